From an optimization exercise on the open Yosys and OpenROAD flow, aimed at small area, a short achievable clock period and few clock cycles; shortcuts taken in it are not production practice. In this exercise RTL edits were held to simulation tests only and were not proved equivalent to the original. Order is by start time. A run may have started before the one above it ended, and the first run may already hold edits. The series may have gaps, and a smaller design here may also do less where the tests do not look. Power figures rest on the tool's default switching activity, not on a simulated workload.

--- flow/design.v ---
package fbtt_pkg;
   localparam int MaxTracks = 32;
   localparam int MaxBoxes  = 32;
   localparam int CoordBits = 12;
   localparam int AreaBits = 25;
   localparam int SideBits = 13;
   localparam int PermBits = 10;
   localparam int CntBits  = 6;
   localparam int SumBits  = 30;
   localparam logic [CntBits-1:0] CountMax = {CntBits{1'b1}};
   localparam logic [SumBits-1:0] SumMax   = {SumBits{1'b1}};
   localparam logic [9:0]         PerMille = 10'd1000;
   localparam logic [2:0] CsrMinArea   = 3'd0;
   localparam logic [2:0] CsrMinSide   = 3'd1;
   localparam logic [2:0] CsrOverlap   = 3'd2;
   localparam logic [2:0] CsrMissLimit = 3'd3;
   localparam logic [2:0] CsrRetire    = 3'd4;
   localparam logic [2:0] CsrStable    = 3'd5;
   localparam logic [2:0] CsrStableMin = 3'd6;
   typedef struct packed {
      logic [11:0] box_x;
      logic [11:0] box_y;
      logic [12:0] box_w;
      logic [12:0] box_h;
      logic [24:0] contour_area;
      logic        box_present;
      logic        frame_end;
   } req_type;
   typedef struct packed {
      logic [11:0] stable_x;
      logic [11:0] stable_y;
      logic [12:0] stable_w;
      logic [12:0] stable_h;
      logic        stable_valid;
      logic [29:0] fore_area_sum;
      logic        boxes_dropped;
      logic        last_result;
   } rsp_type;
   typedef enum logic [3:0] {
      ST_IDLE,
      ST_SUM_RD,
      ST_SUM_ACC,
      ST_TRK_RD,
      ST_BOX_RD,
      ST_CMP1,
      ST_CMP2,
      ST_TRK_WR,
      ST_NEW_RD,
      ST_NEW_WR,
      ST_EMIT_RD,
      ST_EMIT_CHK,
      ST_EMIT_OUT,
      ST_DONE
   } state_type;
endpackage
module fbtt_ram #(
   parameter int Width = 8,
   parameter int Depth = 32
) (
   input  logic                     clock,
   input  logic                     wr_en,
   input  logic [$clog2(Depth)-1:0] wr_addr,
   input  logic [Width-1:0]         wr_data,
   input  logic [$clog2(Depth)-1:0] rd_addr,
   output logic [Width-1:0]         rd_data
);
   logic [Width-1:0] mem_ff [Depth];
   always_ff @(posedge clock) begin
      if (wr_en) begin
         mem_ff[wr_addr] <= wr_data;
      end
      rd_data <= mem_ff[rd_addr];
   end
endmodule
import fbtt_pkg::*;
module foreground_box_track_table_unit #(
   parameter int MAX_TRACKS = fbtt_pkg::MaxTracks,
   parameter int MAX_BOXES  = fbtt_pkg::MaxBoxes
) (
   input  logic        clock,
   input  logic        reset,
   input  logic        req_valid,
   output logic        req_ready,
   input  fbtt_pkg::req_type req_data,
   output logic        rsp_valid,
   input  logic        rsp_ready,
   output fbtt_pkg::rsp_type rsp_data,
   input  logic        csr_valid,
   output logic        csr_ready,
   input  logic [2:0]  csr_index,
   input  logic [31:0] csr_data
);
   localparam int TA = (MAX_TRACKS > 1) ? $clog2(MAX_TRACKS) : 1;
   localparam int BA = (MAX_BOXES > 1) ? $clog2(MAX_BOXES) : 1;
   localparam int TC = $clog2(MAX_TRACKS + 1);
   localparam int BC = $clog2(MAX_BOXES + 1);
   localparam int BoxBits = 2 * CoordBits + 2 * (CoordBits + 1);
   localparam int TrkBits = BoxBits + 2 * CntBits;
   localparam int EB = CoordBits + 1;
   logic [AreaBits-1:0] min_area_ff, stable_min_ff;
   logic [SideBits-1:0] min_side_ff;
   logic [PermBits-1:0] overlap_ff;
   logic [CntBits-1:0]  miss_limit_ff, retire_ff, stable_cnt_ff;
   assign csr_ready = 1'b1;
   always_ff @(posedge clock) begin
      if (reset) begin
         min_area_ff   <= AreaBits'(100);
         min_side_ff   <= SideBits'(15);
         overlap_ff    <= PermBits'(950);
         miss_limit_ff <= CntBits'(10);
         retire_ff     <= CntBits'(20);
         stable_cnt_ff <= CntBits'(40);
         stable_min_ff <= AreaBits'(250);
      end else if (csr_valid) begin
         unique case (csr_index)
            CsrMinArea:   min_area_ff   <= csr_data[AreaBits-1:0];
            CsrMinSide:   min_side_ff   <= csr_data[SideBits-1:0];
            CsrOverlap:   overlap_ff    <= csr_data[PermBits-1:0];
            CsrMissLimit: miss_limit_ff <= csr_data[CntBits-1:0];
            CsrRetire:    retire_ff     <= csr_data[CntBits-1:0];
            CsrStable:    stable_cnt_ff <= csr_data[CntBits-1:0];
            CsrStableMin: stable_min_ff <= csr_data[AreaBits-1:0];
            default: ;
         endcase
      end
   end
   function automatic logic [CoordBits-1:0] bx(input logic [BoxBits-1:0] b);
      bx = b[BoxBits-1 -: CoordBits];
   endfunction
   function automatic logic [CoordBits-1:0] by(input logic [BoxBits-1:0] b);
      by = b[BoxBits-1-CoordBits -: CoordBits];
   endfunction
   function automatic logic [CoordBits:0] bw(input logic [BoxBits-1:0] b);
      bw = b[2*(CoordBits+1)-1 -: CoordBits+1];
   endfunction
   function automatic logic [CoordBits:0] bh(input logic [BoxBits-1:0] b);
      bh = b[CoordBits:0];
   endfunction
   logic               box_we;
   logic [BA-1:0]      box_wa, box_ra;
   logic [BoxBits-1:0] box_wd, box_rd;
   logic               trk_we;
   logic [TA-1:0]      trk_wa, trk_ra;
   logic [TrkBits-1:0] trk_wd, trk_rd;
   fbtt_ram #(.Width(BoxBits), .Depth(MAX_BOXES)) u_box_ram (
      .clock(clock), .wr_en(box_we), .wr_addr(box_wa), .wr_data(box_wd),
      .rd_addr(box_ra), .rd_data(box_rd));
   fbtt_ram #(.Width(TrkBits), .Depth(MAX_TRACKS)) u_trk_ram (
      .clock(clock), .wr_en(trk_we), .wr_addr(trk_wa), .wr_data(trk_wd),
      .rd_addr(trk_ra), .rd_data(trk_rd));
   fbtt_pkg::state_type           state_ff;
   fbtt_pkg::state_type           state_in;
   logic [BC-1:0]       nbox_ff;
   logic [TC-1:0]       ntrk_ff, kept_ff, tidx_ff;
   logic [BC-1:0]       bidx_ff;
   logic [MAX_BOXES-1:0] claimed_ff;
   logic                ovf_ff, had_ff, matched_ff, any_ff;
   logic [SumBits-1:0]  sum_ff;
   logic [TrkBits-1:0]  cur_ff;
   logic [BoxBits-1:0]  cand_ff;
   logic [TC-1:0]       nsent_ff;
   logic                pend_ff;
   logic [BoxBits-1:0]  pend_box_ff;
   logic [BoxBits-1:0]  hold_box_ff;
   logic [2*EB-1:0]     inter_ff;
   logic [2*EB-1:0]     uni_ff;
   logic                inter_ok_ff;
   fbtt_pkg::rsp_type            rsp_ff;
   logic                rsp_vld_ff;
   logic [BoxBits-1:0] tbox;
   assign tbox = cur_ff[TrkBits-1 -: BoxBits];
   logic [CntBits-1:0] thits, tmiss;
   assign thits = cur_ff[2*CntBits-1 -: CntBits];
   assign tmiss = cur_ff[CntBits-1:0];
   logic [EB-1:0] ax1, bx1, ay1, by1, ix0, iy0, ix1, iy1, ux0, uy0, ux1, uy1;
   always_comb begin
      ax1 = EB'(bx(tbox)) + bw(tbox);
      bx1 = EB'(bx(box_rd)) + bw(box_rd);
      ay1 = EB'(by(tbox)) + bh(tbox);
      by1 = EB'(by(box_rd)) + bh(box_rd);
      ix0 = (bx(tbox) > bx(box_rd)) ? EB'(bx(tbox)) : EB'(bx(box_rd));
      iy0 = (by(tbox) > by(box_rd)) ? EB'(by(tbox)) : EB'(by(box_rd));
      ux0 = (bx(tbox) < bx(box_rd)) ? EB'(bx(tbox)) : EB'(bx(box_rd));
      uy0 = (by(tbox) < by(box_rd)) ? EB'(by(tbox)) : EB'(by(box_rd));
      ix1 = (ax1 < bx1) ? ax1 : bx1;
      iy1 = (ay1 < by1) ? ay1 : by1;
      ux1 = (ax1 > bx1) ? ax1 : bx1;
      uy1 = (ay1 > by1) ? ay1 : by1;
   end
   logic [2*EB+9:0] lhs, rhs;
   assign lhs = (2*EB+10)'(inter_ff) * (2*EB+10)'(PerMille);
   assign rhs = (2*EB+10)'(uni_ff) * (2*EB+10)'(overlap_ff);
   logic is_match;
   assign is_match = inter_ok_ff && (lhs > rhs);
   logic req_acc, box_keep;
   assign req_ready = (state_ff == ST_IDLE);
   assign req_acc = req_valid && req_ready;
   assign box_keep = req_data.box_present && req_data.contour_area >= min_area_ff &&
                     req_data.box_w >= min_side_ff && req_data.box_h >= min_side_ff;
   logic [2*EB-1:0] wh_prod;
   assign wh_prod = bw(box_rd) * bh(box_rd);
   logic [SumBits:0] sum_add;
   assign sum_add = {1'b0, sum_ff} + (SumBits+1)'(wh_prod);
   logic [CntBits-1:0] new_hits, new_miss;
   assign new_hits = (thits == CountMax) ? thits : thits + 1'b1;
   assign new_miss = (tmiss == CountMax) ? tmiss : tmiss + 1'b1;
   logic emit_ok;
   assign emit_ok = (trk_rd[2*CntBits-1 -: CntBits] > stable_cnt_ff) &&
                    (2*EB)'(bw(trk_rd[TrkBits-1 -: BoxBits])) *
                    (2*EB)'(bh(trk_rd[TrkBits-1 -: BoxBits])) > (2*EB)'(stable_min_ff);
   logic last_box, rsp_free, rsp_send;
   assign last_box = bidx_ff >= nbox_ff;
   assign rsp_free = !rsp_vld_ff || rsp_ready;
   assign rsp_send = rsp_free && (((state_ff == ST_EMIT_OUT) && pend_ff && any_ff) ||
                                  (state_ff == ST_DONE));
   always_comb begin
      state_in = state_ff;
      unique case (state_ff)
         ST_IDLE:     if (req_acc && req_data.frame_end) state_in = ST_SUM_RD;
         ST_SUM_RD:   state_in = (nbox_ff == '0) ? ST_TRK_RD : ST_SUM_ACC;
         ST_SUM_ACC:  state_in = last_box ? ST_TRK_RD : ST_SUM_ACC;
         ST_TRK_RD:   state_in = (tidx_ff >= ntrk_ff) ? ST_NEW_RD : ST_BOX_RD;
         ST_BOX_RD:   state_in = (bidx_ff >= nbox_ff) ? ST_TRK_WR :
                                 (claimed_ff[bidx_ff[BA-1:0]] ? ST_BOX_RD : ST_CMP1);
         ST_CMP1:     state_in = ST_CMP2;
         ST_CMP2:     state_in = is_match ? ST_TRK_WR : ST_BOX_RD;
         ST_TRK_WR:   state_in = ST_TRK_RD;
         ST_NEW_RD:   state_in = (bidx_ff >= nbox_ff) ? ST_EMIT_RD : ST_NEW_WR;
         ST_NEW_WR:   state_in = ST_NEW_RD;
         ST_EMIT_RD:  state_in = (!had_ff || tidx_ff >= ntrk_ff ||
                                  nsent_ff >= TC'(MAX_TRACKS)) ? ST_DONE : ST_EMIT_CHK;
         ST_EMIT_CHK: state_in = ST_EMIT_OUT;
         ST_EMIT_OUT: state_in = rsp_free ? ST_EMIT_RD : ST_EMIT_OUT;
         ST_DONE:     state_in = rsp_free ? ST_IDLE : ST_DONE;
         default:     state_in = ST_IDLE;
      endcase
   end
   always_comb begin
      box_we = 1'b0;
      box_wa = nbox_ff[BA-1:0];
      box_wd = {req_data.box_x[CoordBits-1:0], req_data.box_y[CoordBits-1:0],
                req_data.box_w[CoordBits:0], req_data.box_h[CoordBits:0]};
      box_ra = bidx_ff[BA-1:0];
      trk_we = 1'b0;
      trk_wa = kept_ff[TA-1:0];
      trk_wd = cur_ff;
      trk_ra = tidx_ff[TA-1:0];
      unique case (state_ff)
         ST_IDLE: box_we = req_acc && box_keep && (nbox_ff < BC'(MAX_BOXES));
         ST_TRK_WR: begin
            trk_we = matched_ff ? (thits <= retire_ff) : (new_miss <= miss_limit_ff);
            trk_wd = matched_ff ? cur_ff : {tbox, thits, new_miss};
         end
         ST_NEW_WR: begin
            trk_we = !claimed_ff[bidx_ff[BA-1:0]] && (kept_ff < TC'(MAX_TRACKS));
            trk_wd = {box_rd, {2*CntBits{1'b0}}};
         end
         default: ;
      endcase
   end
   always_ff @(posedge clock) begin
      if (reset) begin
         state_ff   <= ST_IDLE;
         nbox_ff    <= '0;
         ntrk_ff    <= '0;
         ovf_ff     <= 1'b0;
         claimed_ff <= '0;
         rsp_vld_ff <= 1'b0;
      end else begin
         state_ff   <= state_in;
         rsp_vld_ff <= rsp_send || (rsp_vld_ff && !rsp_ready);
         unique case (state_ff)
            ST_IDLE: begin
               if (req_acc && box_keep) begin
                  if (nbox_ff < BC'(MAX_BOXES)) nbox_ff <= nbox_ff + 1'b1;
                  else ovf_ff <= 1'b1;
               end
               bidx_ff  <= '0;
               sum_ff   <= '0;
               claimed_ff <= '0;
            end
            ST_SUM_RD: begin
               bidx_ff <= bidx_ff + 1'b1;
               tidx_ff <= '0;
               kept_ff <= '0;
               had_ff  <= (ntrk_ff != '0);
            end
            ST_SUM_ACC: begin
               sum_ff  <= sum_add[SumBits] ? SumMax : sum_add[SumBits-1:0];
               bidx_ff <= last_box ? '0 : bidx_ff + 1'b1;
            end
            ST_TRK_RD: begin
               bidx_ff    <= '0;
               matched_ff <= 1'b0;
               if (tidx_ff >= ntrk_ff) ntrk_ff <= kept_ff;
            end
            ST_BOX_RD: begin
               if (bidx_ff == '0 && !matched_ff) cur_ff <= trk_rd;
               if (claimed_ff[bidx_ff[BA-1:0]]) bidx_ff <= bidx_ff + 1'b1;
               matched_ff <= 1'b0;
            end
            ST_CMP1: begin
               cand_ff     <= box_rd;
               inter_ok_ff <= (ix1 > ix0) && (iy1 > iy0);
               inter_ff    <= (ix1 - ix0) * (iy1 - iy0);
               uni_ff      <= (ux1 - ux0) * (uy1 - uy0);
            end
            ST_CMP2: begin
               if (is_match) begin
                  claimed_ff[bidx_ff[BA-1:0]] <= 1'b1;
                  cur_ff     <= {cand_ff, new_hits, {CntBits{1'b0}}};
                  matched_ff <= 1'b1;
               end else begin
                  bidx_ff <= bidx_ff + 1'b1;
               end
            end
            ST_TRK_WR: begin
               if (trk_we) kept_ff <= kept_ff + 1'b1;
               tidx_ff <= tidx_ff + 1'b1;
               bidx_ff <= '0;
               matched_ff <= 1'b0;
            end
            ST_NEW_RD: begin
               tidx_ff  <= '0;
               nsent_ff <= '0;
               any_ff   <= 1'b0;
               pend_ff  <= 1'b0;
            end
            ST_NEW_WR: begin
               if (!claimed_ff[bidx_ff[BA-1:0]]) begin
                  if (kept_ff < TC'(MAX_TRACKS)) begin
                     kept_ff <= kept_ff + 1'b1;
                     ntrk_ff <= kept_ff + 1'b1;
                  end else begin
                     ovf_ff <= 1'b1;
                  end
               end
               bidx_ff <= bidx_ff + 1'b1;
            end
            ST_EMIT_CHK: begin
               tidx_ff <= tidx_ff + 1'b1;
               if (emit_ok) begin
                  pend_ff     <= 1'b1;
                  pend_box_ff <= trk_rd[TrkBits-1 -: BoxBits];
               end
            end
            ST_EMIT_OUT: begin
               if (rsp_free) begin
                  if (pend_ff && any_ff) begin
                     rsp_ff <= {12'(bx(hold_box_ff)), 12'(by(hold_box_ff)), 13'(bw(hold_box_ff)), 13'(bh(hold_box_ff)), 1'b1, sum_ff, ovf_ff, 1'b0};
                     nsent_ff <= nsent_ff + 1'b1;
                  end
                  if (pend_ff) begin
                     any_ff      <= 1'b1;
                     hold_box_ff <= pend_box_ff;
                  end
                  pend_ff <= 1'b0;
               end
            end
            ST_DONE: begin
               if (rsp_free) begin
                  if (any_ff) begin
                     rsp_ff <= {12'(bx(hold_box_ff)), 12'(by(hold_box_ff)), 13'(bw(hold_box_ff)), 13'(bh(hold_box_ff)), 1'b1, sum_ff, ovf_ff, 1'b1};
                  end else begin
                     rsp_ff <= {12'd0, 12'd0, 13'd0, 13'd0, 1'b0, sum_ff, ovf_ff, 1'b1};
                  end
                  nbox_ff <= '0;
                  ovf_ff  <= 1'b0;
               end
            end
            default: ;
         endcase
      end
   end
   assign rsp_valid = rsp_vld_ff;
   assign rsp_data  = rsp_ff;
endmodule
--- flow/run.sh ---
#!/bin/bash
# synth_recipe.tcl (not shown) runs the flow's synth.tcl, then flattens the netlist and writes it again
# the make line also repeats each setting of config.mk as NAME=value (left out here)
make -C /OpenROAD-flow-scripts/flow DESIGN_CONFIG=/design/flow/config.mk WORK_HOME=/design/flow/orfs CLKGATE_MAP_FILE= SYNTH_SCRIPT=/design/flow/synth_recipe.tcl finish
--- flow/config.mk ---
export PLATFORM = sky130hd
export DESIGN_NAME = foreground_box_track_table_unit
export DESIGN_NICKNAME = foreground_box_track_table_unit
export VERILOG_FILES = /design/flow/design.v
export SDC_FILE = /design/flow/constraint.sdc
export NUM_CORES = 4
export LEC_CHECK = 0
export CAP_MARGIN = 20
export CORE_MARGIN = 2
export CORE_UTILIZATION = 40
export SLEW_MARGIN = 20
--- flow/constraint.sdc ---
create_clock -name core_clock -period 12.5 [get_ports {clock}]
set_input_delay 2.5000 -clock core_clock [delete_from_list [all_inputs] [get_ports {clock}]]
set_output_delay 2.5000 -clock core_clock [all_outputs]
set_load 0.01 [all_outputs]
==> reports/results.ini, run 1 <==
[grt]
antenna_found_initial = 50
grt_pass1_vias = 114600
grt_overflow = 0
grt_max_degree = 146
grt_pass1_wl_mm = 798.1
grt_use_total_pct = 20.96

[synthesis]
synthArstFlopShare_pct = 0
synth-main-ff-cell = edfxtp_1
yosysTopAreaCell = edfxtp_1
ys_ff_latch = 4243
synth_top_cell_area_share_pct = 58.13
synth_common_cells = edfxtp_1, inv_1, nand2_1, mux4_2, fa_1
ys_warn_count = 3
synth_edf_count = 3990
synthDistinctLibCells = 80
syn_inst = 12810
ys_seq_area_share_pct = 60.58
syn_area_per_cell_um2 = 16.10
netlist_area_um2 = 206100
yosysMostFrequentCell = edfxtp_1
synth_area_leaders = edfxtp_1, mux4_2, fa_1
synth_nets = 14580

[clock_tree]
cts_max_path_buffers = 4
root_buffer = clkbuf_16
cts.sinks = 4243
insertion_delay_ns = 1.04
postCtsHoldBufs = 0
cts_tree = built
cts_buffers = 433
htree_levels = 5
clkTransAtPathRegs_ns = 0.07

[timing]
finalCritPeriodShare_pct = 97.26
hold_viol = 0
relSlewSlack_pct = 14.78
tightest_slew_ns = 1.269
tns_ns = 0
finClkSkew_ns = 0.1151
max_freq_mhz = 82.25
slew_violations = 0
setup_viol = 0
layout_min_cycle_time_ns = 12.16

[drt]
first_pass_iters = 6
wl_per_cell_um = 27.15
drtAntennaViolNets = 0
drt_iter0_markers = 11770
drc = 0
routed_wl_mm = 554.0
viasPerCell = 5.527
vias = 112800

[critical_path]
slowest_delay_ns = 0.58
r2r_cells = 45
r2r-start = cur_ff[40]
regToRegEndpoint = uni_ff[25]
cp_slowest_cell = or4_1
critPathKind = flip-flop to flip-flop
crit_path_end_kind = flip-flop
crit_fanout = 7
timing.reg2reg.setup_slack_ns = 0.34
crit_start = cur_ff[40]
cp-endpoint = uni_ff[25]
crit_path_frequent_cell = fa_1
critPathLaunchType = flip-flop
cp.required_ns = 13.24
cp_data_arrival_time_ns = 12.90

[final_layout]
layout.cells.non_filler = 20410
drive_above_1_share_pct = 17.09
nNetsFinal = 15030
synthToLayoutAreaGrowth_pct = 12.63
fin_util_pct = 45.25

[placement]
io_buffers = 194
dpl.hpwl_mm = 342.8
gp_congestion = 0.9267
dp.cells = 19580

[floorplan]
core_area_um2 = 513000
std_cell_rows = 263
start_util_pct = 40.18
die_width_um = 721.9
dieArea_um2 = 521100
io_pins = 203
die-height_um = 721.9

[outcome]
status = timing/DRC/antenna clean

[flow_run]
drv_cap = 0

[worst_hold_path]
hold_path_class = flip-flop to flip-flop

==> layout by cell type, fill, tap and decap left out, types with 21 or more instances in the layout <==
master           netlist  layout
mux4_2              1024    1024
ha_1                 728     728
nor3_1                55      53
dfxtp_1              253     248
fa_1                 924     924
nor2_4                 0      36
clkbuf_16              0     436
o21a_1                51      51
o22ai_1               28      28
clkinv_2               0      80
o211ai_1              32      32
a31oi_1               23      21
clkdlybuf4s50_1        0     190
or3_1                 23      22
o21ai_0              220     188
xor2_1               103     103
clkbuf_1             416     103
a221oi_1              33      33
inv_1               1280    1279
mux2i_1              165     164
edfxtp_1            3990    3990
buf_4                  1     340
xnor2_1              188     184
nand3_1               79      78
and3_4                 0      24
o21bai_1              32      32
nor2_1               392     355
nor2b_1              136     135
a21oi_1              336     330
mux2_2               151     151
bufinv_16              0      31
a211oi_1              42      41
and2_1               297     289
a21o_1               116     116
and3_1                54      29
nand2_1             1175    1166
clkinv_1               2      96
o221ai_1              31      31
nand4_1               40      40
nand2b_1              76      76
==> stage by stage <==
step | cell area (µm²) | setup slack (ns) | hold WS [ns]
2_1_floorplan | 206100 | 1.014 | 0.4003
3_3_place_gp | 217900 | 0.1194 | 0.4007
3_5_place_dp | 218000 | 0.1319 | 0.4045
4_1_cts | 231900 | 0.1660 | 0.3488
5_1_grt | 232100 | -0.01196 | 0.3837
6_report | 232200 | 0.3424 | 0.3678
==> kinds of logic after synthesis <==
kind of cell / Yosys count / share of synthesized area, %
compound gates: 1065 / 3.292
xor+xnor: 293 / 1.258
fa+ha+maj: 1652 / 13.39
buf+inv: 1815 / 3.316
flops: 4243 / 60.58
mux: 1341 / 12.82
other cells: 1 / 0.001819
simple gates: 2397 / 5.334
==> critical path, delay by kind of cell (launching register included) <==
| family | cells | cell delay (ns) |
|---|---|---|
| AOI/OAI and AO/OA | 18 | 4.09 |
| and+or+nand+nor | 11 | 2.51 |
| adders and majority gates | 10 | 4.18 |
| buffers and inverters | 5 | 0.49 |
| xor gates and xnor gates | 1 | 0.08 |
| DFF | 1 | 0.52 |
==> sequential cells by signal, summed over array words and instances (netlist names), 10 cells and up <==
signal             cells
stable_min_ff         25
rsp_ff                83
sum_ff                30
u_trk_ram.rd_data     62
uni_ff                26
overlap_ff            10
u_trk_ram.mem_ff    1984
pend_box_ff           50
cur_ff                62
u_box_ram.mem_ff    1600
hold_box_ff           50
cand_ff               50
claimed_ff            32
min_side_ff           13
inter_ff              26
min_area_ff           25
u_box_ram.rd_data     50
==> final cells by class <==
class,instances,area [µm²]
sequential,4243,124900
tap,6757,8454
inverter,1282,4813
multi-input combinational,6749,75260
clock inverter,252,2349
antenna,12,30.03
fill,44210,280900
clock buffer,559,11570
timing repair buffer,551,4791
==> worst min-delay path by stage <==
| stage | start | endpoint | cells after the start | slack, ns |
|---|---|---|---|---|
| after floorplan | pend_box_ff[0] | hold_box_ff[0] | 0 | 0.40 |
| after global placement | pend_box_ff[20] | hold_box_ff[20] | 0 | 0.40 |
| after detailed placement | pend_box_ff[10] | hold_box_ff[10] | 0 | 0.40 |
| after CTS | pend_box_ff[24] | hold_box_ff[24] | 0 | 0.35 |
| after global routing | pend_box_ff[24] | hold_box_ff[24] | 0 | 0.38 |
| final | pend_box_ff[24] | hold_box_ff[24] | 0 | 0.37 |
==> layer usage <==
metal  GRT usage, %  share of wire (%)  up-vias
met5              0              0.035        -
met4          4.541                2.2       30
met3          3.521                7.5      675
met2          34.22                 48     4022
met1          29.62                 43    59850
li1               -                  -    48210
==> repair_timing <==
item | CTS | global route
endpoints found under the setup margin | 0 | 13
gates resized for setup | 0 | 31
setup buffers | 0 | 2
Testbench counts, summed over its fixed seeds: cycles 148,736.
Power of run 1 is not shown: default switching activity piles up to over one toggle a cycle in this logic, so the estimate is an artifact.
==> run 2, diff against run 1 <==
==> flow/design.v (replaced) <==
package fbtt_pkg;
   localparam int MaxTracks = 32;
   localparam int MaxBoxes  = 32;
   localparam int CoordBits = 12;
   localparam int AreaBits = 25;
   localparam int SideBits = 13;
   localparam int PermBits = 10;
   localparam int CntBits  = 6;
   localparam int SumBits  = 30;
   localparam logic [CntBits-1:0] CountMax = {CntBits{1'b1}};
   localparam logic [SumBits-1:0] SumMax   = {SumBits{1'b1}};
   localparam logic [9:0]         PerMille = 10'd1000;
   localparam logic [2:0] CsrMinArea   = 3'd0;
   localparam logic [2:0] CsrMinSide   = 3'd1;
   localparam logic [2:0] CsrOverlap   = 3'd2;
   localparam logic [2:0] CsrMissLimit = 3'd3;
   localparam logic [2:0] CsrRetire    = 3'd4;
   localparam logic [2:0] CsrStable    = 3'd5;
   localparam logic [2:0] CsrStableMin = 3'd6;
   typedef struct packed {
      logic [11:0] box_x;
      logic [11:0] box_y;
      logic [12:0] box_w;
      logic [12:0] box_h;
      logic [24:0] contour_area;
      logic        box_present;
      logic        frame_end;
   } req_type;
   typedef struct packed {
      logic [11:0] stable_x;
      logic [11:0] stable_y;
      logic [12:0] stable_w;
      logic [12:0] stable_h;
      logic        stable_valid;
      logic [29:0] fore_area_sum;
      logic        boxes_dropped;
      logic        last_result;
   } rsp_type;
   typedef enum logic [3:0] {
      ST_IDLE,
      ST_SUM_RD,
      ST_SUM_ACC,
      ST_TRK_RD,
      ST_BOX_RD,
      ST_CMP1,
      ST_CMP2,
      ST_TRK_WR,
      ST_NEW_RD,
      ST_NEW_WR,
      ST_EMIT_RD,
      ST_EMIT_CHK,
      ST_EMIT_OUT,
      ST_DONE
   } state_type;
endpackage
module fbtt_lowest #(
   parameter int N = 32
) (
   input  logic [N-1:0] v,
   output logic [N-1:0] sel
);
   assign sel[0] = v[0];
   for (genvar i = 1; i < N; i++) begin : g_bit
      assign sel[i] = v[i] & ~|v[i-1:0];
   end
endmodule
module fbtt_first #(
   parameter int N = 32
) (
   input  logic [N-1:0]   c,
   input  logic [N*N-1:0] prec_t,
   output logic [N-1:0]   sel
);
   for (genvar i = 0; i < N; i++) begin : g_sel
      assign sel[i] = c[i] & ~|(c & prec_t[i*N +: N]);
   end
endmodule
module fbtt_enc32 (
   input  logic [31:0] oh,
   output logic [4:0]  idx
);
   always_comb begin
      idx = '0;
      for (int i = 0; i < 32; i++) begin
         if (oh[i]) idx = idx | 5'(i);
      end
   end
endmodule
module fbtt_atmost1 (
   input  logic [31:0] v,
   output logic        ok
);
   logic [31:0] a, m;
   always_comb begin
      a = v;
      m = '0;
      for (int w = 16; w >= 1; w = w / 2) begin
         for (int i = 0; i < w; i++) begin
            m[i] = m[2*i] | m[2*i+1] | (a[2*i] & a[2*i+1]);
            a[i] = a[2*i] | a[2*i+1];
         end
      end
      ok = !m[0];
   end
endmodule
import fbtt_pkg::*;
module foreground_box_track_table_unit (
   input  logic        clock,
   input  logic        reset,
   input  logic        req_valid,
   output logic        req_ready,
   input  logic [76:0] req_data,
   output logic        rsp_valid,
   input  logic        rsp_ready,
   output logic [82:0] rsp_data,
   input  logic        csr_valid,
   output logic        csr_ready,
   input  logic [2:0]  csr_index,
   input  logic [31:0] csr_data
);
   localparam int NS = 32;    
   localparam int BW = 50;    
   logic [24:0] min_area_ff, stable_min_ff;
   logic [12:0] min_side_ff;
   logic [9:0]  overlap_ff;
   logic [5:0]  miss_limit_ff, retire_ff, stable_cnt_ff;
   assign csr_ready = 1'b1;
   always_ff @(posedge clock) begin
      if (reset) begin
         min_area_ff   <= 25'd100;
         min_side_ff   <= 13'd15;
         overlap_ff    <= 10'd950;
         miss_limit_ff <= 6'd10;
         retire_ff     <= 6'd20;
         stable_cnt_ff <= 6'd40;
         stable_min_ff <= 25'd250;
      end else if (csr_valid) begin
         case (csr_index)
            3'd0: min_area_ff   <= csr_data[24:0];
            3'd1: min_side_ff   <= csr_data[12:0];
            3'd2: overlap_ff    <= csr_data[9:0];
            3'd3: miss_limit_ff <= csr_data[5:0];
            3'd4: retire_ff     <= csr_data[5:0];
            3'd5: stable_cnt_ff <= csr_data[5:0];
            3'd6: stable_min_ff <= csr_data[24:0];
            default: ;
         endcase
      end
   end
   logic [NS*BW-1:0] cur_q, nxt_q;
   logic [NS-1:0]    cdeg_q, ndeg_q, big_q, nbig_q;
   logic [NS*6-1:0]  hits_q, miss_q;
   logic [NS-1:0]    v_q, pend_q, mat_q;
   logic [NS*NS-1:0] prec_t;
   logic [NS-1:0]    ins;    
   for (genvar i = 0; i < NS; i++) begin : g_ord_i
      assign prec_t[i*NS+i] = 1'b0;
      for (genvar j = i + 1; j < NS; j++) begin : g_ord_j
         logic i_first;    
         always_ff @(posedge clock) begin
            if (ins[j])      i_first <= 1'b1;
            else if (ins[i]) i_first <= 1'b0;
         end
         assign prec_t[j*NS+i] = i_first;
         assign prec_t[i*NS+j] = ~i_first;
      end
   end
   logic [76:0] q_d0, q_d1;
   logic [1:0]  q_cnt;
   logic        q_push, q_pop;
   assign req_ready = (q_cnt != 2'd2);
   assign q_push = req_valid && req_ready;
   always_ff @(posedge clock) begin
      if (reset) begin
         q_cnt <= '0;
      end else begin
         case ({q_push, q_pop})
            2'b10: begin
               if (q_cnt == 2'd0) q_d0 <= req_data;
               else q_d1 <= req_data;
               q_cnt <= q_cnt + 2'd1;
            end
            2'b01: begin
               q_d0  <= q_d1;
               q_cnt <= q_cnt - 2'd1;
            end
            2'b11: begin
               if (q_cnt == 2'd1) q_d0 <= req_data;
               else begin
                  q_d0 <= q_d1;
                  q_d1 <= req_data;
               end
            end
            default: ;
         endcase
      end
   end
   logic           b_v, b_isbox, b_fe, b_drop, b_deg;
   logic [BW-1:0]  b_box;
   logic [12:0]    b_w, b_h;
   logic [5:0]     nbox_q;
   logic           b_load, b_leave, b_pass;
   logic           barrier_q;
   logic           c_accept;
   logic [11:0] h_x, h_y;
   logic [12:0] h_w, h_h, h_x1, h_y1;
   logic        h_keep;
   assign h_x  = q_d0[76:65];
   assign h_y  = q_d0[64:53];
   assign h_w  = q_d0[52:40];
   assign h_h  = q_d0[39:27];
   assign h_x1 = {1'b0, h_x} + h_w;
   assign h_y1 = {1'b0, h_y} + h_h;
   assign h_keep = q_d0[1] && (q_d0[26:2] >= min_area_ff) &&
                   (h_w >= min_side_ff) && (h_h >= min_side_ff);
   assign b_pass  = b_v && (b_isbox || b_fe) && !barrier_q && c_accept;
   assign b_leave = b_pass || (b_v && !b_isbox && !b_fe && !(b_drop && barrier_q));
   assign b_load  = (q_cnt != 2'd0) && (!b_v || b_leave);
   assign q_pop   = b_load;
   always_ff @(posedge clock) begin
      if (reset) begin
         b_v    <= 1'b0;
         nbox_q <= '0;
      end else begin
         if (b_load) begin
            b_v     <= 1'b1;
            b_isbox <= h_keep && (nbox_q != 6'd32);
            b_drop  <= h_keep && (nbox_q == 6'd32);
            b_fe    <= q_d0[0];
            b_box   <= {h_x, h_y, h_x1, h_y1};
            b_deg   <= !((h_x1 > {1'b0, h_x}) && (h_y1 > {1'b0, h_y}));
            b_w     <= h_w;
            b_h     <= h_h;
            if (q_d0[0]) nbox_q <= '0;
            else if (h_keep && (nbox_q != 6'd32)) nbox_q <= nbox_q + 6'd1;
         end else if (b_leave) begin
            b_v <= 1'b0;
         end
      end
   end
   logic [NS-1:0] isect;
   for (genvar s = 0; s < NS; s++) begin : g_isect
      logic [11:0] tx, ty;
      logic [12:0] tx1, ty1;
      assign tx  = cur_q[s*BW+38 +: 12];
      assign ty  = cur_q[s*BW+26 +: 12];
      assign tx1 = cur_q[s*BW+13 +: 13];
      assign ty1 = cur_q[s*BW+0  +: 13];
      assign isect[s] = v_q[s] && !cdeg_q[s] &&
                        (tx1 > {1'b0, b_box[49:38]}) && (b_box[25:13] > {1'b0, tx}) &&
                        (ty1 > {1'b0, b_box[37:26]}) && (b_box[12:0] > {1'b0, ty});
   end
   logic           c_v, c_isbox, c_fe, c_deg;
   logic [BW-1:0]  c_box;
   logic [25:0]    c_area;
   logic [NS-1:0]  c_rem, c_pick;
   logic           c_last, c_issue, c_ok, c_one, c_fe_only, c_fedone;
   logic [NS-1:0]  c_rem_nx, isect_m;
   logic           one_nx, one_ld;
   logic [4:0]     c_idx;
   logic [BW-1:0]  c_tbox;
   logic           em_busy, rc_busy;
   logic [29:0]    sum_q;
   logic           ovf_q;
   logic [30:0]    sum_add;
   fbtt_lowest #(.N(NS)) u_c_low (.v(c_rem), .sel(c_pick));
   fbtt_enc32 u_c_enc (.oh(c_pick), .idx(c_idx));
   assign c_last    = c_one;
   assign c_ok      = !c_fe || (!em_busy && !rc_busy);
   assign c_fe_only = c_fe && !c_isbox;
   assign c_issue   = c_v && !c_fe_only && c_ok;
   assign c_fedone  = c_v && c_fe_only && c_ok && !f1_v && !f2_v && !f3_v;
   assign c_accept  = !c_v || (c_issue && c_last) || c_fedone;
   assign c_rem_nx  = c_rem & ~c_pick;
   assign isect_m   = (b_isbox && !b_deg) ? isect : '0;
   fbtt_atmost1 u_one_nx (.v(c_rem_nx), .ok(one_nx));
   fbtt_atmost1 u_one_ld (.v(isect_m), .ok(one_ld));
   assign sum_add = {1'b0, sum_q} + 31'(c_area);
   always_comb begin
      c_tbox = '0;
      for (int s = 0; s < NS; s++) begin
         c_tbox = c_tbox | (cur_q[s*BW +: BW] & {BW{c_pick[s]}});
      end
   end
   logic fe_clear;    
   always_ff @(posedge clock) begin
      if (reset) begin
         c_v       <= 1'b0;
         barrier_q <= 1'b0;
         sum_q     <= '0;
         ovf_q     <= 1'b0;
      end else begin
         if (b_pass) begin
            c_v     <= 1'b1;
            c_isbox <= b_isbox;
            c_fe    <= b_fe;
            c_deg   <= b_deg;
            c_box   <= b_box;
            c_area  <= b_w * b_h;
            c_rem   <= isect_m;
            c_one   <= one_ld;
         end else if (c_issue) begin
            c_rem <= c_rem_nx;
            c_one <= one_nx;
            if (c_last) c_v <= 1'b0;
         end else if (c_fedone) begin
            c_v <= 1'b0;
         end
         if (b_pass && b_fe) barrier_q <= 1'b1;
         else if (fe_clear) barrier_q <= 1'b0;
         if (fe_clear) begin
            sum_q <= '0;
            ovf_q <= 1'b0;
         end else begin
            if (c_issue && c_last && c_isbox)
               sum_q <= sum_add[30] ? 30'h3fffffff : sum_add[29:0];
            if (b_leave && b_drop) ovf_q <= 1'b1;
         end
      end
   end
   logic           f1_v, f1_hc, f1_last, f1_isbox, f1_fe, f1_big, f1_deg;
   logic [4:0]     f1_idx;
   logic [BW-1:0]  f1_a, f1_b;
   logic           f2_v, f2_hc, f2_last, f2_isbox, f2_fe, f2_big, f2_deg;
   logic [4:0]     f2_idx;
   logic [BW-1:0]  f2_b;
   logic [12:0]    f2_dxi, f2_dyi, f2_dxu, f2_dyu;
   logic           f3_v, f3_hc, f3_last, f3_isbox, f3_fe, f3_big, f3_deg;
   logic [4:0]     f3_idx;
   logic [BW-1:0]  f3_b;
   logic [25:0]    f3_inter, f3_encl;
   logic           d_v, d_match, d_last, d_isbox, d_fe, d_big, d_deg;
   logic [4:0]     d_idx;
   logic [BW-1:0]  d_box;
   logic [12:0] ax, ay, ax1, ay1, bx, by, bx1, by1;
   logic [12:0] ix0, iy0, ix1, iy1, ux0, uy0, ux1, uy1;
   assign ax  = {1'b0, f1_a[49:38]};
   assign ay  = {1'b0, f1_a[37:26]};
   assign ax1 = f1_a[25:13];
   assign ay1 = f1_a[12:0];
   assign bx  = {1'b0, f1_b[49:38]};
   assign by  = {1'b0, f1_b[37:26]};
   assign bx1 = f1_b[25:13];
   assign by1 = f1_b[12:0];
   assign ix0 = (ax > bx) ? ax : bx;
   assign iy0 = (ay > by) ? ay : by;
   assign ux0 = (ax < bx) ? ax : bx;
   assign uy0 = (ay < by) ? ay : by;
   assign ix1 = (ax1 < bx1) ? ax1 : bx1;
   assign iy1 = (ay1 < by1) ? ay1 : by1;
   assign ux1 = (ax1 > bx1) ? ax1 : bx1;
   assign uy1 = (ay1 > by1) ? ay1 : by1;
   logic [37:0] rdiff;
   assign rdiff = ({12'd0, f3_inter} * 38'd1000) - ({12'd0, f3_encl} * {28'd0, overlap_ff});
   always_ff @(posedge clock) begin
      if (reset) begin
         f1_v <= 1'b0;
         f2_v <= 1'b0;
         f3_v <= 1'b0;
         d_v  <= 1'b0;
      end else begin
         f1_v <= c_issue;
         f2_v <= f1_v;
         f3_v <= f2_v;
         d_v  <= f3_v;
      end
      f1_hc    <= (c_rem != '0);
      f1_idx   <= c_idx;
      f1_last  <= c_last;
      f1_isbox <= c_isbox;
      f1_fe    <= c_fe;
      f1_big   <= (c_area > 26'(stable_min_ff));
      f1_deg   <= c_deg;
      f1_a     <= c_tbox;
      f1_b     <= c_box;
      f2_hc    <= f1_hc;
      f2_idx   <= f1_idx;
      f2_last  <= f1_last;
      f2_isbox <= f1_isbox;
      f2_fe    <= f1_fe;
      f2_big   <= f1_big;
      f2_deg   <= f1_deg;
      f2_b     <= f1_b;
      f2_dxi   <= ix1 - ix0;
      f2_dyi   <= iy1 - iy0;
      f2_dxu   <= ux1 - ux0;
      f2_dyu   <= uy1 - uy0;
      f3_hc    <= f2_hc;
      f3_idx   <= f2_idx;
      f3_last  <= f2_last;
      f3_isbox <= f2_isbox;
      f3_fe    <= f2_fe;
      f3_big   <= f2_big;
      f3_deg   <= f2_deg;
      f3_b     <= f2_b;
      f3_inter <= f2_dxi * f2_dyi;
      f3_encl  <= f2_dxu * f2_dyu;
      d_match  <= f3_hc && !rdiff[37] && (rdiff != '0);
      d_idx    <= f3_idx;
      d_last   <= f3_last;
      d_isbox  <= f3_isbox;
      d_fe     <= f3_fe;
      d_big    <= f3_big;
      d_deg    <= f3_deg;
      d_box    <= f3_b;
   end
   logic [NS-1:0] mv_q, mv_cur, avail, d_sel, d_free, free_low;
   logic [NS-1:0] d_dec;
   logic          d_do, d_assign, d_pend, d_fifo;
   always_comb begin
      d_dec = '0;
      d_dec[d_idx] = d_match;
   end
   assign mv_cur = mv_q | d_dec;
   assign avail  = mv_cur & ~mat_q;
   fbtt_first #(.N(NS)) u_d_first (.c(avail), .prec_t(prec_t), .sel(d_sel));
   assign d_free = ~v_q & ~pend_q;
   fbtt_lowest #(.N(NS)) u_free_low (.v(d_free), .sel(free_low));
   assign d_do     = d_v && d_last && d_isbox;
   assign d_assign = d_do && (avail != '0);
   assign d_pend   = d_do && (avail == '0) && (d_free != '0);
   assign d_fifo   = d_do && (avail == '0) && (d_free == '0);
   always_ff @(posedge clock) begin
      if (reset) mv_q <= '0;
      else if (d_v) mv_q <= d_last ? '0 : mv_cur;
   end
   logic [BW:0]  fifo_mem [32];
   logic [5:0]   fifo_wp, fifo_rp;
   logic [BW:0]  fifo_head;
   assign fifo_head = fifo_mem[fifo_rp[4:0]];
   always_ff @(posedge clock) begin
      if (d_fifo) fifo_mem[fifo_wp[4:0]] <= {d_box, d_deg};
   end
   localparam logic [1:0] FE_IDLE = 2'd0, FE_UPD = 2'd1, FE_DRAIN = 2'd2, FE_FIN = 2'd3;
   logic [1:0] fe_st;
   logic       fe_upd, fe_fin, drain, drain_drop_q, es_start;
   assign fe_upd = (fe_st == FE_UPD);
   assign fe_fin = (fe_st == FE_FIN);
   assign drain  = (fe_st == FE_DRAIN);
   assign fe_clear = (fe_upd && (fifo_wp == '0)) || fe_fin;
   always_ff @(posedge clock) begin
      if (reset) begin
         fe_st        <= FE_IDLE;
         fifo_wp      <= '0;
         fifo_rp      <= '0;
         drain_drop_q <= 1'b0;
      end else begin
         if (d_fifo) fifo_wp <= fifo_wp + 6'd1;
         case (fe_st)
            FE_IDLE:  if ((d_v && d_last && d_fe) || c_fedone) fe_st <= FE_UPD;
            FE_UPD:   fe_st <= (fifo_wp == '0) ? FE_IDLE : FE_DRAIN;
            FE_DRAIN: begin
               if (d_free == '0) drain_drop_q <= 1'b1;
               fifo_rp <= fifo_rp + 6'd1;
               if (fifo_rp + 6'd1 == fifo_wp) fe_st <= FE_FIN;
            end
            default: fe_st <= FE_IDLE;
         endcase
         if (fe_clear) begin
            fifo_wp      <= '0;
            fifo_rp      <= '0;
            drain_drop_q <= 1'b0;
         end
      end
   end
   logic [NS-1:0] nxt_we, pend_set;
   logic [BW:0]   wbus;
   logic          wbig;
   assign pend_set = (d_pend ? free_low : '0) | ((drain && d_free != '0) ? free_low : '0);
   assign nxt_we   = (d_assign ? d_sel : '0) | pend_set;
   assign ins      = pend_set;
   assign wbus     = drain ? fifo_head : {d_box, d_deg};
   assign wbig     = d_big;
   logic [NS-1:0] rc_rem, rc_low, rc_sel1, rc_sel2;
   logic          rc1_v, rc2_v;
   logic [12:0]   rc_w, rc_h;
   logic [NS-1:0] big_we;
   logic          big_wd;
   for (genvar s = 0; s < NS; s++) begin : g_slot
      logic [5:0] hits, miss, nh, nm;
      logic       keepm, keepu, commit_pend, upd_m, kill;
      assign hits = hits_q[s*6 +: 6];
      assign miss = miss_q[s*6 +: 6];
      assign nh = (hits == 6'd63) ? hits : hits + 6'd1;
      assign nm = (miss == 6'd63) ? miss : miss + 6'd1;
      assign keepm = (nh <= retire_ff);
      assign keepu = (nm <= miss_limit_ff);
      assign commit_pend = (fe_upd || fe_fin) && pend_q[s];
      assign upd_m = fe_upd && v_q[s] && mat_q[s] && keepm;
      assign kill  = fe_upd && v_q[s] && (mat_q[s] ? !keepm : !keepu);
      always_ff @(posedge clock) begin
         if (reset) begin
            v_q[s]    <= 1'b0;
            pend_q[s] <= 1'b0;
            mat_q[s]  <= 1'b0;
         end else begin
            if (commit_pend) v_q[s] <= 1'b1;
            else if (kill) v_q[s] <= 1'b0;
            if (commit_pend) pend_q[s] <= 1'b0;
            else if (pend_set[s]) pend_q[s] <= 1'b1;
            if (fe_upd) mat_q[s] <= 1'b0;
            else if (d_assign && d_sel[s]) mat_q[s] <= 1'b1;
         end
         if (nxt_we[s]) begin
            nxt_q[s*BW +: BW] <= wbus[BW:1];
            ndeg_q[s]         <= wbus[0];
            nbig_q[s]         <= wbig;
         end
         if (upd_m || commit_pend) begin
            cur_q[s*BW +: BW] <= nxt_q[s*BW +: BW];
            cdeg_q[s]         <= ndeg_q[s];
         end
         if (upd_m) big_q[s] <= nbig_q[s];
         else if (big_we[s]) big_q[s] <= big_wd;
         if (upd_m) hits_q[s*6 +: 6] <= nh;
         else if (commit_pend) hits_q[s*6 +: 6] <= '0;
         if (upd_m || commit_pend) miss_q[s*6 +: 6] <= '0;
         else if (fe_upd && v_q[s] && !mat_q[s]) miss_q[s*6 +: 6] <= nm;
      end
   end
   logic [NS-1:0] stable, es_rem, e_sel, e1_sel;
   logic          es_act, e1_v, e1_last, e1_zero, e_take, rsp_free;
   logic [29:0]   esum_q;
   logic          eovf_q;
   logic          rsp_v_q;
   logic [82:0]   rsp_q;
   logic [NS-1:0] mux_sel;
   logic [BW-1:0] e_box;
   logic          e_load;
   for (genvar s = 0; s < NS; s++) begin : g_stable
      assign stable[s] = v_q[s] && big_q[s] && (hits_q[s*6 +: 6] > stable_cnt_ff);
   end
   fbtt_first #(.N(NS)) u_e_first (.c(es_rem), .prec_t(prec_t), .sel(e_sel));
   assign rsp_free = !rsp_v_q || rsp_ready;
   assign e_take   = e1_v && rsp_free;
   assign e_load   = es_act && (!e1_v || e_take);
   assign em_busy  = es_start || es_act || e1_v;
   assign mux_sel = (e1_v ? e1_sel : '0) | (rc1_v ? rc_sel1 : '0);
   always_comb begin
      e_box = '0;
      for (int s = 0; s < NS; s++) begin
         e_box = e_box | (cur_q[s*BW +: BW] & {BW{mux_sel[s]}});
      end
   end
   logic [12:0] e_w, e_h;
   assign e_w = e_box[25:13] - {1'b0, e_box[49:38]};
   assign e_h = e_box[12:0] - {1'b0, e_box[37:26]};
   always_ff @(posedge clock) begin
      if (reset) begin
         es_start <= 1'b0;
         es_act   <= 1'b0;
         e1_v     <= 1'b0;
         rsp_v_q  <= 1'b0;
      end else begin
         es_start <= fe_clear;
         if (es_start) begin
            es_rem <= stable;
            es_act <= 1'b1;
         end else if (e_load) begin
            es_rem <= es_rem & ~e_sel;
            if ((es_rem & ~e_sel) == '0) es_act <= 1'b0;
         end
         if (e_load) begin
            e1_v    <= 1'b1;
            e1_sel  <= e_sel;
            e1_zero <= (es_rem == '0);
            e1_last <= ((es_rem & ~e_sel) == '0);
         end else if (e_take) begin
            e1_v <= 1'b0;
         end
         if (e_take) rsp_v_q <= 1'b1;
         else if (rsp_ready) rsp_v_q <= 1'b0;
      end
      if (fe_clear) begin
         esum_q <= sum_q;
         eovf_q <= ovf_q || drain_drop_q;
      end
      if (e_take) begin
         if (e1_zero)
            rsp_q <= {12'd0, 12'd0, 13'd0, 13'd0, 1'b0, esum_q, eovf_q, 1'b1};
         else
            rsp_q <= {e_box[49:38], e_box[37:26], e_w, e_h, 1'b1, esum_q, eovf_q, e1_last};
      end
   end
   assign rsp_valid = rsp_v_q;
   assign rsp_data  = rsp_q;
   fbtt_lowest #(.N(NS)) u_rc_low (.v(rc_rem), .sel(rc_low));
   assign rc_busy = (rc_rem != '0) || rc1_v || rc2_v;
   assign big_wd  = ((26'(rc_w) * 26'(rc_h)) > 26'(stable_min_ff));
   assign big_we  = rc2_v ? rc_sel2 : '0;
   always_ff @(posedge clock) begin
      if (reset) begin
         rc_rem <= '0;
         rc1_v  <= 1'b0;
         rc2_v  <= 1'b0;
      end else begin
         if (csr_valid && csr_index == 3'd6) rc_rem <= v_q;
         else rc_rem <= rc_rem & ~rc_low;
         rc1_v <= (rc_rem != '0);
         rc2_v <= rc1_v;
      end
      rc_sel1 <= rc_low;
      rc_sel2 <= rc_sel1;
      rc_w    <= e_w;
      rc_h    <= e_h;
   end
endmodule
--- a/flow/config.mk
+++ b/flow/config.mk
@@ -8,4 +8,5 @@
 export CAP_MARGIN = 20
 export CORE_MARGIN = 2
 export CORE_UTILIZATION = 40
+export SETUP_SLACK_MARGIN = 5
 export SLEW_MARGIN = 20
==> run 2 against run 1 <==
Wire length grew to 3.9 times the previous value. Core utilization grew 1.1 points. Flip-flop and latch count grew 2934. Global-route usage grew 25 points. Synthesized cell count grew 130%. Critical endpoint is now d_match. Highest routed layer unchanged.
==> reports/results.ini, run 2 <==
[critical_path]
crit_start = f3_inter[8]
cp_slowest_cell = fa_1
slowest_delay_ns = 0.55  ; -0.03 ns
r2r-start = f3_inter[8]
crit_path_frequent_cell = fa_1
cp.required_ns = 13.47  ; +0.23 ns
crit_fanout = 6  ; -1
critPathKind = flip-flop to flip-flop
cp_data_arrival_time_ns = 10.36  ; -2.54 ns
critPathLaunchType = flip-flop
crit_path_end_kind = flip-flop

[drt]
drc = 0  ; unchanged
first_pass_iters = 10  ; +4
drtAntennaViolNets = 0  ; unchanged
wl_per_cell_um = 49.10  ; +81%
routed_wl_mm = 2163  ; +290%
viasPerCell = 6.702  ; +21%
vias = 295300  ; +160%
drt_iter0_markers = 51540  ; +340%

[clock_tree]
cts.sinks = 7177  ; +69%
cts_buffers = 814  ; +88%
postCtsHoldBufs = 0  ; unchanged
clkTransAtPathRegs_ns = 0.06  ; about the same
insertion_delay_ns = 1.25  ; +0.21 ns
cts_tree = built
cts_max_path_buffers = 5  ; +1
htree_levels = 6  ; +1
root_buffer = clkbuf_16

[final_layout]
drive_above_1_share_pct = 12.58  ; -4.5 points
layout_common_cells = edfxtp_1, ha_1, nand2_1
synthToLayoutAreaGrowth_pct = 15.35
largest_reg_flops = 1632  ; -18%
final_common_cell = edfxtp_1
nNetsFinal = 34370  ; +130%

[synthesis]
synthXorXnorAreaFrac_pct = 0.9439  ; -0.31 points
synth_comb_area_leader = adder cells
netlist_area_um2 = 364600  ; +77%
ys_warn_count = 3  ; unchanged
synthArstFlopShare_pct = 0  ; unchanged
ys_seq_area_share_pct = 54.99  ; -5.6 points
ys_ff_latch = 7177  ; +69%
synthSimpleGateAreaFrac_pct = 10.36  ; +5.0 points
synthAdderAreaFrac_pct = 14.49  ; +1.1 points
syn_inst = 29480  ; +130%
yosysMostFrequentCell = edfxtp_1
synth_edf_count = 5678  ; +42%
synthDistinctLibCells = 99  ; +24%
yosysTopAreaCell = edfxtp_1
synth_mux_area_share_pct = 4.108  ; -8.7 points
synth_nets = 33320  ; +130%
synth-main-ff-cell = edfxtp_1
synth-compound-area-share_pct = 11.50  ; +8.2 points
synth_top_cell_area_share_pct = 46.76  ; -11 points
synth_common_cells = edfxtp_1, ha_1, nand2_1, inv_1, dfxtp_1
syn_area_per_cell_um2 = 12.37  ; -23%
synth_area_leaders = edfxtp_1, ha_1, dfxtp_1

[flow_run]
drv_cap = 0  ; unchanged

[placement]
gp_congestion = 1.097  ; +18%
io_buffers = 194  ; unchanged
dpl.hpwl_mm = 1570  ; +360%

[floorplan]
io_pins = 203  ; unchanged
std_cell_rows = 350  ; +33%
core_area_um2 = 908200  ; +77%
die_width_um = 958.8  ; +33%
die-height_um = 958.8  ; +33%
dieArea_um2 = 919300  ; +76%
start_util_pct = 40.15  ; about the same

[timing]
slew_violations = 0  ; unchanged
hold_viol = 0  ; unchanged
tightest_slew_ns = 1.352  ; +0.08388 ns
layout_min_cycle_time_ns = 9.389  ; -2.768 ns
finClkSkew_ns = 0.2125  ; +0.09744 ns
rsz0062_at_grt = yes
tns_ns = 0  ; unchanged
relSlewSlack_pct = 9.839  ; -4.9 points
setup_viol = 0  ; unchanged
max_freq_mhz = 106.5  ; +29%
finalCritPeriodShare_pct = 75.11  ; -22 points

[grt]
grt_use_total_pct = 45.74  ; +25 points
grt_overflow = 0  ; unchanged
grt_pass1_wl_mm = 2756  ; +250%
antenna_found_initial = 484  ; +870%
grt_max_degree = 134  ; -8.2%
grt_pass1_vias = 271400  ; +140%

[worst_hold_path]
hold_path_class = flip-flop to flip-flop
min-delay-start = f3_b[0]

[outcome]
status = timing/DRC/antenna clean

## run 2: cell count changes in the layout (fill, tap and decap cells not counted), sizes merged, moves of 852 or more
| cell | previous run | this run |
|---|---|---|
| a21oi | 336 | 1221 |
| edfxtp | 3990 | 5678 |
| nand2 | 1175 | 2903 |
| ha | 728 | 2912 |
| nor2 | 392 | 1360 |
| inv | 1298 | 2343 |
| dfxtp | 253 | 1499 |
| buf | 361 | 1213 |
## run 2: path summary, 6_finish.rpt
check             endpoint  slack (ns)  cells past startpoint
setup reg to reg   d_match        3.11                     34
setup / recovery   d_match        3.11                     34
hold reg to reg   d_box[0]        0.30                      0
hold / removal    d_box[0]        0.30                      0
## run 2: cell families after synthesis
logic type      count (synthesis)
other cells                     1
fa+ha+maj                    3738
simple gates                 7757
buf+inv                      3489
flops                        7177
mux                           839
xor+xnor                      393
compound gates               6086
## run 2: what timing repair did
action	4_1_cts	5_1_grt
resized for setup	111	44
setup buffers	25	43
cloned	2	0
endpoints found under the setup margin	1219	419
pin swaps	30	22
## run 2: through the flow
step	hold slack (ns)	worst slack, ns	util (%)	instances	cell area, µm²
2_1_floorplan	0.3096	4.327	-	29480	364800
3_3_place_gp	0.3108	1.792	42.85	41760	389200
3_5_place_dp	0.3121	1.923	42.87	41770	389400
4_1_cts	0.3069	3.172	46.02	43310	417900
5_1_grt	0.3125	2.695	46.24	43790	419900
6_report	0.3007	3.111	46.31	44060	420600
## run 2: final cells by class
class                      count  area, µm²
fill                       82240     487600
sequential                  7177     200600
multi-input combinational  18820     154800
clock buffer                1013      22140
tap                        12140      15190
timing repair buffer        1412      11660
inverter                    2307       8673
clock inverter               497       5732
antenna                      691       1729
## run 2: metal layers
metal  share of wire, %  up-vias  routed length [µm]  global-route usage, %
li1                   -   114000                   -                      -
met1                 37   151000              797400                  56.59
met2                 40    23240              868800                  63.12
met3                 13     6815              275800                  17.44
met4                 10      196              219700                  37.90
met5              0.071        -                1533                0.08225
## run 2: worst max-delay path: cells and delay by family (launching register included)
family | cells | cell delay (ns)
AO/OA/AOI/OAI | 13 | 2.81
XOR/XNOR | 1 | 0.25
adder cells (fa/ha/maj) | 9 | 3.76
buffers and inverters | 5 | 0.42
flip-flops | 1 | 0.35
AND/OR/NAND/NOR | 6 | 1.58
Testbench counts for the RTL of run 2, summed over its fixed seeds: cycles 6,671.
Power of run 2 is not shown: the default activity estimate is doubtful for this run.
==> run 3, diff against run 2 <==
--- a/flow/design.v
+++ b/flow/design.v
@@ -103,6 +103,77 @@
       ok = !m[0];
    end
 endmodule
+module fbtt_csa #(
+   parameter int R = 3,
+   parameter int W = 8
+) (
+   input  logic [R*W-1:0] rows,
+   output logic [W-1:0]   s,
+   output logic [W-1:0]   c
+);
+   function automatic int rows_at(input int lvl);
+      int n;
+      n = R;
+      for (int i = 0; i < 16; i++) begin
+         if (i < lvl && n > 2) n = (n / 3) * 2 + (n % 3);
+      end
+      rows_at = n;
+   endfunction
+   function automatic int levels(input int dummy);
+      int n, k;
+      n = R;
+      k = 0;
+      for (int i = 0; i < 16; i++) begin
+         if (n > 2) begin
+            n = (n / 3) * 2 + (n % 3);
+            k = k + 1;
+         end
+      end
+      levels = k;
+   endfunction
+   localparam int L = levels(0);
+   localparam int RW = R * W;
+   logic [(L+1)*RW-1:0] lv;
+   assign lv[RW-1:0] = rows;
+   for (genvar l = 0; l < L; l++) begin : g_l
+      localparam int N  = rows_at(l);
+      localparam int G  = N / 3;
+      localparam int N2 = rows_at(l + 1);
+      for (genvar g = 0; g < G; g++) begin : g_g
+         logic [W-1:0] a, b, d, m;
+         assign a = lv[l*RW + (3*g)*W +: W];
+         assign b = lv[l*RW + (3*g+1)*W +: W];
+         assign d = lv[l*RW + (3*g+2)*W +: W];
+         assign m = (a & b) | (a & d) | (b & d);
+         assign lv[(l+1)*RW + (2*g)*W +: W]   = a ^ b ^ d;
+         assign lv[(l+1)*RW + (2*g+1)*W +: W] = {m[W-2:0], 1'b0};
+      end
+      for (genvar k = 0; k < N % 3; k++) begin : g_k
+         assign lv[(l+1)*RW + (2*G+k)*W +: W] = lv[l*RW + (3*G+k)*W +: W];
+      end
+      if (N2 < R) begin : g_pad
+         assign lv[(l+1)*RW + N2*W +: (R-N2)*W] = '0;
+      end
+   end
+   assign s = lv[L*RW +: W];
+   if (R > 1) begin : g_c2
+      assign c = lv[L*RW + W +: W];
+   end else begin : g_c1
+      assign c = '0;
+   end
+endmodule
+module fbtt_mul13_cs (
+   input  logic [12:0] a,
+   input  logic [12:0] b,
+   output logic [25:0] s,
+   output logic [25:0] c
+);
+   logic [13*26-1:0] rows;
+   for (genvar j = 0; j < 13; j++) begin : g_pp
+      assign rows[j*26 +: 26] = b[j] ? (26'(a) << j) : 26'd0;
+   end
+   fbtt_csa #(.R(13), .W(26)) u_csa (.rows(rows), .s(s), .c(c));
+endmodule
 import fbtt_pkg::*;
 module foreground_box_track_table_unit (
    input  logic        clock,
@@ -168,12 +239,15 @@
    logic [76:0] q_d0, q_d1;
    logic [1:0]  q_cnt;
    logic        q_push, q_pop;
-   assign req_ready = (q_cnt != 2'd2);
+   logic        q_nfull;    
+   assign req_ready = q_nfull;
    assign q_push = req_valid && req_ready;
    always_ff @(posedge clock) begin
       if (reset) begin
-         q_cnt <= '0;
+         q_cnt   <= '0;
+         q_nfull <= 1'b1;
       end else begin
+         q_nfull <= !((q_cnt == 2'd2 && !q_pop) || (q_cnt == 2'd1 && q_push && !q_pop));
          case ({q_push, q_pop})
             2'b10: begin
                if (q_cnt == 2'd0) q_d0 <= req_data;
@@ -247,35 +321,32 @@
       assign tx1 = cur_q[s*BW+13 +: 13];
       assign ty1 = cur_q[s*BW+0  +: 13];
       assign isect[s] = v_q[s] && !cdeg_q[s] &&
-                        (tx1 > {1'b0, b_box[49:38]}) && (b_box[25:13] > {1'b0, tx}) &&
-                        (ty1 > {1'b0, b_box[37:26]}) && (b_box[12:0] > {1'b0, ty});
+                        (tx1[12:3] >= {1'b0, b_box[49:41]}) && (b_box[25:16] >= {1'b0, tx[11:3]}) &&
+                        (ty1[12:3] >= {1'b0, b_box[37:29]}) && (b_box[12:3] >= {1'b0, ty[11:3]});
    end
    logic           c_v, c_isbox, c_fe, c_deg;
    logic [BW-1:0]  c_box;
-   logic [25:0]    c_area;
    logic [NS-1:0]  c_rem, c_pick;
-   logic           c_last, c_issue, c_ok, c_one, c_fe_only, c_fedone;
-   logic [NS-1:0]  c_rem_nx, isect_m;
-   logic           one_nx, one_ld;
+   logic           c_last, c_issue, c_ok, c_fe_only, c_fedone, c_one, one_ld, one_nx;
+   logic [NS-1:0]  isect_m;
    logic [4:0]     c_idx;
    logic [BW-1:0]  c_tbox;
+   logic [12:0]    c_w, c_h;
    logic           em_busy, rc_busy;
    logic [29:0]    sum_q;
    logic           ovf_q;
-   logic [30:0]    sum_add;
+   logic           pipe_empty;
    fbtt_lowest #(.N(NS)) u_c_low (.v(c_rem), .sel(c_pick));
    fbtt_enc32 u_c_enc (.oh(c_pick), .idx(c_idx));
-   assign c_last    = c_one;
-   assign c_ok      = !c_fe || (!em_busy && !rc_busy);
+   assign c_last = c_one;
+   fbtt_atmost1 u_one_ld (.v(isect_m), .ok(one_ld));
+   fbtt_atmost1 u_one_nx (.v(c_rem & ~c_pick), .ok(one_nx));
+   assign c_ok      = !c_fe || !rc_busy;
    assign c_fe_only = c_fe && !c_isbox;
-   assign c_issue   = c_v && !c_fe_only && c_ok;
-   assign c_fedone  = c_v && c_fe_only && c_ok && !f1_v && !f2_v && !f3_v;
+   assign c_issue   = c_v && !c_fe_only && c_ok && !rc_busy;
+   assign c_fedone  = c_v && c_fe_only && c_ok && pipe_empty;
    assign c_accept  = !c_v || (c_issue && c_last) || c_fedone;
-   assign c_rem_nx  = c_rem & ~c_pick;
-   assign isect_m   = (b_isbox && !b_deg) ? isect : '0;
-   fbtt_atmost1 u_one_nx (.v(c_rem_nx), .ok(one_nx));
-   fbtt_atmost1 u_one_ld (.v(isect_m), .ok(one_ld));
-   assign sum_add = {1'b0, sum_q} + 31'(c_area);
+   assign isect_m   = (b_isbox && !b_deg) ? (isect & ~mat_q) : '0;
    always_comb begin
       c_tbox = '0;
       for (int s = 0; s < NS; s++) begin
@@ -287,8 +358,6 @@
       if (reset) begin
          c_v       <= 1'b0;
          barrier_q <= 1'b0;
-         sum_q     <= '0;
-         ovf_q     <= 1'b0;
       end else begin
          if (b_pass) begin
             c_v     <= 1'b1;
@@ -296,11 +365,12 @@
             c_fe    <= b_fe;
             c_deg   <= b_deg;
             c_box   <= b_box;
-            c_area  <= b_w * b_h;
+            c_w     <= b_w;
+            c_h     <= b_h;
             c_rem   <= isect_m;
             c_one   <= one_ld;
          end else if (c_issue) begin
-            c_rem <= c_rem_nx;
+            c_rem <= c_rem & ~c_pick;
             c_one <= one_nx;
             if (c_last) c_v <= 1'b0;
          end else if (c_fedone) begin
@@ -308,32 +378,32 @@
          end
          if (b_pass && b_fe) barrier_q <= 1'b1;
          else if (fe_clear) barrier_q <= 1'b0;
-         if (fe_clear) begin
-            sum_q <= '0;
-            ovf_q <= 1'b0;
-         end else begin
-            if (c_issue && c_last && c_isbox)
-               sum_q <= sum_add[30] ? 30'h3fffffff : sum_add[29:0];
-            if (b_leave && b_drop) ovf_q <= 1'b1;
-         end
       end
    end
-   logic           f1_v, f1_hc, f1_last, f1_isbox, f1_fe, f1_big, f1_deg;
-   logic [4:0]     f1_idx;
-   logic [BW-1:0]  f1_a, f1_b;
-   logic           f2_v, f2_hc, f2_last, f2_isbox, f2_fe, f2_big, f2_deg;
-   logic [4:0]     f2_idx;
-   logic [BW-1:0]  f2_b;
+   logic           f1_v, f2_v, f3_v, d_v;
+   logic [4:0]     f1_idx, f2_idx, f3_idx, d_idx;
+   logic           f1_hc, f2_hc, f3_hc, d_hc;
+   logic           f1_last, f2_last, f3_last, d_last;
+   logic           f1_isbox, f2_isbox, f3_isbox, d_isbox;
+   logic           f1_fe, f2_fe, f3_fe, d_fe;
+   logic           f1_deg, f2_deg, f3_deg, d_deg;
+   logic [BW-1:0]  f1_b, f2_b, f3_b, d_box;
+   logic           d_big;
+   logic [BW-1:0]  f1_a;
+   logic [12:0]    f1_w, f1_h;
    logic [12:0]    f2_dxi, f2_dyi, f2_dxu, f2_dyu;
-   logic           f3_v, f3_hc, f3_last, f3_isbox, f3_fe, f3_big, f3_deg;
-   logic [4:0]     f3_idx;
-   logic [BW-1:0]  f3_b;
-   logic [25:0]    f3_inter, f3_encl;
-   logic           d_v, d_match, d_last, d_isbox, d_fe, d_big, d_deg;
-   logic [4:0]     d_idx;
-   logic [BW-1:0]  d_box;
+   logic [25:0]    f2_as, f2_ac, f3_area;
+   logic [25:0]    f3_is, f3_ic, f3_es, f3_ec;
+   logic [37:0]    d_s, d_c;
+   logic           f1_rc, f2_rc, f3_rc;
+   logic [4:0]     f1_ridx, f2_ridx, f3_ridx, rc_idx1;
+   logic           f3_big;
+   assign f3_big = (f3_area > 26'(stable_min_ff));
+   assign pipe_empty = !f1_v && !f2_v && !f3_v && !d_v;
    logic [12:0] ax, ay, ax1, ay1, bx, by, bx1, by1;
-   logic [12:0] ix0, iy0, ix1, iy1, ux0, uy0, ux1, uy1;
+   logic [12:0] xaa, xab, xba, xbb, yaa, yab, yba, ybb;
+   logic        cx1, cx0, cy1, cy0;
+   logic [12:0] dxi, dyi, dxu, dyu;
    assign ax  = {1'b0, f1_a[49:38]};
    assign ay  = {1'b0, f1_a[37:26]};
    assign ax1 = f1_a[25:13];
@@ -342,97 +412,152 @@
    assign by  = {1'b0, f1_b[37:26]};
    assign bx1 = f1_b[25:13];
    assign by1 = f1_b[12:0];
-   assign ix0 = (ax > bx) ? ax : bx;
-   assign iy0 = (ay > by) ? ay : by;
-   assign ux0 = (ax < bx) ? ax : bx;
-   assign uy0 = (ay < by) ? ay : by;
-   assign ix1 = (ax1 < bx1) ? ax1 : bx1;
-   assign iy1 = (ay1 < by1) ? ay1 : by1;
-   assign ux1 = (ax1 > bx1) ? ax1 : bx1;
-   assign uy1 = (ay1 > by1) ? ay1 : by1;
-   logic [37:0] rdiff;
-   assign rdiff = ({12'd0, f3_inter} * 38'd1000) - ({12'd0, f3_encl} * {28'd0, overlap_ff});
+   assign xaa = ax1 - ax;
+   assign xab = ax1 - bx;
+   assign xba = bx1 - ax;
+   assign xbb = bx1 - bx;
+   assign yaa = ay1 - ay;
+   assign yab = ay1 - by;
+   assign yba = by1 - ay;
+   assign ybb = by1 - by;
+   assign cx1 = (ax1 < bx1);
+   assign cx0 = (ax > bx);
+   assign cy1 = (ay1 < by1);
+   assign cy0 = (ay > by);
+   assign dxi = cx1 ? (cx0 ? xaa : xab) : (cx0 ? xba : xbb);
+   assign dxu = cx1 ? (cx0 ? xbb : xba) : (cx0 ? xab : xaa);
+   assign dyi = cy1 ? (cy0 ? yaa : yab) : (cy0 ? yba : ybb);
+   assign dyu = cy1 ? (cy0 ? ybb : yba) : (cy0 ? yab : yaa);
+   logic f1_ok;
+   assign f1_ok = (ax1 > bx) && (bx1 > ax) && (ay1 > by) && (by1 > ay);
+   logic [25:0] f1_as, f1_ac, f2_is, f2_ic, f2_es, f2_ec;
+   fbtt_mul13_cs u_mul_area (.a(f1_w), .b(f1_h), .s(f1_as), .c(f1_ac));
+   fbtt_mul13_cs u_mul_inter (.a(f2_dxi), .b(f2_dyi), .s(f2_is), .c(f2_ic));
+   fbtt_mul13_cs u_mul_encl (.a(f2_dxu), .b(f2_dyu), .s(f2_es), .c(f2_ec));
+   localparam int FR = 27;
+   logic [FR*38-1:0] f3_rows;
+   logic [37:0]      f3_s, f3_c;
+   assign f3_rows[0*38 +: 38] = 38'(f3_is) << 10;
+   assign f3_rows[1*38 +: 38] = ~(38'(f3_is) << 4);
+   assign f3_rows[2*38 +: 38] = ~(38'(f3_is) << 3);
+   assign f3_rows[3*38 +: 38] = 38'(f3_ic) << 10;
+   assign f3_rows[4*38 +: 38] = ~(38'(f3_ic) << 4);
+   assign f3_rows[5*38 +: 38] = ~(38'(f3_ic) << 3);
+   for (genvar j = 0; j < 10; j++) begin : g_ovl
+      assign f3_rows[(6+j)*38 +: 38]  = ~(overlap_ff[j] ? (38'(f3_es) << j) : 38'd0);
+      assign f3_rows[(16+j)*38 +: 38] = ~(overlap_ff[j] ? (38'(f3_ec) << j) : 38'd0);
+   end
+   assign f3_rows[26*38 +: 38] = 38'd23;
+   fbtt_csa #(.R(FR), .W(38)) u_ratio (.rows(f3_rows), .s(f3_s), .c(f3_c));
+   logic [30:0] sum_add;
+   assign sum_add = {1'b0, sum_q} + 31'(f3_area);
    always_ff @(posedge clock) begin
       if (reset) begin
          f1_v <= 1'b0;
          f2_v <= 1'b0;
          f3_v <= 1'b0;
          d_v  <= 1'b0;
+         sum_q <= '0;
+         ovf_q <= 1'b0;
       end else begin
          f1_v <= c_issue;
          f2_v <= f1_v;
          f3_v <= f2_v;
          d_v  <= f3_v;
+         if (fe_clear) begin
+            sum_q <= '0;
+            ovf_q <= 1'b0;
+         end else begin
+            if (f3_v && f3_last && f3_isbox)
+               sum_q <= sum_add[30] ? 30'h3fffffff : sum_add[29:0];
+            if (b_leave && b_drop) ovf_q <= 1'b1;
+         end
       end
-      f1_hc    <= (c_rem != '0);
-      f1_idx   <= c_idx;
-      f1_last  <= c_last;
-      f1_isbox <= c_isbox;
-      f1_fe    <= c_fe;
-      f1_big   <= (c_area > 26'(stable_min_ff));
-      f1_deg   <= c_deg;
-      f1_a     <= c_tbox;
-      f1_b     <= c_box;
-      f2_hc    <= f1_hc;
-      f2_idx   <= f1_idx;
-      f2_last  <= f1_last;
-      f2_isbox <= f1_isbox;
-      f2_fe    <= f1_fe;
-      f2_big   <= f1_big;
-      f2_deg   <= f1_deg;
-      f2_b     <= f1_b;
-      f2_dxi   <= ix1 - ix0;
-      f2_dyi   <= iy1 - iy0;
-      f2_dxu   <= ux1 - ux0;
-      f2_dyu   <= uy1 - uy0;
-      f3_hc    <= f2_hc;
-      f3_idx   <= f2_idx;
-      f3_last  <= f2_last;
-      f3_isbox <= f2_isbox;
-      f3_fe    <= f2_fe;
-      f3_big   <= f2_big;
-      f3_deg   <= f2_deg;
-      f3_b     <= f2_b;
-      f3_inter <= f2_dxi * f2_dyi;
-      f3_encl  <= f2_dxu * f2_dyu;
-      d_match  <= f3_hc && !rdiff[37] && (rdiff != '0);
-      d_idx    <= f3_idx;
-      d_last   <= f3_last;
-      d_isbox  <= f3_isbox;
-      d_fe     <= f3_fe;
-      d_big    <= f3_big;
-      d_deg    <= f3_deg;
-      d_box    <= f3_b;
-   end
-   logic [NS-1:0] mv_q, mv_cur, avail, d_sel, d_free, free_low;
-   logic [NS-1:0] d_dec;
-   logic          d_do, d_assign, d_pend, d_fifo;
+      f1_hc <= (c_rem != '0);  f1_idx <= c_idx;  f1_last <= c_last;
+      f1_isbox <= c_isbox;  f1_fe <= c_fe;  f1_deg <= c_deg;  f1_b <= c_box;
+      f1_a  <= c_tbox;
+      f1_w  <= rc2_v ? e_w : c_w;
+      f1_h  <= rc2_v ? e_h : c_h;
+      f1_rc <= rc2_v;  f1_ridx <= rc_idx2;
+      f2_rc <= f1_rc;  f2_ridx <= f1_ridx;
+      f3_rc <= f2_rc;  f3_ridx <= f2_ridx;
+      f2_hc <= f1_hc && f1_ok;  f2_idx <= f1_idx;  f2_last <= f1_last;
+      f2_isbox <= f1_isbox;  f2_fe <= f1_fe;  f2_deg <= f1_deg;  f2_b <= f1_b;
+      f2_dxi <= dxi;
+      f2_dyi <= dyi;
+      f2_dxu <= dxu;
+      f2_dyu <= dyu;
+      f2_as  <= f1_as;
+      f2_ac  <= f1_ac;
+      f3_hc <= f2_hc;  f3_idx <= f2_idx;  f3_last <= f2_last;
+      f3_isbox <= f2_isbox;  f3_fe <= f2_fe;  f3_deg <= f2_deg;  f3_b <= f2_b;
+      f3_is <= f2_is;
+      f3_ic <= f2_ic;
+      f3_es <= f2_es;
+      f3_ec <= f2_ec;
+      f3_area <= f2_as + f2_ac;
+      d_hc <= f3_hc;  d_idx <= f3_idx;  d_last <= f3_last;
+      d_isbox <= f3_isbox;  d_fe <= f3_fe;  d_deg <= f3_deg;  d_box <= f3_b;
+      d_big <= f3_big;
+      d_s   <= f3_s;
+      d_c   <= f3_c;
+   end
+   logic [NS-1:0] mv_q, d_dec, avail_m, avail_n, sel_m, sel_n, d_sel, d_free, free_low;
+   logic [NS-1:0] mat_e, pend_e;
+   logic [37:0]   d_sum;
+   logic          d_match, d_do, d_any, d_assign, d_pend, d_fifo;
+   logic          d2_v, d2_fe, d2_fifo, d2_deg, d2_big;
+   logic [NS-1:0] d2_asel, d2_psel;
+   logic [BW-1:0] d2_box;
+   assign d_sum   = d_s + d_c;
+   assign d_match = d_hc && !d_sum[37];
    always_comb begin
       d_dec = '0;
-      d_dec[d_idx] = d_match;
+      d_dec[d_idx] = d_hc;
    end
-   assign mv_cur = mv_q | d_dec;
-   assign avail  = mv_cur & ~mat_q;
-   fbtt_first #(.N(NS)) u_d_first (.c(avail), .prec_t(prec_t), .sel(d_sel));
-   assign d_free = ~v_q & ~pend_q;
+   assign mat_e   = mat_q | d2_asel;
+   assign pend_e  = pend_q | d2_psel;
+   assign avail_m = (mv_q | d_dec) & ~mat_e;
+   assign avail_n = mv_q & ~mat_e;
+   fbtt_first #(.N(NS)) u_d_first_m (.c(avail_m), .prec_t(prec_t), .sel(sel_m));
+   fbtt_first #(.N(NS)) u_d_first_n (.c(avail_n), .prec_t(prec_t), .sel(sel_n));
+   assign d_sel  = d_match ? sel_m : sel_n;
+   assign d_any  = d_match ? (avail_m != '0) : (avail_n != '0);
+   assign d_free = ~v_q & ~pend_e;
    fbtt_lowest #(.N(NS)) u_free_low (.v(d_free), .sel(free_low));
    assign d_do     = d_v && d_last && d_isbox;
-   assign d_assign = d_do && (avail != '0);
-   assign d_pend   = d_do && (avail == '0) && (d_free != '0);
-   assign d_fifo   = d_do && (avail == '0) && (d_free == '0);
+   assign d_assign = d_do && d_any;
+   assign d_pend   = d_do && !d_any && (d_free != '0);
+   assign d_fifo   = d_do && !d_any && (d_free == '0);
    always_ff @(posedge clock) begin
-      if (reset) mv_q <= '0;
-      else if (d_v) mv_q <= d_last ? '0 : mv_cur;
+      if (reset) begin
+         mv_q    <= '0;
+         d2_v    <= 1'b0;
+         d2_asel <= '0;
+         d2_psel <= '0;
+         d2_fifo <= 1'b0;
+      end else begin
+         if (d_v) mv_q <= d_last ? '0 : (mv_q | (d_match ? d_dec : '0));
+         d2_v    <= d_v && d_last;
+         d2_asel <= d_assign ? d_sel : '0;
+         d2_psel <= d_pend ? free_low : '0;
+         d2_fifo <= d_fifo;
+      end
+      d2_fe  <= d_fe;
+      d2_box <= d_box;
+      d2_deg <= d_deg;
+      d2_big <= d_big;
    end
    logic [BW:0]  fifo_mem [32];
    logic [5:0]   fifo_wp, fifo_rp;
    logic [BW:0]  fifo_head;
    assign fifo_head = fifo_mem[fifo_rp[4:0]];
    always_ff @(posedge clock) begin
-      if (d_fifo) fifo_mem[fifo_wp[4:0]] <= {d_box, d_deg};
+      if (d2_fifo) fifo_mem[fifo_wp[4:0]] <= {d2_box, d2_deg};
    end
-   localparam logic [1:0] FE_IDLE = 2'd0, FE_UPD = 2'd1, FE_DRAIN = 2'd2, FE_FIN = 2'd3;
-   logic [1:0] fe_st;
+   localparam logic [2:0] FE_IDLE = 3'd0, FE_UPD = 3'd1, FE_DRAIN = 3'd2, FE_FIN = 3'd3,
+                          FE_WAIT = 3'd4;
+   logic [2:0] fe_st;
    logic       fe_upd, fe_fin, drain, drain_drop_q, es_start;
    assign fe_upd = (fe_st == FE_UPD);
    assign fe_fin = (fe_st == FE_FIN);
@@ -445,9 +570,10 @@
          fifo_rp      <= '0;
          drain_drop_q <= 1'b0;
       end else begin
-         if (d_fifo) fifo_wp <= fifo_wp + 6'd1;
+         if (d2_fifo) fifo_wp <= fifo_wp + 6'd1;
          case (fe_st)
-            FE_IDLE:  if ((d_v && d_last && d_fe) || c_fedone) fe_st <= FE_UPD;
+            FE_IDLE:  if ((d2_v && d2_fe) || c_fedone) fe_st <= em_busy ? FE_WAIT : FE_UPD;
+            FE_WAIT:  if (!em_busy) fe_st <= FE_UPD;
             FE_UPD:   fe_st <= (fifo_wp == '0) ? FE_IDLE : FE_DRAIN;
             FE_DRAIN: begin
                if (d_free == '0) drain_drop_q <= 1'b1;
@@ -466,14 +592,14 @@
    logic [NS-1:0] nxt_we, pend_set;
    logic [BW:0]   wbus;
    logic          wbig;
-   assign pend_set = (d_pend ? free_low : '0) | ((drain && d_free != '0) ? free_low : '0);
-   assign nxt_we   = (d_assign ? d_sel : '0) | pend_set;
+   assign pend_set = d2_psel | ((drain && d_free != '0) ? free_low : '0);
+   assign nxt_we   = d2_asel | pend_set;
    assign ins      = pend_set;
-   assign wbus     = drain ? fifo_head : {d_box, d_deg};
-   assign wbig     = d_big;
-   logic [NS-1:0] rc_rem, rc_low, rc_sel1, rc_sel2;
+   assign wbus     = drain ? fifo_head : {d2_box, d2_deg};
+   assign wbig     = d2_big;
+   logic [NS-1:0] rc_rem, rc_low, rc_sel1;
    logic          rc1_v, rc2_v;
-   logic [12:0]   rc_w, rc_h;
+   logic [4:0]    rc_idx2;
    logic [NS-1:0] big_we;
    logic          big_wd;
    for (genvar s = 0; s < NS; s++) begin : g_slot
@@ -483,8 +609,13 @@
       assign miss = miss_q[s*6 +: 6];
       assign nh = (hits == 6'd63) ? hits : hits + 6'd1;
       assign nm = (miss == 6'd63) ? miss : miss + 6'd1;
-      assign keepm = (nh <= retire_ff);
-      assign keepu = (nm <= miss_limit_ff);
+      logic keepm_q, keepu_q;
+      always_ff @(posedge clock) begin
+         keepm_q <= (nh <= retire_ff);
+         keepu_q <= (nm <= miss_limit_ff);
+      end
+      assign keepm = keepm_q;
+      assign keepu = keepu_q;
       assign commit_pend = (fe_upd || fe_fin) && pend_q[s];
       assign upd_m = fe_upd && v_q[s] && mat_q[s] && keepm;
       assign kill  = fe_upd && v_q[s] && (mat_q[s] ? !keepm : !keepu);
@@ -499,7 +630,7 @@
             if (commit_pend) pend_q[s] <= 1'b0;
             else if (pend_set[s]) pend_q[s] <= 1'b1;
             if (fe_upd) mat_q[s] <= 1'b0;
-            else if (d_assign && d_sel[s]) mat_q[s] <= 1'b1;
+            else if (d2_asel[s]) mat_q[s] <= 1'b1;
          end
          if (nxt_we[s]) begin
             nxt_q[s*BW +: BW] <= wbus[BW:1];
@@ -519,7 +650,9 @@
       end
    end
    logic [NS-1:0] stable, es_rem, e_sel, e1_sel;
-   logic          es_act, e1_v, e1_last, e1_zero, e_take, rsp_free;
+   logic          es_act, e1_v, e1_last, e1_zero, e_take, rsp_free, e1_adv;
+   logic          e2_v, e2_last, e2_zero;
+   logic [BW-1:0] e2_box;
    logic [29:0]   esum_q;
    logic          eovf_q;
    logic          rsp_v_q;
@@ -531,10 +664,13 @@
       assign stable[s] = v_q[s] && big_q[s] && (hits_q[s*6 +: 6] > stable_cnt_ff);
    end
    fbtt_first #(.N(NS)) u_e_first (.c(es_rem), .prec_t(prec_t), .sel(e_sel));
+   logic es_one;
+   fbtt_atmost1 u_es_one (.v(es_rem), .ok(es_one));
    assign rsp_free = !rsp_v_q || rsp_ready;
-   assign e_take   = e1_v && rsp_free;
-   assign e_load   = es_act && (!e1_v || e_take);
-   assign em_busy  = es_start || es_act || e1_v;
+   assign e_take   = e2_v && rsp_free;
+   assign e1_adv   = e1_v && (!e2_v || e_take);
+   assign e_load   = es_act && (!e1_v || e1_adv);
+   assign em_busy  = es_start || es_act || e1_v || e2_v;
    assign mux_sel = (e1_v ? e1_sel : '0) | (rc1_v ? rc_sel1 : '0);
    always_comb begin
       e_box = '0;
@@ -543,13 +679,14 @@
       end
    end
    logic [12:0] e_w, e_h;
-   assign e_w = e_box[25:13] - {1'b0, e_box[49:38]};
-   assign e_h = e_box[12:0] - {1'b0, e_box[37:26]};
+   assign e_w = e2_box[25:13] - {1'b0, e2_box[49:38]};
+   assign e_h = e2_box[12:0] - {1'b0, e2_box[37:26]};
    always_ff @(posedge clock) begin
       if (reset) begin
          es_start <= 1'b0;
          es_act   <= 1'b0;
          e1_v     <= 1'b0;
+         e2_v     <= 1'b0;
          rsp_v_q  <= 1'b0;
       end else begin
          es_start <= fe_clear;
@@ -558,50 +695,62 @@
             es_act <= 1'b1;
          end else if (e_load) begin
             es_rem <= es_rem & ~e_sel;
-            if ((es_rem & ~e_sel) == '0) es_act <= 1'b0;
-         end
-         if (e_load) begin
-            e1_v    <= 1'b1;
-            e1_sel  <= e_sel;
-            e1_zero <= (es_rem == '0);
-            e1_last <= ((es_rem & ~e_sel) == '0);
-         end else if (e_take) begin
-            e1_v <= 1'b0;
+            if (es_one) es_act <= 1'b0;
          end
+         if (e_load) e1_v <= 1'b1;
+         else if (e1_adv) e1_v <= 1'b0;
+         if (e1_adv) e2_v <= 1'b1;
+         else if (e_take) e2_v <= 1'b0;
          if (e_take) rsp_v_q <= 1'b1;
          else if (rsp_ready) rsp_v_q <= 1'b0;
       end
+      if (e_load) begin
+         e1_sel  <= e_sel;
+         e1_zero <= (es_rem == '0);
+         e1_last <= es_one;
+      end
+      if (e1_adv || rc1_v) e2_box <= e_box;
+      if (e1_adv) begin
+         e2_zero <= e1_zero;
+         e2_last <= e1_last;
+      end
       if (fe_clear) begin
          esum_q <= sum_q;
          eovf_q <= ovf_q || drain_drop_q;
       end
       if (e_take) begin
-         if (e1_zero)
+         if (e2_zero)
             rsp_q <= {12'd0, 12'd0, 13'd0, 13'd0, 1'b0, esum_q, eovf_q, 1'b1};
          else
-            rsp_q <= {e_box[49:38], e_box[37:26], e_w, e_h, 1'b1, esum_q, eovf_q, e1_last};
+            rsp_q <= {e2_box[49:38], e2_box[37:26], e_w, e_h, 1'b1, esum_q, eovf_q, e2_last};
       end
    end
    assign rsp_valid = rsp_v_q;
    assign rsp_data  = rsp_q;
    fbtt_lowest #(.N(NS)) u_rc_low (.v(rc_rem), .sel(rc_low));
-   assign rc_busy = (rc_rem != '0) || rc1_v || rc2_v;
-   assign big_wd  = ((26'(rc_w) * 26'(rc_h)) > 26'(stable_min_ff));
-   assign big_we  = rc2_v ? rc_sel2 : '0;
+   fbtt_enc32 u_rc_enc (.oh(rc_sel1), .idx(rc_idx1));
+   logic rc_busy_q;
+   assign rc_busy = rc_busy_q;
+   assign big_wd  = f3_big;
+   always_comb begin
+      big_we = '0;
+      big_we[f3_ridx] = f3_rc;
+   end
    always_ff @(posedge clock) begin
       if (reset) begin
          rc_rem <= '0;
          rc1_v  <= 1'b0;
          rc2_v  <= 1'b0;
+         rc_busy_q <= 1'b0;
       end else begin
+         rc_busy_q <= (csr_valid && csr_index == 3'd6) || (rc_rem != '0) || rc1_v || rc2_v ||
+                      f1_rc || f2_rc;
+         rc2_v <= rc1_v;
          if (csr_valid && csr_index == 3'd6) rc_rem <= v_q;
          else rc_rem <= rc_rem & ~rc_low;
          rc1_v <= (rc_rem != '0);
-         rc2_v <= rc1_v;
       end
       rc_sel1 <= rc_low;
-      rc_sel2 <= rc_sel1;
-      rc_w    <= e_w;
-      rc_h    <= e_h;
+      rc_idx2 <= rc_idx1;
    end
 endmodule
==> flow/flow/run.sh (new file) <==
#!/bin/bash
# Standard layout, with timing repair aimed 8 ns inside the clock period (the
# clock and constraints stay the design's). All tool output goes to
# standard.log here; ORFS keeps its per-step logs under orfs/logs.
set -euo pipefail
bash standard.sh SETUP_SLACK_MARGIN=8 finish > standard.log 2>&1
==> flow/standard.sh (new file) <==
#!/bin/bash
# synth_recipe.tcl (not shown) runs the flow's synth.tcl, then flattens the netlist and writes it again
# the make line also repeats each setting of config.mk as NAME=value (left out here)
make -C /OpenROAD-flow-scripts/flow DESIGN_CONFIG=/design/flow/config.mk WORK_HOME=/design/flow/orfs CLKGATE_MAP_FILE= SYNTH_SCRIPT=/design/flow/synth_recipe.tcl "${@:-finish}"
--- a/flow/config.mk
+++ b/flow/config.mk
@@ -5,8 +5,7 @@
 export SDC_FILE = /design/flow/constraint.sdc
 export NUM_CORES = 4
 export LEC_CHECK = 0
-export CAP_MARGIN = 20
+export CAP_MARGIN = 30
 export CORE_MARGIN = 2
 export CORE_UTILIZATION = 40
-export SETUP_SLACK_MARGIN = 5
-export SLEW_MARGIN = 20
+export SLEW_MARGIN = 25
removed: flow/run.sh
==> run 3 against run 2 <==
Now fails the layout checks on antenna rules, capacitance limit, slew limit. Clock skew decreased by 0.052 ns. Maximum frequency increased by 85%. Critical endpoint is now es_rem[2]. Hold slack got worse by 0.021 ns.
==> reports/results.ini, run 3 <==
[outcome]
status = failed layout checks
failed_checks = antenna rules, capacitance limit, slew limit

[timing]
layout_min_cycle_time_ns = 5.067  ; -4.322 ns
hold_viol = 0  ; unchanged
relSlewSlack_pct = -7.822  ; -18 points
max_freq_mhz = 197.3  ; +85%
finClkSkew_ns = 0.1601  ; -0.05243 ns
finalCritPeriodShare_pct = 40.54  ; -35 points
setup_viol = 0  ; unchanged
whs_ns = 0.2796  ; -0.02113 ns
rsz0062_at_grt = yes
tightest_slew_ns = 1.617  ; +0.2649 ns
tns_ns = 0  ; unchanged
slew_violations = 16  ; +16

[clock_tree]
htree_levels = 6  ; unchanged
cts_max_path_buffers = 5  ; unchanged
cts_tree = built
postCtsHoldBufs = 0  ; unchanged
root_buffer = clkbuf_16
insertion_delay_ns = 1.26  ; about the same
clkTransAtPathRegs_ns = 0.07  ; about the same
cts_buffers = 835  ; +2.6%
cts.sinks = 7588  ; +5.7%

[critical_path]
regToRegEndpoint = es_rem[2]
crit_path_frequent_cell = buf_4
critPathKind = flip-flop to flip-flop
cp_slowest_cell = nand4_1
path_cells = buf_4 > clkinv_2 > buf_4 > o22ai_1 > a221oi_1 > nand4_1 > nor2_2 > o32ai_1
cp.required_ns = 13.38  ; -0.09 ns
cp_num_buf_inv = 3  ; -2
r2r-start = es_rem[22]
critical-path-top-delay-family = simple AND/OR/NAND/NOR gates
crit_path_end_kind = flip-flop
critPathLaunchType = flip-flop
r2r_cells = 8  ; -76%
timing.reg2reg.setup_slack_ns = 7.43  ; +4.32 ns
cp_data_arrival_time_ns = 5.95  ; -4.41 ns
crit_fanout = 15  ; +9
slowest_delay_ns = 0.98  ; +0.43 ns

[synthesis]
syn_area_per_cell_um2 = 12.74  ; +3.0%
yosysTopAreaCell = edfxtp_1
yosysMostFrequentCell = edfxtp_1
synth_common_cells = edfxtp_1, ha_1, nand2_1, inv_1, dfxtp_1
synthArstFlopShare_pct = 0  ; unchanged
synth-compound-area-share_pct = 11.33  ; -0.16 points
synth_edf_count = 5730  ; +0.92%
synthDistinctLibCells = 108  ; +9.1%
synth_area_leaders = edfxtp_1, dfxtp_1, ha_1
ys_warn_count = 3  ; unchanged
synth_mux_area_share_pct = 4.429  ; +0.32 points
synth-main-ff-cell = edfxtp_1
synth_nets = 32340  ; -3.0%
syn_inst = 28890  ; -2.0%
netlist_area_um2 = 368100  ; +0.96%
synth_comb_area_leader = adder cells
ys_seq_area_share_pct = 56.84  ; +1.9 points
synth_top_cell_area_share_pct = 46.74  ; about the same
synthSimpleGateAreaFrac_pct = 9.916  ; -0.44 points
synthXorXnorAreaFrac_pct = 0.8279  ; -0.12 points
synthAdderAreaFrac_pct = 13.23  ; -1.3 points
ys_ff_latch = 7588  ; +5.7%

[worst_hold_path]
min-delay-start = nxt_q[1027]
min_path_cells = 0  ; unchanged
min_to = cur_q[1027]
hold_path_class = flip-flop to flip-flop

[pwr]
seq_power_share_pct = 30.5
switchingPower_mw = 38.60
p_sw_share_pct = 37.95
p_leak_nw = 161.0
p_per_area_nw_per_um2 = 236.8
clkPwrFrac_pct = 25.4
comb_power_share_pct = 44.1
internal_power_mw = 63.11
ir_drop_uv = 720.8

[final_layout]
layout_common_cells = edfxtp_1, ha_1, nand2_1
drive_above_1_share_pct = 14.71  ; +2.1 points
final_common_cell = edfxtp_1
final_area_um2 = 429600  ; +2.1%
nNetsFinal = 33580  ; -2.3%
largest_reg_flops = 1632  ; unchanged
synthToLayoutAreaGrowth_pct = 16.68
fin_util_pct = 46.80  ; +0.49 points
fill_cells = 81730  ; -0.63%

[floorplan]
io_pins = 203  ; unchanged
start_util_pct = 40.11  ; about the same
die-height_um = 963.4  ; +0.48%
dieArea_um2 = 928100  ; +0.96%
core_area_um2 = 917800  ; +1.1%
std_cell_rows = 352  ; +0.57%
die_width_um = 963.4  ; +0.48%

[flow_run]
drv_cap = 1  ; +1

[drt]
drt_iter0_markers = 53710  ; +4.2%
met2_wirelength_mm = 849.9  ; -2.2%
drtAntennaViolNets = 4  ; +4
viasPerCell = 6.937  ; +3.5%
wl_met1_mm = 729.7  ; -8.5%
highest_layer = met5
routed_wl_mm = 2114  ; -2.3%
drc = 0  ; unchanged
vias = 302600  ; +2.5%
wl_per_cell_um = 48.47  ; -1.3%
route.met3.wl_mm = 297.1  ; +7.7%
first_pass_iters = 22  ; +12

[placement]
io_buffers = 194  ; unchanged
gp_congestion = 1.166  ; +6.2%
placed_area_um2 = 392800  ; +0.88%
dpl.hpwl_mm = 1401  ; -11%

[grt]
grt_pass1_wl_mm = 2697  ; -2.1%
grt_overflow = 0  ; unchanged
grt_use_total_pct = 44.14  ; -1.6 points
antenna_found_initial = 405  ; -16%
grt_pass1_vias = 273800  ; +0.88%
grt_max_degree = 124  ; -7.5%

[run 3: timing repair]
action | CTS | global route
setup buffers | 136 | 77
resized for setup | 711 | 267
gates cloned | 48 | 16
pin swaps | 208 | 123
setup endpoints to repair | 4747 | 955
[run 3: area by class of cell]
class	instances	area (µm²)	area share (%)
sequential	7588	209400	48.75
multi-input combinational	18010	151300	35.23
clock buffer	1093	23110	5.381
timing repair buffer	1669	16420	3.823
tap	12210	15280	3.557
inverter	2035	7680	1.788
clock inverter	449	4898	1.140
antenna	565	1414	0.3291
[run 3: logic make-up after synthesis]
group,Yosys count
adders and majority gates,3340
other,1
and+or+nand+nor,7383
buffers and inverters,3321
AOI/OAI and AO/OA,5943
DFF,7588
muxes,969
xor gates and xnor gates,348
[run 3: metrics by stage]
stage	setup slack (ns)	instances	power, mW
2_1_floorplan	7.474	28890	58.34
3_3_place_gp	6.198	41110	72.45
3_5_place_dp	6.126	41180	73.08
4_1_cts	7.677	42910	100.4
5_1_grt	7.569	43250	108.7
6_report	7.433	43620	101.7
[run 3: worst max-delay path by stage]
stage | startpoint | end | slack, ns | depth (start not counted)
global route | overlap_ff[2] | d_s[25] | 7.57 | 17
detailed placement | v_q[2] | nxt_q[1048] | 6.13 | 13
CTS | overlap_ff[2] | d_s[25] | 7.68 | 17
finish | es_rem[22] | es_rem[2] | 7.43 | 8
floorplan | reset | c_one | 7.47 | 4
global placement | v_q[2] | nxt_q[1048] | 6.20 | 13
[run 3: worst register-to-register path, cell delays in order (launching register included)]
cell and delay (ns):
edfxtp_1 0.36, buf_4 0.23, clkinv_2 0.45, buf_4 0.69, o22ai_1 0.19, a221oi_1 0.85, nand4_1 0.98, nor2_2 0.89
o32ai_1 0.14
[run 3: power groups by stage]
stage               clock, mW  sequential, mW  combinational [mW]
floorplan                   0            30.6                27.7
global placement            0            31.6                40.9
detailed placement          0            31.6                41.5
CTS                      25.8            31.1                43.5
global route             26.8            31.1                50.8
finish                   25.8            31.0                44.8
[run 3: routing by layer]
metal / vias to the layer above / global-route usage, %
li1: 112400 / -
met5: - / 1.496
met2: 28070 / 61.21
met4: 140 / 37.49
met1: 152700 / 51.70
met3: 9360 / 20.07
Testbench counts for the RTL of run 3, summed over its fixed seeds: cycles 6,958.

re-timing with driven ports:
No port has a modelled driver above. Below, the same layouts with a new extraction and two added sets of constraints.
Step 1 (the two cells are an assumption about what drives the block):
set clk [get_ports {clock}]
set_driving_cell -lib_cell sky130_fd_sc_hd__clkbuf_16 $clk
set_driving_cell -lib_cell sky130_fd_sc_hd__buf_2 [delete_from_list [all_inputs] $clk]
Step 2 times the ports against the registers' clock, not the clock port: input delays grow and output delays shrink by t, the midpoint of the rising clock arrivals with the driver on.
a / b / c = no drivers / after step 1 / after step 2; a / b = the first two.
run	t (ns)	setup slack, ns	worst hold slack (ns)	worst data-port slew with drivers (ns)	pins driven straight from the clock port
run 1	1.121	0.342 / 0.342 / 0.342	0.368 / 0.368 / 0.368	0.22	1
run 2	1.321	3.111 / 3.111 / 3.111	0.301 / 0.301 / 0.301	0.25	1
run 3	1.335	7.433 / 7.433 / 6.811	0.280 / 0.280 / 0.280	0.17	1
For run 3, which loses most, drivers alone change the setup slack by 0.000 ns; drivers and shift together by -0.622 ns.
